What follows belongs to an exercise in optimizing a design on an open flow for small area; a production flow would make more cautious choices.
At most, simulation tests tie the RTL to the original design; equivalence was not proved.
Order is by start time. A run may have started before the one above it ended, and the first run may already hold edits.
Not every run is shown, and edits may drop behaviour that the tests do not exercise.
No functional check of the RTL was part of runs 1 and 2.
No activity file was given, so power comes from the tool's default toggle rates.

<file path="flow/constraint.sdc">
create_clock -name core_clock -period 5.0 [get_ports {clk}]
set_input_delay 1.0000 -clock core_clock [delete_from_list [all_inputs] [get_ports {clk}]]
set_output_delay 1.0000 -clock core_clock [all_outputs]
set_load 0.01 [all_outputs]
</file>
<file path="flow/config.mk">
export PLATFORM = sky130hd
export DESIGN_NAME = decode_cycle
export DESIGN_NICKNAME = decode_cycle
export VERILOG_FILES = /design/flow/design.v
export SDC_FILE = /design/flow/constraint.sdc
export NUM_CORES = 4
export LEC_CHECK = 0
export CAP_MARGIN = 20
export CORE_MARGIN = 2
export CORE_UTILIZATION = 30
export SLEW_MARGIN = 20
</file>
<file path="flow/design.v">
package decode_cycle_pkg;
  localparam int XLEN  = 32;
  localparam int NREGS = 32;
  localparam logic [6:0] OP_R   = 7'b0110011;
  localparam logic [6:0] OP_I   = 7'b0010011;
  localparam logic [6:0] OP_LW  = 7'b0000011;
  localparam logic [6:0] OP_SW  = 7'b0100011;
  localparam logic [6:0] OP_BEQ = 7'b1100011;
  localparam logic [6:0] OP_JAL = 7'b1101111;
  typedef enum logic [2:0] {
    ALU_ADD = 3'b000,
    ALU_SUB = 3'b001,
    ALU_AND = 3'b010,
    ALU_OR  = 3'b011,
    ALU_SLT = 3'b101
  } alu_ctrl_e;
  typedef enum logic [1:0] {
    RES_ALU = 2'b00,
    RES_MEM = 2'b01,
    RES_PC4 = 2'b10
  } result_src_e;
  typedef enum logic [2:0] {
    IMM_NONE,
    IMM_I,
    IMM_S,
    IMM_B,
    IMM_J
  } imm_src_e;
  typedef struct packed {
    logic        reg_write;
    result_src_e result_src;
    logic        mem_write;
    logic        jump;
    logic        branch;
    alu_ctrl_e   alu_control;
    logic        alu_src;
  } ctrl_t;
  typedef struct packed {
    ctrl_t             ctrl;
    logic [XLEN-1:0]   rd1;
    logic [XLEN-1:0]   rd2;
    logic [XLEN-1:0]   imm;
    logic [4:0]        rs1;
    logic [4:0]        rs2;
    logic [4:0]        rd;
    logic [XLEN-1:0]   pc;
    logic [XLEN-1:0]   pc_plus4;
  } idex_t;
endpackage
module decode_cycle_register_file
(
  input  logic            clk,
  input  logic            rst,
  input  logic [4:0]      a1,
  input  logic [4:0]      a2,
  output logic [31:0]     rd1,
  output logic [31:0]     rd2,
  input  logic            we,
  input  logic [4:0]      a3,
  input  logic [31:0]     wd
);
  logic [decode_cycle_pkg::XLEN-1:0] regs [0:decode_cycle_pkg::NREGS-2];   
  logic            wr_hit;
  assign wr_hit = we && (a3 != 5'd0);
  always_ff @(posedge clk or negedge rst) begin
    if (!rst) begin
      for (int i = 0; i < decode_cycle_pkg::NREGS - 1; i++) regs[i] <= '0;
    end else begin
      for (int i = 1; i < decode_cycle_pkg::NREGS; i++)
        if (wr_hit && a3 == 5'(i)) regs[i-1] <= wd;
    end
  end
  always_comb begin
    rd1 = '0;
    rd2 = '0;
    if (a1 != 5'd0) rd1 = (wr_hit && a3 == a1) ? wd : regs[a1 - 5'd1];
    if (a2 != 5'd0) rd2 = (wr_hit && a3 == a2) ? wd : regs[a2 - 5'd1];
  end
endmodule
module decode_cycle
(
  input  logic        clk,
  input  logic        rst,
  input  logic [31:0] InstrD,
  input  logic [31:0] PCD,
  input  logic [31:0] PCPlus4D,
  input  logic        FlushE,
  input  logic        RegWriteW,
  input  logic [4:0]  RdW,
  input  logic [31:0] ResultW,
  output logic        RegWriteE,
  output logic [1:0]  ResultSrcE,
  output logic        MemWriteE,
  output logic        JumpE,
  output logic        BranchE,
  output logic [2:0]  ALUControlE,
  output logic        ALUSrcE,
  output logic [31:0] RD1E,
  output logic [31:0] RD2E,
  output logic [31:0] ImmExtE,
  output logic [4:0]  Rs1E,
  output logic [4:0]  Rs2E,
  output logic [4:0]  RdE,
  output logic [31:0] PCE,
  output logic [31:0] PCPlus4E
);
  logic [31:0]     instr;
  logic [6:0]      opcode;
  logic [4:0]      rs1;
  logic [4:0]      rs2;
  logic [4:0]      rd;
  decode_cycle_pkg::ctrl_t           ctrl;
  decode_cycle_pkg::imm_src_e        imm_src;
  logic [decode_cycle_pkg::XLEN-1:0] rd1;
  logic [decode_cycle_pkg::XLEN-1:0] rd2;
  decode_cycle_pkg::idex_t           idex_d;
  decode_cycle_pkg::idex_t           idex_q;
  decode_cycle_pkg::alu_ctrl_e       alu_r;
  decode_cycle_pkg::alu_ctrl_e       alu_i;
  logic [decode_cycle_pkg::XLEN-1:0] imm;
  assign instr  = InstrD;
  assign opcode = instr[6:0];
  assign rd     = instr[11:7];
  assign rs1    = instr[19:15];
  assign rs2    = instr[24:20];
  always_comb begin
    case (instr[14:12])
      3'b000:  alu_i = decode_cycle_pkg::ALU_ADD;
      3'b010:  alu_i = decode_cycle_pkg::ALU_SLT;
      3'b110:  alu_i = decode_cycle_pkg::ALU_OR;
      3'b111:  alu_i = decode_cycle_pkg::ALU_AND;
      default: alu_i = decode_cycle_pkg::ALU_ADD;
    endcase
    alu_r = (instr[14:12] == 3'b000 && instr[30]) ? decode_cycle_pkg::ALU_SUB : alu_i;
  end
  always_comb begin
    ctrl    = '0;
    imm_src = decode_cycle_pkg::IMM_NONE;
    case (opcode)
      decode_cycle_pkg::OP_R: begin
        ctrl.reg_write   = 1'b1;
        ctrl.alu_control = alu_r;
      end
      decode_cycle_pkg::OP_I: begin
        ctrl.reg_write   = 1'b1;
        ctrl.alu_src     = 1'b1;
        ctrl.alu_control = alu_i;
        imm_src          = decode_cycle_pkg::IMM_I;
      end
      decode_cycle_pkg::OP_LW: begin
        ctrl.reg_write  = 1'b1;
        ctrl.result_src = decode_cycle_pkg::RES_MEM;
        ctrl.alu_src    = 1'b1;
        imm_src         = decode_cycle_pkg::IMM_I;
      end
      decode_cycle_pkg::OP_SW: begin
        ctrl.mem_write = 1'b1;
        ctrl.alu_src   = 1'b1;
        imm_src        = decode_cycle_pkg::IMM_S;
      end
      decode_cycle_pkg::OP_BEQ: begin
        ctrl.branch      = 1'b1;
        ctrl.alu_control = decode_cycle_pkg::ALU_SUB;
        imm_src          = decode_cycle_pkg::IMM_B;
      end
      decode_cycle_pkg::OP_JAL: begin
        ctrl.jump       = 1'b1;
        ctrl.reg_write  = 1'b1;
        ctrl.result_src = decode_cycle_pkg::RES_PC4;
        imm_src         = decode_cycle_pkg::IMM_J;
      end
      default: ;
    endcase
  end
  decode_cycle_register_file u_rf (
    .clk (clk),
    .rst (rst),
    .a1  (rs1),
    .a2  (rs2),
    .rd1 (rd1),
    .rd2 (rd2),
    .we  (RegWriteW),
    .a3  (RdW),
    .wd  (ResultW)
  );
  always_comb begin
    case (imm_src)
      decode_cycle_pkg::IMM_I:   imm = {{20{instr[31]}}, instr[31:20]};
      decode_cycle_pkg::IMM_S:   imm = {{20{instr[31]}}, instr[31:25], instr[11:7]};
      decode_cycle_pkg::IMM_B:   imm = {{19{instr[31]}}, instr[31], instr[7], instr[30:25], instr[11:8], 1'b0};
      decode_cycle_pkg::IMM_J:   imm = {{11{instr[31]}}, instr[31], instr[19:12], instr[20], instr[30:21], 1'b0};
      default: imm = '0;
    endcase
  end
  always_comb begin
    idex_d.ctrl     = ctrl;
    idex_d.rd1      = rd1;
    idex_d.rd2      = rd2;
    idex_d.imm      = imm;
    idex_d.rs1      = rs1;
    idex_d.rs2      = rs2;
    idex_d.rd       = rd;
    idex_d.pc       = PCD;
    idex_d.pc_plus4 = PCPlus4D;
  end
  always_ff @(posedge clk or negedge rst) begin
    if (!rst)         idex_q <= '0;
    else if (FlushE)  idex_q <= '0;
    else              idex_q <= idex_d;
  end
  assign RegWriteE   = idex_q.ctrl.reg_write;
  assign ResultSrcE  = idex_q.ctrl.result_src;
  assign MemWriteE   = idex_q.ctrl.mem_write;
  assign JumpE       = idex_q.ctrl.jump;
  assign BranchE     = idex_q.ctrl.branch;
  assign ALUControlE = idex_q.ctrl.alu_control;
  assign ALUSrcE     = idex_q.ctrl.alu_src;
  assign RD1E        = idex_q.rd1;
  assign RD2E        = idex_q.rd2;
  assign ImmExtE     = idex_q.imm;
  assign Rs1E        = idex_q.rs1;
  assign Rs2E        = idex_q.rs2;
  assign RdE         = idex_q.rd;
  assign PCE         = idex_q.pc;
  assign PCPlus4E    = idex_q.pc_plus4;
endmodule
</file>
<file path="flow/run.sh">
#!/bin/bash
# synth_recipe.tcl (not shown) runs the flow's synth.tcl, then flattens the netlist and writes it again
# the make line also repeats each setting of config.mk as NAME=value (left out here)
make -C /OpenROAD-flow-scripts/flow DESIGN_CONFIG=/design/flow/config.mk WORK_HOME=/design/flow/orfs CLKGATE_MAP_FILE= SYNTH_SCRIPT=/design/flow/synth_recipe.tcl finish
</file>
==> results of run 1 <==
sequential cells by signal, summed over array words and instances (netlist names):
register   flops
idex_q       173
u_rf.regs    992
cell families (layout without fill, tap and decap cells):
family	Yosys count	count (layout)	share of synthesized area
flip-flops	1165	1165	0.512
multiplexers	1124	1124	0.221
AO/OA/AOI/OAI	1050	1050	0.136
AND/OR/NAND/NOR	930	930	0.0912
buffers and inverters	470	903	0.0381
XOR/XNOR	10	10	0.00154
other	0	31	0
where the power goes:
group | switching (mW) | leakage [nW] | total (mW) | internal (mW)
sequential | 1.93 | 15.0 | 13.0 | 11.1
combinational | 2.03 | 12.6 | 4.03 | 1.99
clock | 4.39 | 2.30 | 10.6 | 6.23
per-layer routing:
layer,GRT usage,up-vias,share of wire
li1,-,18766,-
met1,0.393,26267,0.36
met2,0.456,5367,0.41
met3,0.141,1783,0.15
met4,0.221,24,0.089
met5,0.00844,-,0.00064
cell type report:
| class | count | area [sq um] |
|---|---|---|
| Tap cell | 2495 | 3120 |
| Antenna cell | 31 | 77.6 |
| Clock buffer | 189 | 3860 |
| Fill cell | 18371 | 119000 |
| Timing Repair Buffer | 646 | 6360 |
| Clock inverter | 60 | 856 |
| Inverter | 8 | 30.0 |
| Multi-Input combinational cell | 3114 | 26200 |
| Sequential cell | 1165 | 29200 |
metrics by stage:
step | setup slack, ns | total power [mW]
after floorplan | 2.35 | 14.5
final | 1.35 | 27.7
after CTS | 1.61 | 27.5
after global placement | 0.743 | 16.8
after detailed placement | 0.788 | 16.9
after global routing | 1.50 | 28.4
worst register-to-register path, cell delays in order, from the launching register on:
cell       delay (ns)
dfrtp_1          0.40
mux2_2           0.27
a222oi_1         0.40
o2111ai_1        0.20
nor4b_1          0.68
a21oi_1          0.16
Yosys cell counts, drive strengths merged, types with 6 or more instances:
master,instances
mux2i,101
o21ai,89
o32ai,6
xnor2,8
a31oi,11
or2,6
nand2b,18
nor2b,93
a221oi,48
and4,7
nor3,71
a2111oi,45
a211oi,7
nor2,151
o2111ai,9
o211ai,10
a32oi,12
a22oi,578
a22o,80
dfrtp,1165
nand2,153
o2bb2ai,8
and3b,6
and2,12
o22ai,7
inv,8
a222oi,12
nand3b,18
and3,112
mux2,1019
nor4,64
a21oi,104
nand3,88
a221o,6
clkbuf,228
nand4,87
or3b,7
nor3b,10
nand4b,9
buf,234
worst max path at each step:
stage,startpoint,to,slack (ns)
final,InstrD[18],idex_q[159],1.35
after global routing,RdW[2],idex_q[147],1.50
after CTS,RdW[3],idex_q[147],1.61
after detailed placement,RdW[3],idex_q[147],0.79
after global placement,InstrD[17],idex_q[163],0.74
after floorplan,InstrD[15],idex_q[149],2.35
==> results.sh, run 1 <==
export IMPL_die_width_um=440
export IMPL_synth_top_cell_area_share=0.512
export IMPL_synth_seq_area_share=0.512
export IMPL_resized_gates_after_cts=0
export IMPL_hpwlAfterDp_um=203000
export IMPL_worstPathBufferInverterCount=5
export IMPL_grt_overflow_total=0
export IMPL_worstSkewPairLatency_ns=0.83
export IMPL_critPathMaxFanout=20
export IMPL_synthesis_instances=4749
export IMPL_worst_hold_slack_ns=0.197
export IMPL_worst_path_max_delay_cell="nor2_2"
export IMPL_ios=322
export IMPL_layout_area_overhead_vs_synth_pct=22.4
export IMPL_timing_final_max_slew_violations=0
export IMPL_post_cts_repair_setup_buffers=0
export IMPL_worst_setup_path_type="primary input to flop"
export IMPL_status="complete, no violations"
export IMPL_finalWeightedCongestion=1.02
export IMPL_clk_transition_reported_paths_ns=0.06
export IMPL_max_slew_worst_pin_slew_ns=1.29
export IMPL_placed_cells_incl_taps=7424
export IMPL_die_h_um=440
export IMPL_layout_commonest_cell="dfrtp_1"
export IMPL_drt_iter0_markers=10198
export IMPL_synth_top_cell_by_area="dfrtp_1"
export IMPL_mostFrequentLayoutCells="dfrtp_1, mux2_2, a22oi_1"
export IMPL_timing_final_setup_violations=0
export IMPL_crit_path_frequent_cell="buf_4"
export IMPL_worst_r2r_cell_count=5
export IMPL_cpLargestDelayFamily="buffers and inverters"
export IMPL_fin_worst_skew_ns=0.0544
export IMPL_utilization=0.370
export IMPL_die_area_sq_um=193000
export IMPL_maxClockFrequency_ghz=0.274
export IMPL_syn_num_nets=4886
export IMPL_drcViolationCount=0
export IMPL_async_reset_ff_frac=1.00
export IMPL_syn_area_sq_um=56900
export IMPL_synth_ff_type="dfrtp_1"
export IMPL_clock_root_buffer="clkbuf_16"
export IMPL_placement_io_buffers=321
export IMPL_num_nets_final=5208
export IMPL_synth_enable_flop_cells=0
export IMPL_cp_data_required_time_ns=5.66
export IMPL_final_period_minus_worst_setup_slack_ns=3.65
export IMPL_cts_tree="done"
export IMPL_syn_area_per_cell_sq_um=12.0
export IMPL_grt_usage=0.323
export IMPL_dr_total_vias=52207
export IMPL_placementRows=159
export IMPL_routed_via_density=6.77
export IMPL_cp_depth=11
export IMPL_timing_critical_path_slowest_cell_delay_ns=0.56
export IMPL_worst_slew_margin_rel=0.140
export IMPL_cts_root_to_sink_buffers=3
export IMPL_pin_count_of_the_biggest_net_entering_global_routing=130
export IMPL_detailed_route_wl_um=321000
export IMPL_power_density_nw_per_um2=397
export IMPL_rrSetupSlack_ns=2.73
export IMPL_cts_hold_buf=0
export IMPL_wire_length_of_the_first_global_routing_pass_um=430000
export IMPL_final_period_util=0.730
export IMPL_routed_length_per_placed_instance_um=41.6
export IMPL_worst_endpoint_arrival_ns=4.31
export IMPL_residual_antenna_violating_net_count_after_detailed_routing=0
export IMPL_clock_tree_htree_level_count=4
export IMPL_grt_setup_unrepaired="false"
export IMPL_regToRegStartpoint="u_rf.regs[22][0]"
export IMPL_max_cap_violations=0
export IMPL_synth_area_leaders="dfrtp_1, mux2_2, a22oi_1"
export IMPL_tritoncts_num_sinks=1165
export IMPL_synth_cell_types=75
export IMPL_drive_gt1_frac=0.332
export IMPL_power_leakage_nw=29.8
export IMPL_number_of_global_route_vias_before_repair=49727
export IMPL_ys_warnings_count=3
export IMPL_finalNonFillerCells=7708
export IMPL_timing_rr_end="idex_q[143]"
export IMPL_detailedRoute_firstPassIterationCount=12
export IMPL_critPathLaunchType="primary input"
export IMPL_cts_buffers=136
export IMPL_timing_critical_path_to_type="flop"
export IMPL_min_path_type="primary input to asynchronous set/reset pin"
export IMPL_fp_coreArea_sq_um=188000
export IMPL_hold_violations=0
export IMPL_finalInstanceArea_sq_um=69600
export IMPL_synth_seq_cells=1165
export IMPL_fin_setup_tns_ns=0
export IMPL_worstPathCellList="buf_2, buf_12, nand3b_1, buf_4, nor2_2, buf_4, buf_4, a22oi_1, nand2_1, nor4_1, a21oi_1"
export IMPL_initial_utilization=0.302
export IMPL_worst_ir_drop_vdd_mv=0.338
export IMPL_antenna_violations_before_repair=37
export IMPL_placed_area_sq_um=64800
==> run 2, diff against run 1 <==
--- a/flow/design.v
+++ b/flow/design.v
@@ -47,35 +47,30 @@
     logic [XLEN-1:0]   pc_plus4;
   } idex_t;
 endpackage
-module decode_cycle_register_file
+module decode_cycle_rf_aoi3
 (
-  input  logic            clk,
-  input  logic            rst,
-  input  logic [4:0]      a1,
-  input  logic [4:0]      a2,
-  output logic [31:0]     rd1,
-  output logic [31:0]     rd2,
-  input  logic            we,
-  input  logic [4:0]      a3,
-  input  logic [31:0]     wd
+  input  logic [2:0] s,
+  input  logic [2:0] d,
+  output logic       y_n
 );
-  logic [decode_cycle_pkg::XLEN-1:0] regs [0:decode_cycle_pkg::NREGS-2];   
-  logic            wr_hit;
-  assign wr_hit = we && (a3 != 5'd0);
-  always_ff @(posedge clk or negedge rst) begin
-    if (!rst) begin
-      for (int i = 0; i < decode_cycle_pkg::NREGS - 1; i++) regs[i] <= '0;
-    end else begin
-      for (int i = 1; i < decode_cycle_pkg::NREGS; i++)
-        if (wr_hit && a3 == 5'(i)) regs[i-1] <= wd;
-    end
-  end
-  always_comb begin
-    rd1 = '0;
-    rd2 = '0;
-    if (a1 != 5'd0) rd1 = (wr_hit && a3 == a1) ? wd : regs[a1 - 5'd1];
-    if (a2 != 5'd0) rd2 = (wr_hit && a3 == a2) ? wd : regs[a2 - 5'd1];
-  end
+  assign y_n = ~|(s & d);
+endmodule
+module decode_cycle_rf_rdbit
+(
+  input  logic [30:0] sel,
+  input  logic [30:0] d,
+  output logic        y
+);
+  logic [10:0] g_n;
+  for (genvar k = 0; k < 10; k++) begin : g_grp
+    decode_cycle_rf_aoi3 u_aoi (
+      .s   (sel[3*k +: 3]),
+      .d   (d[3*k +: 3]),
+      .y_n (g_n[k])
+    );
+  end
+  assign g_n[10] = ~(sel[30] & d[30]);
+  assign y = ~&g_n;
 endmodule
 module decode_cycle
 (
@@ -104,20 +99,30 @@
   output logic [31:0] PCE,
   output logic [31:0] PCPlus4E
 );
+  localparam int XLEN = decode_cycle_pkg::XLEN;
+  localparam int N    = decode_cycle_pkg::NREGS - 1;
   logic [31:0]     instr;
   logic [6:0]      opcode;
   logic [4:0]      rs1;
   logic [4:0]      rs2;
   logic [4:0]      rd;
-  decode_cycle_pkg::ctrl_t           ctrl;
-  decode_cycle_pkg::imm_src_e        imm_src;
-  logic [decode_cycle_pkg::XLEN-1:0] rd1;
-  logic [decode_cycle_pkg::XLEN-1:0] rd2;
-  decode_cycle_pkg::idex_t           idex_d;
-  decode_cycle_pkg::idex_t           idex_q;
-  decode_cycle_pkg::alu_ctrl_e       alu_r;
-  decode_cycle_pkg::alu_ctrl_e       alu_i;
-  logic [decode_cycle_pkg::XLEN-1:0] imm;
+  decode_cycle_pkg::ctrl_t     ctrl;
+  decode_cycle_pkg::imm_src_e  imm_src;
+  decode_cycle_pkg::alu_ctrl_e alu_r;
+  decode_cycle_pkg::alu_ctrl_e alu_i;
+  logic [XLEN-1:0] imm;
+  decode_cycle_pkg::ctrl_t     ctrl_q;
+  logic [XLEN-1:0] imm_q;
+  logic [4:0]      rs1_q;
+  logic [4:0]      rs2_q;
+  logic [4:0]      rd_q;
+  logic [XLEN-1:0] pc_q;
+  logic [XLEN-1:0] pc_plus4_q;
+  logic [XLEN-1:0] regs [0:N-1];   
+  logic [N-1:0]    valid;
+  logic [N-1:0]    wsel;
+  logic [N-1:0]    sel1;
+  logic [N-1:0]    sel2;
   assign instr  = InstrD;
   assign opcode = instr[6:0];
   assign rd     = instr[11:7];
@@ -172,17 +177,6 @@
       default: ;
     endcase
   end
-  decode_cycle_register_file u_rf (
-    .clk (clk),
-    .rst (rst),
-    .a1  (rs1),
-    .a2  (rs2),
-    .rd1 (rd1),
-    .rd2 (rd2),
-    .we  (RegWriteW),
-    .a3  (RdW),
-    .wd  (ResultW)
-  );
   always_comb begin
     case (imm_src)
       decode_cycle_pkg::IMM_I:   imm = {{20{instr[31]}}, instr[31:20]};
@@ -192,35 +186,67 @@
       default: imm = '0;
     endcase
   end
-  always_comb begin
-    idex_d.ctrl     = ctrl;
-    idex_d.rd1      = rd1;
-    idex_d.rd2      = rd2;
-    idex_d.imm      = imm;
-    idex_d.rs1      = rs1;
-    idex_d.rs2      = rs2;
-    idex_d.rd       = rd;
-    idex_d.pc       = PCD;
-    idex_d.pc_plus4 = PCPlus4D;
-  end
   always_ff @(posedge clk or negedge rst) begin
-    if (!rst)         idex_q <= '0;
-    else if (FlushE)  idex_q <= '0;
-    else              idex_q <= idex_d;
-  end
-  assign RegWriteE   = idex_q.ctrl.reg_write;
-  assign ResultSrcE  = idex_q.ctrl.result_src;
-  assign MemWriteE   = idex_q.ctrl.mem_write;
-  assign JumpE       = idex_q.ctrl.jump;
-  assign BranchE     = idex_q.ctrl.branch;
-  assign ALUControlE = idex_q.ctrl.alu_control;
-  assign ALUSrcE     = idex_q.ctrl.alu_src;
-  assign RD1E        = idex_q.rd1;
-  assign RD2E        = idex_q.rd2;
-  assign ImmExtE     = idex_q.imm;
-  assign Rs1E        = idex_q.rs1;
-  assign Rs2E        = idex_q.rs2;
-  assign RdE         = idex_q.rd;
-  assign PCE         = idex_q.pc;
-  assign PCPlus4E    = idex_q.pc_plus4;
+    if (!rst) begin
+      ctrl_q     <= '0;
+      imm_q      <= '0;
+      rs1_q      <= '0;
+      rs2_q      <= '0;
+      rd_q       <= '0;
+      pc_q       <= '0;
+      pc_plus4_q <= '0;
+    end else if (FlushE) begin
+      ctrl_q     <= '0;
+      imm_q      <= '0;
+      rs1_q      <= '0;
+      rs2_q      <= '0;
+      rd_q       <= '0;
+      pc_q       <= '0;
+      pc_plus4_q <= '0;
+    end else begin
+      ctrl_q     <= ctrl;
+      imm_q      <= imm;
+      rs1_q      <= rs1;
+      rs2_q      <= rs2;
+      rd_q       <= rd;
+      pc_q       <= PCD;
+      pc_plus4_q <= PCPlus4D;
+    end
+  end
+  always_comb begin
+    for (int i = 0; i < N; i++) begin
+      wsel[i] = RegWriteW && (RdW == 5'(i + 1));
+      sel1[i] = valid[i] && (rs1_q == 5'(i + 1));
+      sel2[i] = valid[i] && (rs2_q == 5'(i + 1));
+    end
+  end
+  always_ff @(posedge clk or negedge rst) begin
+    if (!rst) valid <= '0;
+    else      valid <= valid | wsel;
+  end
+  always_ff @(posedge clk) begin
+    for (int i = 0; i < N; i++)
+      if (wsel[i]) regs[i] <= ResultW;
+  end
+  for (genvar b = 0; b < XLEN; b++) begin : g_rd
+    logic [N-1:0] col;
+    for (genvar i = 0; i < N; i++) begin : g_col
+      assign col[i] = regs[i][b];
+    end
+    decode_cycle_rf_rdbit u_rd1 (.sel(sel1), .d(col), .y(RD1E[b]));
+    decode_cycle_rf_rdbit u_rd2 (.sel(sel2), .d(col), .y(RD2E[b]));
+  end
+  assign RegWriteE   = ctrl_q.reg_write;
+  assign ResultSrcE  = ctrl_q.result_src;
+  assign MemWriteE   = ctrl_q.mem_write;
+  assign JumpE       = ctrl_q.jump;
+  assign BranchE     = ctrl_q.branch;
+  assign ALUControlE = ctrl_q.alu_control;
+  assign ALUSrcE     = ctrl_q.alu_src;
+  assign ImmExtE     = imm_q;
+  assign Rs1E        = rs1_q;
+  assign Rs2E        = rs2_q;
+  assign RdE         = rd_q;
+  assign PCE         = pc_q;
+  assign PCPlus4E    = pc_plus4_q;
 endmodule
--- a/flow/config.mk
+++ b/flow/config.mk
@@ -7,5 +7,6 @@
 export LEC_CHECK = 0
 export CAP_MARGIN = 20
 export CORE_MARGIN = 2
-export CORE_UTILIZATION = 30
+export CORE_UTILIZATION = 45
 export SLEW_MARGIN = 20
+export SYNTH_HIERARCHICAL = 1
==> results.sh, run 2 <==
export IMPL_hpwlAfterDp_um=103000
export IMPL_hold_violations=0
export IMPL_cp_data_required_time_ns=4.00
export IMPL_drt_iter0_markers=8411
export IMPL_yosysMostFrequentCell="edfxtp_1"
export IMPL_worst_slew_margin_rel=0.185
export IMPL_syn_area_sq_um=43700
export IMPL_violations="negative setup slack"
export IMPL_synthesis_instances=2390
export IMPL_critPathMaxFanout=32
export IMPL_cts_root_to_sink_buffers=3
export IMPL_drive_gt1_frac=0.136
export IMPL_placed_area_sq_um=49600
export IMPL_maxClockFrequency_ghz=0.199
export IMPL_critPathLaunchType="flop"
export IMPL_routed_length_per_placed_instance_um=41.0
export IMPL_clk_transition_reported_paths_ns=0.06
export IMPL_worstPathCellList="nor2b_1, nor2b_1, and3_4, a222oi_1, nand4_1, a2111o_1, clkdlybuf4s50_1"
export IMPL_placement_io_buffers=321
export IMPL_worst_ir_drop_vdd_mv=0.290
export IMPL_grt_setup_unrepaired="true"
export IMPL_grt_overflow_total=0
export IMPL_timing_critical_path_to_type="output pin"
export IMPL_max_cap_violations=0
export IMPL_layout_area_overhead_vs_synth_pct=22.4
export IMPL_clock_tree_htree_level_count=3
export IMPL_detailed_route_wl_um=175000
export IMPL_ys_warnings_count=8
export IMPL_finalInstanceArea_sq_um=53500
export IMPL_routed_via_density=7.58
export IMPL_largest_reg_flops=992
export IMPL_pin_count_of_the_biggest_net_entering_global_routing=95
export IMPL_finalWeightedCongestion=0.901
export IMPL_rrSetupSlack_ns=4.15
export IMPL_timing_final_setup_violations=3
export IMPL_synth_cell_types=40
export IMPL_synth_top_cell_by_area="edfxtp_1"
export IMPL_cts_hold_buf=0
export IMPL_grt_usage=0.345
export IMPL_syn_area_per_cell_sq_um=18.3
export IMPL_final_period_minus_worst_setup_slack_ns=5.04
export IMPL_synth_top_cell_area_share=0.681
export IMPL_crit_path_frequent_cell="nor2b_1"
export IMPL_synthTopCellsByCount="edfxtp_1, a222oi_1, dfrtp_1"
export IMPL_num_nets_final=3031
export IMPL_fp_coreArea_sq_um=96400
export IMPL_synth_seq_area_share=0.762
export IMPL_worst_setup_path_type="flop to output pin"
export IMPL_tritoncts_num_sinks=1132
export IMPL_worstSkewPairLatency_ns=0.70
export IMPL_fin_worst_skew_ns=0
export IMPL_dr_total_vias=32354
export IMPL_timing_rr_end="valid[26]"
export IMPL_syn_num_nets=2527
export IMPL_reg_largest_list="regs (992), pc_plus4_q (32), pc_q (32)"
export IMPL_synth_enable_flop_cells=992
export IMPL_worst_endpoint_arrival_ns=4.04
export IMPL_ios=322
export IMPL_synth_ff_type="edfxtp_1"
export IMPL_status="failed layout checks"
export IMPL_die_h_um=316
export IMPL_max_slew_worst_pin_slew_ns=1.22
export IMPL_placementRows=114
export IMPL_report_power_total_mw=20.7
export IMPL_die_area_sq_um=99600
export IMPL_post_cts_repair_setup_buffers=0
export IMPL_cts_buffers=115
export IMPL_mostFrequentLayoutCells="edfxtp_1, a222oi_1, clkdlybuf4s50_1"
export IMPL_regToRegStartpoint="valid[26]"
export IMPL_worst_r2r_cell_count=1
export IMPL_async_reset_ff_frac=0.124
export IMPL_cts_tree="done"
export IMPL_power_density_nw_per_um2=387
export IMPL_min_path_type="primary input to asynchronous set/reset pin"
export IMPL_antenna_violations_before_repair=14
export IMPL_timing_critical_path_slowest_cell_delay_ns=0.60
export IMPL_initial_utilization=0.453
export IMPL_power_leakage_nw=17.8
export IMPL_layout_commonest_cell="edfxtp_1"
export IMPL_residual_antenna_violating_net_count_after_detailed_routing=0
export IMPL_detailedRoute_firstPassIterationCount=13
export IMPL_drcViolationCount=0
export IMPL_clock_root_buffer="clkbuf_16"
export IMPL_die_width_um=316
export IMPL_postLayoutSetupSlackWorst_ns=-0.0351
export IMPL_timing_final_max_slew_violations=0
export IMPL_number_of_global_route_vias_before_repair=32048
export IMPL_wire_length_of_the_first_global_routing_pass_um=240000
export IMPL_largest_register="regs"
export IMPL_synth_area_leaders="edfxtp_1, a222oi_1, dfrtp_1"
export IMPL_worst_path_max_delay_cell="a222oi_1"
export IMPL_final_period_util=1.01
export IMPL_synth_seq_cells=1132
## run 2: cell count changes in the layout (fill, tap and decap cells not counted), moves of 66 or more
| cell | delta |
|---|---|
| nand3_1 | -69 |
| dfrtp_1 | -1025 |
| a22oi_1 | -577 |
| a21oi_1 | -100 |
| buf_4 | -192 |
| nor2_1 | -66 |
| nand2_1 | -69 |
| edfxtp_1 | +992 |
| a222oi_1 | +628 |
| o21ai_0 | -88 |
| mux2i_1 | -101 |
| mux2_2 | -1019 |
| and3_1 | -94 |
| a22o_1 | -80 |
## run 2: worst max path at each step
stage / start / endpoint
after detailed placement: rs2_q[4] / RD2E[6]
final: rs2_q[4] / RD2E[31]
after global placement: rs2_q[4] / RD2E[6]
after CTS: rs1_q[3] / RD1E[13]
after global routing: rs2_q[2] / RD2E[9]
after floorplan: RdW[2] / regs[16][0]
## run 2: area by class of cell
type | instances | area [sq um]
repair buffers | 421 | 4110
inverters | 13 | 48.8
flip-flops and latches | 1132 | 33300
multi-input cells | 1211 | 10600
well taps | 1276 | 1600
clock buffers | 142 | 3110
fillers | 7587 | 42900
clock inverters | 71 | 742
diodes | 5 | 12.5
## run 2: kinds of logic after synthesis
logic type,Yosys count,share of synthesized area
AOI/OAI and AO/OA,748,0.172
buffers and inverters,47,0.00584
and+or+nand+nor,463,0.0601
DFF,1132,0.762
## run 2: per-stage QoR
step	std cells	util	TNS (ns)	setup slack [ns]	hold slack, ns
5_1_grt	4271	0.555	-0.129	-0.0639	0.399
6_report	4271	0.555	-0.0872	-0.0351	0.329
3_3_place_gp	4053	0.514	0	0.517	0.464
2_1_floorplan	2390	-	0	1.70	0.446
4_1_cts	4266	0.555	-0.00436	-0.00436	0.372
3_5_place_dp	4053	0.514	0	0.506	0.463
## run 2: where the power goes
group / switching, mW / internal, mW
clock: 3.68 / 5.12
sequential: 0.116 / 10.5
combinational: 0.792 / 0.530
## run 2: metal layers
metal  part of all wire  wire length (um)  up-vias  GRT usage
met5            0.00011                20        -          0
met4              0.059             10300        2      0.178
met3               0.17             29500      544      0.132
met2               0.44             76300     3188      0.513
met1               0.34             59000    16101      0.441
li1                   -                 -    12519          -
## run 2: per-module statistics from Yosys (local to each module, per instance)
module	cell area [sq um]	cells	times used
decode_cycle	35500	1494	1
decode_cycle_rf_rdbit	27.5	4	64
decode_cycle_rf_aoi3	10.0	1	640
## run 2: critical path, delay by kind of cell, from the launching register on
family          cells  cell delay, ns
simple gates        4            1.26
buf+inv             1            0.51
compound gates      2            1.07
flops               1            0.43
## run 2: what timing repair did
item | 4_1_cts | 5_1_grt
pin swaps | 3 | 9
gates resized for setup | 22 | 22
setup endpoints to repair | 48 | 57
==> run 3, diff against run 2 <==
--- a/flow/design.v
+++ b/flow/design.v
@@ -112,7 +112,12 @@
   decode_cycle_pkg::alu_ctrl_e alu_i;
   logic [XLEN-1:0] imm;
   decode_cycle_pkg::ctrl_t     ctrl_q;
-  logic [XLEN-1:0] imm_q;
+  logic            imm_sign_q;   
+  logic [2:0]      imm_14_12_q;
+  logic            imm_11_q;
+  logic [5:0]      imm_10_5_q;
+  logic            imm_i_fmt;
+  logic            imm_sb_fmt;
   logic [4:0]      rs1_q;
   logic [4:0]      rs2_q;
   logic [4:0]      rd_q;
@@ -189,7 +194,10 @@
   always_ff @(posedge clk or negedge rst) begin
     if (!rst) begin
       ctrl_q     <= '0;
-      imm_q      <= '0;
+      imm_sign_q  <= '0;
+      imm_14_12_q <= '0;
+      imm_11_q    <= '0;
+      imm_10_5_q  <= '0;
       rs1_q      <= '0;
       rs2_q      <= '0;
       rd_q       <= '0;
@@ -197,7 +205,10 @@
       pc_plus4_q <= '0;
     end else if (FlushE) begin
       ctrl_q     <= '0;
-      imm_q      <= '0;
+      imm_sign_q  <= '0;
+      imm_14_12_q <= '0;
+      imm_11_q    <= '0;
+      imm_10_5_q  <= '0;
       rs1_q      <= '0;
       rs2_q      <= '0;
       rd_q       <= '0;
@@ -205,7 +216,10 @@
       pc_plus4_q <= '0;
     end else begin
       ctrl_q     <= ctrl;
-      imm_q      <= imm;
+      imm_sign_q  <= imm[31];
+      imm_14_12_q <= imm[14:12];
+      imm_11_q    <= imm[11];
+      imm_10_5_q  <= imm[10:5];
       rs1_q      <= rs1;
       rs2_q      <= rs2;
       rd_q       <= rd;
@@ -243,7 +257,16 @@
   assign BranchE     = ctrl_q.branch;
   assign ALUControlE = ctrl_q.alu_control;
   assign ALUSrcE     = ctrl_q.alu_src;
-  assign ImmExtE     = imm_q;
+  assign imm_i_fmt  = ctrl_q.alu_src & ~ctrl_q.mem_write;
+  assign imm_sb_fmt = ctrl_q.mem_write | ctrl_q.branch;
+  assign ImmExtE[31:20] = {12{imm_sign_q}};
+  assign ImmExtE[19:15] = ctrl_q.jump ? rs1_q : {5{imm_sign_q}};
+  assign ImmExtE[14:12] = imm_14_12_q;
+  assign ImmExtE[11]    = imm_11_q;
+  assign ImmExtE[10:5]  = imm_10_5_q;
+  assign ImmExtE[4:1]   = imm_sb_fmt ? rd_q[4:1]
+                        : (imm_i_fmt | ctrl_q.jump) ? rs2_q[4:1] : 4'd0;
+  assign ImmExtE[0]     = imm_i_fmt ? rs2_q[0] : ctrl_q.mem_write & rd_q[0];
   assign Rs1E        = rs1_q;
   assign Rs2E        = rs2_q;
   assign RdE         = rd_q;
--- a/flow/config.mk
+++ b/flow/config.mk
@@ -7,6 +7,10 @@
 export LEC_CHECK = 0
 export CAP_MARGIN = 20
 export CORE_MARGIN = 2
-export CORE_UTILIZATION = 45
+export CORE_UTILIZATION = 50
+export CTS_BUF_LIST = sky130_fd_sc_hd__clkbuf_8
+export CTS_CLUSTER_DIAMETER = 80
+export CTS_CLUSTER_SIZE = 16
+export SETUP_SLACK_MARGIN = 0.2
 export SLEW_MARGIN = 20
 export SYNTH_HIERARCHICAL = 1
==> results.sh, run 3 <==
export IMPL_status="complete, no violations"
export IMPL_die_h_um=298
export IMPL_hpwlAfterDp_um=101000
export IMPL_critPathLaunchType="flop"
export IMPL_syn_area_per_cell_sq_um=18.3
export IMPL_placed_area_sq_um=49400
export IMPL_final_period_minus_worst_setup_slack_ns=4.89
export IMPL_detailedRoute_firstPassIterationCount=14
export IMPL_clk_transition_reported_paths_ns=0.11
export IMPL_async_reset_ff_frac=0.116
export IMPL_timing_final_max_slew_violations=0
export IMPL_max_slew_worst_pin_slew_ns=1.16
export IMPL_clock_tree_htree_level_count=3
export IMPL_hold_violations=0
export IMPL_utilization=0.597
export IMPL_tritoncts_num_sinks=1122
export IMPL_worst_slew_margin_rel=0.223
export IMPL_num_nets_final=3052
export IMPL_multi_input_comb_area_sq_um=10800
export IMPL_largest_register="regs"
export IMPL_synthesis_instances=2373
export IMPL_cts_tree="done"
export IMPL_drt_iter0_markers=7884
export IMPL_number_of_global_route_vias_before_repair=32236
export IMPL_min_path_type="primary input to asynchronous set/reset pin"
export IMPL_placementRows=108
export IMPL_worst_path_max_delay_cell="and3_4"
export IMPL_pin_count_of_the_biggest_net_entering_global_routing=102
export IMPL_cts_buffers=80
export IMPL_synth_top_cell_area_share=0.687
export IMPL_drive_gt1_frac=0.142
export IMPL_drcViolationCount=0
export IMPL_ios=322
export IMPL_initial_utilization=0.502
export IMPL_layout_filler_cells=6412
export IMPL_worst_r2r_cell_count=1
export IMPL_grt_usage=0.390
export IMPL_mostFrequentLayoutCells="edfxtp_1, a222oi_1, clkdlybuf4s50_1"
export IMPL_synthTopCellsByCount="edfxtp_1, a222oi_1, nand4_1"
export IMPL_critPathMaxFanout=30
export IMPL_power_density_nw_per_um2=318
export IMPL_synth_seq_area_share=0.762
export IMPL_ys_warnings_count=8
export IMPL_power_leakage_nw=17.2
export IMPL_detailed_route_wl_um=180000
export IMPL_synth_cell_types=43
export IMPL_layout_commonest_cell="edfxtp_1"
export IMPL_worstSkewPairLatency_ns=0.77
export IMPL_postLayoutSetupSlackWorst_ns=0.110
export IMPL_finalInstanceArea_sq_um=51500
export IMPL_syn_num_nets=2510
export IMPL_die_width_um=298
export IMPL_timing_final_setup_violations=0
export IMPL_cp_data_required_time_ns=4.00
export IMPL_cts_root_to_sink_buffers=3
export IMPL_worstPathCellList="nor2_2, and3_4, buf_4, a222oi_1, nand4_1, a2111o_1, clkdlybuf4s50_1"
export IMPL_synth_top_cell_by_area="edfxtp_1"
export IMPL_timing_critical_path_slowest_cell_delay_ns=0.83
export IMPL_synth_seq_cells=1122
export IMPL_residual_antenna_violating_net_count_after_detailed_routing=0
export IMPL_finalWeightedCongestion=0.911
export IMPL_worst_endpoint_arrival_ns=3.89
export IMPL_wire_length_of_the_first_global_routing_pass_um=242000
export IMPL_antenna_violations_before_repair=19
export IMPL_synth_ff_type="edfxtp_1"
export IMPL_routed_via_density=8.06
export IMPL_syn_area_sq_um=43400
export IMPL_placed_cells_incl_taps=3929
export IMPL_routed_length_per_placed_instance_um=43.8
export IMPL_worst_setup_path_type="flop to output pin"
export IMPL_yosysMostFrequentCell="edfxtp_1"
export IMPL_worst_ir_drop_vdd_mv=0.230
export IMPL_fin_setup_tns_ns=0
export IMPL_grt_overflow_total=0
export IMPL_max_cap_violations=0
export IMPL_fp_coreArea_sq_um=86300
export IMPL_pre_cts_ws_ns=0.650
export IMPL_timing_critical_path_to_type="output pin"
export IMPL_clock_root_buffer="clkbuf_8"
export IMPL_layout_area_overhead_vs_synth_pct=18.9
export IMPL_synth_area_leaders="edfxtp_1, a222oi_1, dfrtp_1"
export IMPL_maxClockFrequency_ghz=0.205
export IMPL_final_period_util=0.978
export IMPL_cts_hold_buf=0
export IMPL_grt_setup_unrepaired="true"
export IMPL_layout_area_seq_sq_um=33100
export IMPL_synth_enable_flop_cells=992
export IMPL_largest_reg_flops=992
export IMPL_die_area_sq_um=89100
export IMPL_fin_worst_skew_ns=0
export IMPL_finalNonFillerCells=4106
export IMPL_dr_total_vias=33086
export IMPL_reg_largest_list="regs (992), pc_plus4_q (32), pc_q (32)"
export IMPL_placement_io_buffers=321
## run 3: changes by cell type after synthesis, sizes merged, moves of 6 or more
cell	previous run	this run
nand3	14	7
nand2	73	85
dfrtp	140	130
a221oi	10	4
## run 3: metal layers
metal  vias up  GRT usage  wire [um]
met4        14      0.203      11400
met3       655      0.153      32700
li1      12450          -          -
met1     16401      0.514      60500
met5         -          0         98
met2      3566      0.560      75300
## run 3: critical path: cells and delay by family (launching register included)
family	cells	cell delay, ns
compound gates	2	0.27
buf+inv	2	0.82
flops	1	0.48
simple gates	3	1.52
## run 3: power by group
| part | switching [mW] | internal [mW] |
|---|---|---|
| clock network | 2.91 | 1.52 |
| registers | 0.208 | 10.4 |
| logic | 0.807 | 0.544 |
| total | 3.92 | 12.4 |
## run 3: cell families (layout without fill, tap and decap cells)
kind of cell,Yosys count,after routing,share of synthesized area
other,0,10,0
AOI/OAI and AO/OA,740,740,0.171
DFF,1122,1122,0.762
and+or+nand+nor,467,487,0.0608
buffers and inverters,44,592,0.00600
## run 3: final timing paths
check                           from             to  slack (ns)
hold / removal                   rst        pc_q[3]        0.30
min in group core_clock    valid[17]      valid[17]        0.53
setup reg to reg           valid[29]      valid[29]        3.92
hold reg to reg            valid[17]      valid[17]        0.53
setup / recovery            rs2_q[4]       RD2E[10]        0.11
max in group asynchronous        rst  pc_plus4_q[9]        3.74
## run 3: area by class of cell
type,instances,share of cell area
Sequential cell,1122,0.641
Multi-Input combinational cell,1227,0.210
Timing Repair Buffer,475,0.0951
Tap cell,1155,0.0280
Antenna cell,10,0.000486
Clock buffer,83,0.0222
Inverter,9,0.000656
Clock inverter,25,0.00219
## run 3: what timing repair did
action | in CTS | in global routing
resized for setup | 83 | 37
cloned | 17 | 3
setup buffers | 20 | 19
endpoints found under the setup margin | 64 | 56
pin swaps | 34 | 52
## run 3: modules after synthesis, one instance, submodules excluded
module	copies in the design	cells inside	flip-flops and latches	area, sq um
decode_cycle_rf_rdbit	64	4	0	27.5
decode_cycle	1	1477	1122	35200
decode_cycle_rf_aoi3	640	1	0	10.0
## run 3: per-stage QoR
stage                     hold slack [ns]  power (mW)
after CTS                           0.365        16.3
after global placement              0.487        12.0
after detailed placement            0.483        12.0
final                               0.304        16.4
after floorplan                     0.446        11.1
after global routing                0.397        16.7
==> run 4, diff against run 3 <==
==> flow/flow/run.sh (new file) <==
#!/bin/bash
# Standard ORFS layout (standard.sh), with two changes after the
# standard synthesis: port buffers are sky130_fd_sc_hd__buf_1 instead of the
# delay cell buffer_ports picks, and the clock tree uses clkbuf_8 clusters of
# up to 16 sinks without dummy loads.
set -uo pipefail
bash standard.sh synth > make_synth.log 2>&1 || exit 1
bash standard.sh \
  "BUFFER_PORTS_ARGS=-buffer_cell sky130_fd_sc_hd__buf_1" \
  "CTS_ARGS=-sink_clustering_enable -repair_clock_nets -dont_use_dummy_load -buf_list sky130_fd_sc_hd__clkbuf_8 -sink_clustering_size 16 -sink_clustering_max_diameter 80" \
  finish > make_finish.log 2>&1 || exit 1
==> flow/standard.sh (new file) <==
#!/bin/bash
# synth_recipe.tcl (not shown) runs the flow's synth.tcl, then flattens the netlist and writes it again
# the make line also repeats each setting of config.mk as NAME=value (left out here)
make -C /OpenROAD-flow-scripts/flow DESIGN_CONFIG=/design/flow/config.mk WORK_HOME=/design/flow/orfs CLKGATE_MAP_FILE= SYNTH_SCRIPT=/design/flow/synth_recipe.tcl "${@:-finish}"
==> flow/config.mk (replaced) <==
export PLATFORM = sky130hd
export DESIGN_NAME = decode_cycle
export DESIGN_NICKNAME = decode_cycle
export VERILOG_FILES = /design/flow/design.v
export SDC_FILE = /design/flow/constraint.sdc
export NUM_CORES = 4
export LEC_CHECK = 0
export CAP_MARGIN = 20
export CORE_MARGIN = 2
export CORE_UTILIZATION = 55
export SETUP_SLACK_MARGIN = 0.3
export SLEW_MARGIN = 20
export SYNTH_HIERARCHICAL = 1
removed: flow/run.sh
==> results.sh, run 4 <==
export IMPL_initial_utilization=0.558
export IMPL_clk_transition_reported_paths_ns=0.11
export IMPL_syn_num_nets=2510
export IMPL_cts_root_to_sink_buffers=3
export IMPL_dr_total_vias=32522
export IMPL_grt_overflow_total=0
export IMPL_synth_seq_cells=1122
export IMPL_residual_antenna_violating_net_count_after_detailed_routing=0
export IMPL_synth_enable_flop_cells=992
export IMPL_die_h_um=285
export IMPL_drt_iter0_markers=9021
export IMPL_worstSkewPairLatency_ns=0.73
export IMPL_layout_commonest_cell="edfxtp_1"
export IMPL_fin_setup_tns_ns=0
export IMPL_report_power_total_mw=15.9
export IMPL_synthTopCellsByCount="edfxtp_1, a222oi_1, nand4_1"
export IMPL_regToRegStartpoint="valid[22]"
export IMPL_grt_usage=0.414
export IMPL_worst_ir_drop_vdd_mv=0.259
export IMPL_multi_input_comb_area_sq_um=10500
export IMPL_netSwitchingFraction=0.235
export IMPL_async_reset_ff_frac=0.116
export IMPL_ys_warnings_count=8
export IMPL_clock_tree_htree_level_count=3
export IMPL_synth_top_cell_area_share=0.687
export IMPL_timing_final_setup_violations=0
export IMPL_critPathMaxFanout=15
export IMPL_pre_cts_ws_ns=0.987
export IMPL_p_clk_frac=0.268
export IMPL_power_density_nw_per_um2=328
export IMPL_timing_critical_path_to_type="output pin"
export IMPL_drive_gt1_frac=0.117
export IMPL_min_path_type="primary input to asynchronous set/reset pin"
export IMPL_largest_reg_flops=992
export IMPL_max_slew_worst_pin_slew_ns=1.06
export IMPL_routed_via_density=8.32
export IMPL_die_area_sq_um=81100
export IMPL_routed_length_per_placed_instance_um=43.7
export IMPL_placement_io_buffers=321
export IMPL_die_width_um=285
export IMPL_layout_area_seq_sq_um=33000
export IMPL_synthesis_instances=2373
export IMPL_layout_area_overhead_vs_synth_pct=11.6
export IMPL_synth_area_leaders="edfxtp_1, a222oi_1, dfrtp_1"
export IMPL_power_leakage_nw=15.7
export IMPL_comb_power_share=0.070
export IMPL_postLayoutSetupSlackWorst_ns=0.229
export IMPL_synth_cell_types=43
export IMPL_worst_endpoint_arrival_ns=3.77
export IMPL_fp_coreArea_sq_um=77700
export IMPL_cp_data_required_time_ns=4.00
export IMPL_num_nets_final=2994
export IMPL_final_period_util=0.954
export IMPL_hpwlAfterDp_um=99100
export IMPL_detailed_route_wl_um=171000
export IMPL_grt_setup_unrepaired="true"
export IMPL_yosysMostFrequentCell="edfxtp_1"
export IMPL_sequentialPowerShare=0.662
export IMPL_antenna_violations_before_repair=14
export IMPL_cts_tree="done"
export IMPL_layout_filler_cells=5668
export IMPL_detailedRoute_firstPassIterationCount=14
export IMPL_final_period_minus_worst_setup_slack_ns=4.77
export IMPL_finalWeightedCongestion=0.978
export IMPL_timing_final_max_slew_violations=0
export IMPL_finalNonFillerCells=3907
export IMPL_reg_largest_list="regs (992), pc_plus4_q (32), pc_q (32)"
export IMPL_critPathLaunch="rs2_q[1]"
export IMPL_worst_slew_margin_rel=0.294
export IMPL_cts_buffers=80
export IMPL_cts_hold_buf=0
export IMPL_status="complete, no violations"
export IMPL_wire_length_of_the_first_global_routing_pass_um=236000
export IMPL_max_cap_violations=0
export IMPL_drcViolationCount=0
export IMPL_ios=322
export IMPL_critPathLaunchType="flop"
export IMPL_reported_net_switching_power_mw=3.73
export IMPL_syn_area_sq_um=43400
export IMPL_largest_register="regs"
export IMPL_synth_ff_type="edfxtp_1"
export IMPL_fin_worst_skew_ns=0
export IMPL_placementRows=102
export IMPL_clock_root_buffer="clkbuf_8"
export IMPL_mostFrequentLayoutCells="edfxtp_1, a222oi_1, buf_1"
export IMPL_cell_internal_pwr_mw=12.1
export IMPL_placed_cells_incl_taps=3813
export IMPL_worst_setup_path_type="flop to output pin"
export IMPL_number_of_global_route_vias_before_repair=32023
export IMPL_tritoncts_num_sinks=1122
export IMPL_syn_area_per_cell_sq_um=18.3
export IMPL_maxClockFrequency_ghz=0.210
export IMPL_hold_violations=0
export IMPL_synth_top_cell_by_area="edfxtp_1"
export IMPL_pin_count_of_the_biggest_net_entering_global_routing=96
export IMPL_synth_seq_area_share=0.762
[run 4: cell types whose count changed in the layout (fill, tap and decap cells not counted), moves of 14 or more]
cell             previous run  this run
buf_1                       0       300
buf_12                     46        18
buf_4                     106        92
and3_4                     57        39
inv_1                      29         9
clkdlybuf4s50_1           285         0
[run 4: worst max-delay path, stage by stage (launching register included)]
cell      delay, ns
dfrtp_1        0.55
nor3b_1        0.61
and3_4         0.59
buf_4          0.38
a222oi_1       0.18
nand4_1        0.28
a2111o_1       0.26
buf_1          0.18
[run 4: cell families after synthesis]
kind of cell           share of synthesized area
AO/OA/AOI/OAI                              0.171
buffers and inverters                    0.00600
flip-flops                                 0.762
AND/OR/NAND/NOR                           0.0608
[run 4: layer usage]
metal,track usage,part of all wire
met2,0.612,0.43
met4,0.222,0.064
met3,0.138,0.17
met1,0.547,0.33
met5,0,0.00046
[run 4: Yosys stat by module, one instance, submodules excluded]
module                 copies in the design  flip-flops and latches  cells inside  area (sq um)
decode_cycle_rf_rdbit                    64                       0             4          27.5
decode_cycle_rf_aoi3                    640                       0             1          10.0
decode_cycle                              1                    1122          1477         35200
[run 4: what timing repair did]
| action | 4_1_cts | 5_1_grt |
|---|---|---|
| pin swaps | 3 | 3 |
| gates resized for setup | 14 | 33 |
| setup buffers | 0 | 0 |
| hold endpoints to repair | 0 | 0 |
| setup endpoints to repair | 25 | 50 |
[run 4: power by group through the flow]
| stage | Sequential [mW] | Clock [mW] | Combinational [mW] |
|---|---|---|---|
| after floorplan | 10.7 | 0 | 0.436 |
| after detailed placement | 10.7 | 0 | 1.07 |
| after global placement | 10.7 | 0 | 1.04 |
| final | 10.5 | 4.26 | 1.11 |
| after global routing | 10.5 | 4.60 | 1.15 |
| after CTS | 10.5 | 4.28 | 1.07 |
[run 4: cell type report]
cell class / instances / share of cell area
well taps: 1040 / 0.0269
clock buffers: 80 / 0.0228
diodes: 12 / 0.000621
inverters: 9 / 0.000698
flip-flops and latches: 1122 / 0.683
repair buffers: 437 / 0.0487
multi-input cells: 1207 / 0.217
[run 4: final timing paths]
check                           slack (ns)             end  depth (start not counted)
worst min-delay path                  0.37        pc_q[22]                          1
min in group core_clock               0.45   imm_10_5_q[3]                          3
worst max-delay path                  0.23        RD2E[30]                          7
worst max register to register        4.15       valid[22]                          1
max in group asynchronous             3.35  pc_plus4_q[20]                          2
worst min register to register        0.50       valid[28]                          1
[run 4: metrics by stage]
| stage | instance area, sq um | utilization | hold WS, ns |
|---|---|---|---|
| finish | 48400 | 0.622 | 0.372 |
| global route | 48400 | 0.622 | 0.391 |
| CTS | 48200 | 0.620 | 0.355 |
| detailed placement | 47000 | 0.605 | 0.463 |
| global placement | 46900 | 0.604 | 0.468 |
| floorplan | 43400 | - | 0.446 |
==> run 5, diff against run 4 <==
--- a/flow/design.v
+++ b/flow/design.v
@@ -111,7 +111,12 @@
   decode_cycle_pkg::alu_ctrl_e alu_r;
   decode_cycle_pkg::alu_ctrl_e alu_i;
   logic [XLEN-1:0] imm;
-  decode_cycle_pkg::ctrl_t     ctrl_q;
+  logic            rw_q;
+  logic [2:0]      aluc_q;
+  logic            alu_src_q;
+  logic            ctl_y_q;
+  logic            fmt_j;
+  logic            fmt_s;
   logic            imm_sign_q;   
   logic [2:0]      imm_14_12_q;
   logic            imm_11_q;
@@ -193,7 +198,10 @@
   end
   always_ff @(posedge clk or negedge rst) begin
     if (!rst) begin
-      ctrl_q     <= '0;
+      rw_q       <= '0;
+      aluc_q     <= '0;
+      alu_src_q  <= '0;
+      ctl_y_q    <= '0;
       imm_sign_q  <= '0;
       imm_14_12_q <= '0;
       imm_11_q    <= '0;
@@ -204,7 +212,10 @@
       pc_q       <= '0;
       pc_plus4_q <= '0;
     end else if (FlushE) begin
-      ctrl_q     <= '0;
+      rw_q       <= '0;
+      aluc_q     <= '0;
+      alu_src_q  <= '0;
+      ctl_y_q    <= '0;
       imm_sign_q  <= '0;
       imm_14_12_q <= '0;
       imm_11_q    <= '0;
@@ -215,7 +226,10 @@
       pc_q       <= '0;
       pc_plus4_q <= '0;
     end else begin
-      ctrl_q     <= ctrl;
+      rw_q       <= ctrl.reg_write;
+      aluc_q     <= ctrl.alu_control;
+      alu_src_q  <= ctrl.alu_src;
+      ctl_y_q    <= ctrl.result_src[0] | ctrl.jump;
       imm_sign_q  <= imm[31];
       imm_14_12_q <= imm[14:12];
       imm_11_q    <= imm[11];
@@ -250,23 +264,25 @@
     decode_cycle_rf_rdbit u_rd1 (.sel(sel1), .d(col), .y(RD1E[b]));
     decode_cycle_rf_rdbit u_rd2 (.sel(sel2), .d(col), .y(RD2E[b]));
   end
-  assign RegWriteE   = ctrl_q.reg_write;
-  assign ResultSrcE  = ctrl_q.result_src;
-  assign MemWriteE   = ctrl_q.mem_write;
-  assign JumpE       = ctrl_q.jump;
-  assign BranchE     = ctrl_q.branch;
-  assign ALUControlE = ctrl_q.alu_control;
-  assign ALUSrcE     = ctrl_q.alu_src;
-  assign imm_i_fmt  = ctrl_q.alu_src & ~ctrl_q.mem_write;
-  assign imm_sb_fmt = ctrl_q.mem_write | ctrl_q.branch;
+  assign fmt_j       = ctl_y_q & ~alu_src_q;
+  assign fmt_s       = alu_src_q & ~rw_q;
+  assign RegWriteE   = rw_q;
+  assign ResultSrcE  = {fmt_j, ctl_y_q & alu_src_q};
+  assign MemWriteE   = fmt_s;
+  assign JumpE       = fmt_j;
+  assign BranchE     = aluc_q[0] & ~rw_q;
+  assign ALUControlE = aluc_q;
+  assign ALUSrcE     = alu_src_q;
+  assign imm_i_fmt  = alu_src_q & rw_q;
+  assign imm_sb_fmt = MemWriteE | BranchE;
   assign ImmExtE[31:20] = {12{imm_sign_q}};
-  assign ImmExtE[19:15] = ctrl_q.jump ? rs1_q : {5{imm_sign_q}};
+  assign ImmExtE[19:15] = fmt_j ? rs1_q : {5{imm_sign_q}};
   assign ImmExtE[14:12] = imm_14_12_q;
   assign ImmExtE[11]    = imm_11_q;
   assign ImmExtE[10:5]  = imm_10_5_q;
   assign ImmExtE[4:1]   = imm_sb_fmt ? rd_q[4:1]
-                        : (imm_i_fmt | ctrl_q.jump) ? rs2_q[4:1] : 4'd0;
-  assign ImmExtE[0]     = imm_i_fmt ? rs2_q[0] : ctrl_q.mem_write & rd_q[0];
+                        : (imm_i_fmt | fmt_j) ? rs2_q[4:1] : 4'd0;
+  assign ImmExtE[0]     = imm_i_fmt ? rs2_q[0] : fmt_s & rd_q[0];
   assign Rs1E        = rs1_q;
   assign Rs2E        = rs2_q;
   assign RdE         = rd_q;
==> flow/flow/run.sh (replaced) <==
#!/bin/bash
# Standard ORFS layout (standard.sh), with two changes after the
# standard synthesis: port buffers are sky130_fd_sc_hd__buf_1 instead of the
# delay cell buffer_ports picks, and the clock tree uses clkbuf_8 clusters of
# up to 14 sinks without dummy loads.
set -uo pipefail
bash standard.sh synth > make_synth.log 2>&1 || exit 1
bash standard.sh \
  "BUFFER_PORTS_ARGS=-buffer_cell sky130_fd_sc_hd__buf_1" \
  "CTS_ARGS=-sink_clustering_enable -repair_clock_nets -dont_use_dummy_load -buf_list sky130_fd_sc_hd__clkbuf_8 -sink_clustering_size 14 -sink_clustering_max_diameter 70" \
  finish > make_finish.log 2>&1 || exit 1
==> results.sh, run 5 <==
export IMPL_status="complete, no violations"
export IMPL_die_h_um=285
export IMPL_grt_overflow_total=0
export IMPL_synthesis_instances=2372
export IMPL_final_period_minus_worst_setup_slack_ns=4.74
export IMPL_power_density_nw_per_um2=330
export IMPL_timing_final_setup_violations=0
export IMPL_pin_count_of_the_biggest_net_entering_global_routing=72
export IMPL_cts_buffers=89
export IMPL_syn_num_nets=2509
export IMPL_layout_area_overhead_vs_synth_pct=12.0
export IMPL_number_of_global_route_vias_before_repair=31779
export IMPL_use_met1=0.552
export IMPL_cts_tree="done"
export IMPL_gr_max_usage_layer="met2"
export IMPL_placementRows=102
export IMPL_grt_setup_unrepaired="true"
export IMPL_worstSkewPairLatency_ns=0.70
export IMPL_reg_largest_list="regs (992), pc_plus4_q (32), pc_q (32)"
export IMPL_dr_total_vias=32242
export IMPL_yosysMostFrequentCell="edfxtp_1"
export IMPL_synth_seq_area_share=0.761
export IMPL_num_nets_final=3015
export IMPL_timing_critical_path_to_type="output pin"
export IMPL_maxClockFrequency_ghz=0.211
export IMPL_residual_antenna_violating_net_count_after_detailed_routing=0
export IMPL_min_path_type="primary input to asynchronous set/reset pin"
export IMPL_die_width_um=285
export IMPL_worst_setup_path_type="flop to output pin"
export IMPL_finalNonFillerCells=3923
export IMPL_detailed_route_wl_um=169000
export IMPL_hpwlAfterDp_um=103000
export IMPL_die_area_sq_um=81000
export IMPL_critPathLaunchType="flop"
export IMPL_synthTopCellsByCount="edfxtp_1, a222oi_1, nand4_1"
export IMPL_worst_hold_slack_ns=0.361
export IMPL_synth_ff_type="edfxtp_1"
export IMPL_syn_area_per_cell_sq_um=18.3
export IMPL_pre_cts_ws_ns=1.05
export IMPL_synth_enable_flop_cells=992
export IMPL_antenna_violations_before_repair=12
export IMPL_synth_area_leaders="edfxtp_1, a222oi_1, dfrtp_1"
export IMPL_initial_utilization=0.557
export IMPL_synth_top_cell_area_share=0.688
export IMPL_largest_reg_flops=992
export IMPL_placement_io_buffers=321
export IMPL_cts_hold_buf=0
export IMPL_critPathMaxFanout=10
export IMPL_max_slew_worst_pin_slew_ns=1.25
export IMPL_detailedRoute_firstPassIterationCount=13
export IMPL_fin_setup_tns_ns=0
export IMPL_clock_tree_htree_level_count=3
export IMPL_mostFrequentLayoutCells="edfxtp_1, a222oi_1, buf_1"
export IMPL_postLayoutSetupSlackWorst_ns=0.261
export IMPL_drt_iter0_markers=8632
export IMPL_largest_register="regs"
export IMPL_synth_seq_cells=1119
export IMPL_final_period_util=0.948
export IMPL_worst_endpoint_arrival_ns=3.74
export IMPL_globalRouteMet2Util=0.589
export IMPL_grt_util_met3=0.148
export IMPL_timing_final_max_slew_violations=0
export IMPL_ios=322
export IMPL_fp_coreArea_sq_um=77700
export IMPL_clk_transition_reported_paths_ns=0.09
export IMPL_finalWeightedCongestion=0.946
export IMPL_hold_violations=0
export IMPL_tritoncts_num_sinks=1119
export IMPL_syn_area_sq_um=43300
export IMPL_fin_worst_skew_ns=0
export IMPL_layout_commonest_cell="edfxtp_1"
export IMPL_worst_slew_margin_rel=0.165
export IMPL_grt_usage=0.410
export IMPL_routed_via_density=8.22
export IMPL_cp_data_required_time_ns=4.00
export IMPL_ys_warnings_count=8
export IMPL_synth_top_cell_by_area="edfxtp_1"
export IMPL_drive_gt1_frac=0.125
export IMPL_placed_cells_incl_taps=3827
export IMPL_post_cts_repair_setup_buffers=0
export IMPL_wire_length_of_the_first_global_routing_pass_um=232000
export IMPL_synth_cell_types=44
export IMPL_max_cap_violations=0
export IMPL_async_reset_ff_frac=0.113
export IMPL_cts_root_to_sink_buffers=3
export IMPL_worst_ir_drop_vdd_mv=0.239
export IMPL_routed_length_per_placed_instance_um=43.0
export IMPL_clock_root_buffer="clkbuf_8"
export IMPL_drcViolationCount=0
export IMPL_power_leakage_nw=15.9
[run 5: changes by cell type after synthesis, sizes merged, moves of 2 or more]
cell / before / now
clkbuf: 12 / 17
nand2: 85 / 80
nor2: 44 / 39
nor3b: 4 / 9
and3b: 2 / 6
dfrtp: 130 / 127
o21ai: 1 / 4
nand3: 7 / 5
nand4: 131 / 129
[run 5: area by class of cell]
cell class / count / area, sq um
Sequential cell: 1119 / 33000
Fill cell: 5716 / 29200
Multi-Input combinational cell: 1206 / 10500
Timing Repair Buffer: 454 / 2470
Tap cell: 1040 / 1300
Clock buffer: 89 / 1220
Inverter: 8 / 30.0
Antenna cell: 7 / 17.5
[run 5: report_power, final]
group,internal [mW],leakage (nW),total (mW),switching [mW]
registers,10.4,10.5,10.5,0.118
logic,0.327,4.68,1.10,0.769
clock network,1.59,0.640,4.44,2.85
[run 5: routing by layer]
| layer | up-vias | part of all wire |
|---|---|---|
| li1 | 12304 | - |
| met1 | 15904 | 0.33 |
| met2 | 3446 | 0.43 |
| met3 | 584 | 0.18 |
| met4 | 4 | 0.057 |
| met5 | - | 0.00014 |
[run 5: cells by family after synthesis]
kind of cell,count (synthesis),synth area share
compound gates,745,0.172
simple gates,460,0.0608
flops,1119,0.761
mux,1,0.000231
buf+inv,47,0.00586
[run 5: repair_timing]
item / CTS / global route
gates resized for setup: 2 / 26
endpoints found under the setup margin: 13 / 29
pin swaps: 0 / 3
[run 5: worst max-delay path, cell delays in order (launching register included)]
cell	delay (ns)
dfrtp_1	0.51
and3b_1	0.28
and3_1	0.34
buf_4	0.24
buf_4	0.19
a222oi_1	0.59
nand4_1	0.33
a2111o_1	0.39
buf_1	0.16
[run 5: per-module statistics from Yosys (local to each module, per instance)]
module                 cells inside  cell area [sq um]
decode_cycle                   1476              35100
decode_cycle_rf_rdbit             4               27.5
decode_cycle_rf_aoi3              1               10.0
[run 5: final timing paths]
path / from / endpoint / slack, ns / cells past startpoint
worst max-delay path: rs1_q[3] / RD1E[15] / 0.26 / 8
worst min-delay path: rst / pc_plus4_q[29] / 0.36 / 1
worst max register to register: valid[28] / valid[28] / 4.15 / 1
worst min register to register: valid[7] / valid[7] / 0.52 / 1
max in group asynchronous: rst / rs1_q[2] / 3.72 / 2
min in group core_clock: PCPlus4D[24] / pc_plus4_q[24] / 0.46 / 2
[run 5: metrics by stage]
stage / util / power, mW / area, sq um
floorplan: - / 11.1 / 43300
global placement: 0.606 / 11.7 / 47100
detailed placement: 0.607 / 11.7 / 47100
CTS: 0.622 / 16.0 / 48400
global route: 0.624 / 16.4 / 48500
finish: 0.624 / 16.0 / 48500
==> run 6, diff against run 5 <==
==> flow/flow/run.sh (replaced) <==
#!/bin/bash
# Standard ORFS layout (standard.sh), with two changes after the
# standard synthesis: port buffers are sky130_fd_sc_hd__buf_1 instead of the
# delay cell buffer_ports picks, and the clock tree uses clkbuf_8 clusters of
# up to 16 sinks without dummy loads.
set -uo pipefail
bash standard.sh synth > make_synth.log 2>&1 || exit 1
bash standard.sh \
  "BUFFER_PORTS_ARGS=-buffer_cell sky130_fd_sc_hd__buf_1" \
  "CTS_ARGS=-sink_clustering_enable -repair_clock_nets -dont_use_dummy_load -buf_list sky130_fd_sc_hd__clkbuf_8 -sink_clustering_size 16 -sink_clustering_max_diameter 80" \
  finish > make_finish.log 2>&1 || exit 1
--- a/flow/config.mk
+++ b/flow/config.mk
@@ -7,7 +7,8 @@
 export LEC_CHECK = 0
 export CAP_MARGIN = 20
 export CORE_MARGIN = 2
-export CORE_UTILIZATION = 55
-export SETUP_SLACK_MARGIN = 0.3
+export CORE_UTILIZATION = 50
+export PLACE_DENSITY = 0.75
+export SETUP_SLACK_MARGIN = 0.2
 export SLEW_MARGIN = 20
 export SYNTH_HIERARCHICAL = 1
==> results.sh, run 6 <==
export IMPL_status="complete, no violations"
export IMPL_fin_setup_tns_ns=0
export IMPL_cts_root_to_sink_buffers=3
export IMPL_yosys_area_share_adder=0
export IMPL_critPathLaunchType="flop"
export IMPL_worst_hold_slack_ns=0.291
export IMPL_number_of_global_route_vias_before_repair=31778
export IMPL_finalNonFillerCells=3999
export IMPL_critPathMaxFanout=15
export IMPL_timing_final_max_slew_violations=0
export IMPL_mostFrequentLayoutCells="edfxtp_1, a222oi_1, buf_1"
export IMPL_synth_seq_area_share=0.761
export IMPL_timing_final_setup_violations=0
export IMPL_clk_transition_reported_paths_ns=0.11
export IMPL_synthTopCellsByCount="edfxtp_1, a222oi_1, nand4_1"
export IMPL_syn_area_sq_um=43300
export IMPL_hold_violations=0
export IMPL_min_path_type="primary input to asynchronous set/reset pin"
export IMPL_ys_warnings_count=8
export IMPL_yosysMostFrequentCell="edfxtp_1"
export IMPL_layout_area_overhead_vs_synth_pct=11.2
export IMPL_async_reset_ff_frac=0.113
export IMPL_num_nets_final=2982
export IMPL_cts_buffers=79
export IMPL_clock_root_buffer="clkbuf_8"
export IMPL_post_synth_and_or_nand_nor_area_fraction=0.0608
export IMPL_routed_via_density=8.19
export IMPL_antenna_violations_before_repair=13
export IMPL_initial_utilization=0.506
export IMPL_synth_seq_cells=1119
export IMPL_worst_ir_drop_vdd_mv=0.203
export IMPL_hpwlAfterDp_um=97200
export IMPL_placementRows=107
export IMPL_grt_usage=0.359
export IMPL_syn_area_per_cell_sq_um=18.3
export IMPL_largest_reg_flops=992
export IMPL_ios=322
export IMPL_detailed_route_wl_um=164000
export IMPL_syn_num_nets=2509
export IMPL_placement_io_buffers=321
export IMPL_dominant_combinational_cell_family_by_area_after_synthesis="compound AO/OA/AOI/OAI gates"
export IMPL_cts_tree="done"
export IMPL_maxClockFrequency_ghz=0.207
export IMPL_clock_tree_htree_level_count=3
export IMPL_placed_cells_incl_taps=3906
export IMPL_drt_iter0_markers=9175
export IMPL_residual_antenna_violating_net_count_after_detailed_routing=0
export IMPL_synth_area_leaders="edfxtp_1, a222oi_1, dfrtp_1"
export IMPL_timing_critical_path_to_type="output pin"
export IMPL_pin_count_of_the_biggest_net_entering_global_routing=50
export IMPL_die_area_sq_um=89000
export IMPL_synth_xor_area_frac=0
export IMPL_final_period_util=0.968
export IMPL_drcViolationCount=0
export IMPL_largest_register="regs"
export IMPL_synth_ff_type="edfxtp_1"
export IMPL_synth_mux_area_fraction=0.000231
export IMPL_cp_data_required_time_ns=4.00
export IMPL_grt_overflow_total=0
export IMPL_synth_enable_flop_cells=992
export IMPL_synth_top_cell_by_area="edfxtp_1"
export IMPL_max_cap_violations=0
export IMPL_drive_gt1_frac=0.108
export IMPL_synth_top_cell_area_share=0.688
export IMPL_grt_setup_unrepaired="true"
export IMPL_tritoncts_num_sinks=1119
export IMPL_synth_compound_gate_area_share=0.172
export IMPL_worst_r2r_cell_count=1
export IMPL_fp_coreArea_sq_um=85500
export IMPL_layout_commonest_cell="edfxtp_1"
export IMPL_fin_worst_skew_ns=0
export IMPL_worst_endpoint_arrival_ns=3.84
export IMPL_final_period_minus_worst_setup_slack_ns=4.84
export IMPL_die_width_um=298
export IMPL_reg_largest_list="regs (992), pc_plus4_q (32), pc_q (32)"
export IMPL_worst_setup_path_type="flop to output pin"
export IMPL_power_density_nw_per_um2=327
export IMPL_finalWeightedCongestion=0.944
export IMPL_detailedRoute_firstPassIterationCount=15
export IMPL_worstSkewPairLatency_ns=0.72
export IMPL_worst_slew_margin_rel=0.108
export IMPL_power_leakage_nw=15.7
export IMPL_report_power_total_mw=15.8
export IMPL_synth_cell_types=44
export IMPL_max_slew_worst_pin_slew_ns=1.34
export IMPL_synthesis_instances=2372
export IMPL_die_h_um=298
export IMPL_dr_total_vias=32767
export IMPL_wire_length_of_the_first_global_routing_pass_um=227000
export IMPL_routed_length_per_placed_instance_um=41.0
-- run 6: cell counts after synthesis --
Identical to the previous run, type by type.
-- run 6: logic make-up after synthesis --
| kind of cell | after synthesis |
|---|---|
| AOI/OAI and AO/OA | 745 |
| muxes | 1 |
| DFF | 1119 |
| buffers and inverters | 47 |
| and+or+nand+nor | 460 |
-- run 6: where the power goes --
group / switching (mW) / leakage [nW] / internal [mW]
Clock: 2.77 / 0.568 / 1.42
Sequential: 0.119 / 10.5 / 10.4
Combinational: 0.786 / 4.57 / 0.321
-- run 6: area by class of cell --
cell class | count | area [sq um]
Inverter | 8 | 30.0
Antenna cell | 12 | 30.0
Fill cell | 6417 | 37400
Multi-Input combinational cell | 1206 | 10400
Tap cell | 1144 | 1430
Clock buffer | 79 | 1090
Timing Repair Buffer | 431 | 2210
Sequential cell | 1119 | 33000
-- run 6: metal layers --
layer / track usage / vias up / part of all wire
met3: 0.139 / 863 / 0.20
met1: 0.447 / 15739 / 0.30
met5: 0 / - / 0.00013
met4: 0.211 / 4 / 0.076
li1: - / 12233 / -
met2: 0.534 / 3928 / 0.43
-- run 6: per-module statistics from Yosys, one instance, submodules excluded --
module	times used	flip-flops and latches	cell area, sq um
decode_cycle	1	1119	35100
decode_cycle_rf_aoi3	640	0	10.0
decode_cycle_rf_rdbit	64	0	27.5
-- run 6: worst paths after layout --
check | from | end | slack, ns
setup reg to reg | valid[25] | valid[25] | 4.16
hold reg to reg | valid[21] | valid[21] | 0.50
max in group asynchronous | rst | valid[29] | 3.63
hold / removal | rst | pc_q[5] | 0.29
min in group core_clock | InstrD[28] | imm_10_5_q[3] | 0.46
setup / recovery | rs1_q[1] | RD1E[18] | 0.16
-- run 6: per-stage QoR --
stage / setup WS [ns] / area [sq um] / util
final: 0.159 / 48200 / 0.563
after global placement: 1.03 / 46900 / 0.548
after global routing: 0.196 / 48200 / 0.563
after detailed placement: 1.01 / 46900 / 0.549
after CTS: 0.205 / 48000 / 0.561
after floorplan: 1.74 / 43300 / -
-- run 6: timing repair --
action,4_1_cts,5_1_grt
gates cloned,0,0
hold buffers,0,0
pin swaps,0,1
gates resized for setup,1,17
setup endpoints to repair,1,41
setup buffers,0,0
-- run 6: critical path, stage by stage, from the launching register on --
cell and delay, ns:
dfrtp_1 0.44, nor2b_1 0.55, and3_2 0.79, buf_4 0.42
a222oi_1 0.16, nand4_1 0.24, a2111o_1 0.25, buf_1 0.21
==> run 7, diff against run 6 <==
--- a/flow/config.mk
+++ b/flow/config.mk
@@ -7,8 +7,7 @@
 export LEC_CHECK = 0
 export CAP_MARGIN = 20
 export CORE_MARGIN = 2
-export CORE_UTILIZATION = 50
-export PLACE_DENSITY = 0.75
+export CORE_UTILIZATION = 60
 export SETUP_SLACK_MARGIN = 0.2
 export SLEW_MARGIN = 20
 export SYNTH_HIERARCHICAL = 1
==> results.sh, run 7 <==
export IMPL_status="complete, no violations"
export IMPL_drive_gt1_frac=0.106
export IMPL_drt_iter0_markers=8976
export IMPL_placed_area_sq_um=46800
export IMPL_fp_coreArea_sq_um=71500
export IMPL_wire_length_of_the_first_global_routing_pass_um=224000
export IMPL_worstSkewPairLatency_ns=0.72
export IMPL_hold_violations=0
export IMPL_cts_buffers=79
export IMPL_die_h_um=273
export IMPL_synth_seq_cells=1119
export IMPL_mostFrequentLayoutCells="edfxtp_1, a222oi_1, buf_1"
export IMPL_residual_antenna_violating_net_count_after_detailed_routing=0
export IMPL_layout_commonest_cell="edfxtp_1"
export IMPL_placement_io_buffers=321
export IMPL_final_period_util=0.965
export IMPL_syn_area_per_cell_sq_um=18.3
export IMPL_worst_endpoint_arrival_ns=3.82
export IMPL_timing_final_max_slew_violations=0
export IMPL_finalWeightedCongestion=0.978
export IMPL_grt_usage=0.428
export IMPL_detailed_route_wl_um=162000
export IMPL_pin_count_of_the_biggest_net_entering_global_routing=66
export IMPL_grt_overflow_total=0
export IMPL_die_area_sq_um=74300
export IMPL_dr_total_vias=32644
export IMPL_power_leakage_nw=15.8
export IMPL_synth_top_cell_by_area="edfxtp_1"
export IMPL_detailedRoute_firstPassIterationCount=15
export IMPL_power_density_nw_per_um2=328
export IMPL_worst_slew_margin_rel=0.0991
export IMPL_post_cts_repair_setup_buffers=0
export IMPL_syn_area_sq_um=43300
export IMPL_number_of_global_route_vias_before_repair=31943
export IMPL_min_path_type="primary input to asynchronous set/reset pin"
export IMPL_timing_critical_path_to_type="output pin"
export IMPL_finalInstanceArea_sq_um=47900
export IMPL_hpwlAfterDp_um=96100
export IMPL_cts_hold_buf=0
export IMPL_ios=322
export IMPL_async_reset_ff_frac=0.113
export IMPL_reg_largest_list="regs (992), pc_plus4_q (32), pc_q (32)"
export IMPL_cts_root_to_sink_buffers=3
export IMPL_num_nets_final=2987
export IMPL_die_width_um=273
export IMPL_drcViolationCount=0
export IMPL_synth_ff_type="edfxtp_1"
export IMPL_syn_num_nets=2509
export IMPL_antenna_violations_before_repair=8
export IMPL_routed_via_density=8.58
export IMPL_worst_hold_slack_ns=0.334
export IMPL_placementRows=98
export IMPL_worst_ir_drop_vdd_mv=0.239
export IMPL_fin_worst_skew_ns=0
export IMPL_synth_top_cell_area_share=0.688
export IMPL_fin_setup_tns_ns=0
export IMPL_maxClockFrequency_ghz=0.207
export IMPL_synth_cell_types=44
export IMPL_timing_final_setup_violations=0
export IMPL_grt_setup_unrepaired="false"
export IMPL_tritoncts_num_sinks=1119
export IMPL_initial_utilization=0.606
export IMPL_critPathLaunchType="flop"
export IMPL_largest_register="regs"
export IMPL_layout_area_overhead_vs_synth_pct=10.7
export IMPL_routed_length_per_placed_instance_um=42.5
export IMPL_resized_gates_after_cts=4
export IMPL_synthesis_instances=2372
export IMPL_largest_reg_flops=992
export IMPL_max_cap_violations=0
export IMPL_synth_enable_flop_cells=992
export IMPL_synth_seq_area_share=0.761
export IMPL_yosysMostFrequentCell="edfxtp_1"
export IMPL_synth_area_leaders="edfxtp_1, a222oi_1, dfrtp_1"
export IMPL_clk_transition_reported_paths_ns=0.11
export IMPL_worst_setup_path_type="flop to output pin"
export IMPL_cts_tree="done"
export IMPL_ys_warnings_count=8
export IMPL_synthTopCellsByCount="edfxtp_1, a222oi_1, nand4_1"
export IMPL_clock_root_buffer="clkbuf_8"
export IMPL_clock_tree_htree_level_count=3
export IMPL_max_slew_worst_pin_slew_ns=1.35
export IMPL_cp_data_required_time_ns=4.00
export IMPL_critPathMaxFanout=21
export IMPL_final_period_minus_worst_setup_slack_ns=4.82
[run 7: cell count changes in the layout (fill, tap and decap cells not counted), sizes merged]
cell	previous run	this run
clkbuf	97	99
buf	413	416
diode	12	7
[run 7: worst max-delay path: stages (launching register included)]
cell	delay (ns)
dfrtp_1	0.52
nor3b_1	0.57
and3_2	0.91
buf_4	0.41
a222oi_1	0.11
nand4_1	0.25
a2111o_1	0.16
buf_1	0.17
[run 7: area by class of cell]
| class | instances | area [sq um] |
|---|---|---|
| antenna | 7 | 17.5 |
| clock buffer | 79 | 1090 |
| fill | 4924 | 23600 |
| inverter | 8 | 30.0 |
| multi-input combinational | 1206 | 10400 |
| sequential | 1119 | 33000 |
| tap | 950 | 1190 |
| timing repair buffer | 436 | 2280 |
[run 7: report_power, final]
| part | switching, mW | total (mW) | internal (mW) |
|---|---|---|---|
| Sequential | 0.124 | 10.5 | 10.4 |
| Clock | 2.76 | 4.18 | 1.42 |
| Combinational | 0.742 | 1.06 | 0.317 |
| Total | 3.62 | 15.7 | 12.1 |
[run 7: per-stage QoR]
stage | total power [mW] | setup WS [ns] | cells | utilization
floorplan | 11.1 | 1.74 | 2372 | -
global placement | 11.7 | 1.01 | 3717 | 0.654
detailed placement | 11.7 | 0.925 | 3717 | 0.654
CTS | 15.7 | 0.224 | 3796 | 0.669
global route | 16.1 | 0.209 | 3802 | 0.670
finish | 15.7 | 0.175 | 3805 | 0.670
[run 7: worst paths after layout]
path                            slack [ns]  cells after the start  startpoint       endpoint
worst max-delay path                  0.18                      7    rs2_q[2]       RD2E[24]
worst min-delay path                  0.33                      1         rst  imm_10_5_q[5]
worst max register to register        4.15                      1   valid[18]      valid[18]
worst min register to register        0.52                      1   valid[30]      valid[30]
max in group asynchronous             3.60                      2         rst  pc_plus4_q[6]
min in group core_clock               0.46                      3  InstrD[25]  imm_10_5_q[0]
[run 7: logic make-up (layout without fill, tap and decap cells)]
group	count (synthesis)	after routing	share of synthesized area
compound gates	745	745	0.172
buf+inv	47	523	0.00586
flops	1119	1119	0.761
mux	1	1	0.000231
other cells	0	7	0
simple gates	460	460	0.0608
[run 7: routing by layer]
metal  routed length, um  vias to the layer above  share of wire  track usage
li1                    -                    12231              -            -
met1               53400                    15973           0.33        0.578
met2               66900                     3714           0.41        0.594
met3               31200                      720           0.19        0.179
met4               10100                        6          0.063        0.229
met5                 133                        -        0.00082       0.0116
[run 7: Yosys stat by module, one instance, submodules excluded]
module / cells inside / cell area, sq um / flip-flops and latches / copies in the design
decode_cycle_rf_aoi3: 1 / 10.0 / 0 / 640
decode_cycle: 1476 / 35100 / 1119 / 1
decode_cycle_rf_rdbit: 4 / 27.5 / 0 / 64
==> run 8, diff against run 7 <==
--- a/flow/config.mk
+++ b/flow/config.mk
@@ -7,7 +7,7 @@
 export LEC_CHECK = 0
 export CAP_MARGIN = 20
 export CORE_MARGIN = 2
-export CORE_UTILIZATION = 60
+export CORE_UTILIZATION = 65
 export SETUP_SLACK_MARGIN = 0.2
 export SLEW_MARGIN = 20
 export SYNTH_HIERARCHICAL = 1
==> results.sh, run 8 <==
export IMPL_largest_register="regs"
export IMPL_fin_setup_tns_ns=0
export IMPL_timing_critical_path_slowest_cell_delay_ns=1.03
export IMPL_clock_root_buffer="clkbuf_8"
export IMPL_number_of_global_route_vias_before_repair=31803
export IMPL_gr_max_usage_layer="met2"
export IMPL_synth_ff_type="edfxtp_1"
export IMPL_reported_net_switching_power_mw=3.60
export IMPL_cts_hold_buf=0
export IMPL_async_reset_ff_frac=0.113
export IMPL_status="complete, no violations"
export IMPL_synthesis_instances=2372
export IMPL_maxClockFrequency_ghz=0.203
export IMPL_reg_largest_list="regs (992), pc_plus4_q (32), pc_q (32)"
export IMPL_grt_util_met3=0.188
export IMPL_final_period_util=0.987
export IMPL_wire_length_of_the_first_global_routing_pass_um=217000
export IMPL_worstPathBufferInverterCount=2
export IMPL_tritoncts_num_sinks=1119
export IMPL_worstSkewPairLatency_ns=0.67
export IMPL_hold_violations=0
export IMPL_die_h_um=262
export IMPL_globalRouteMet2Util=0.631
export IMPL_hpwlAfterDp_um=92000
export IMPL_post_cts_repair_setup_buffers=0
export IMPL_drive_gt1_frac=0.102
export IMPL_comb_power_share=0.068
export IMPL_fp_coreArea_sq_um=65900
export IMPL_critPathLaunchType="flop"
export IMPL_ys_warnings_count=8
export IMPL_drcViolationCount=0
export IMPL_timing_critical_path_to_type="output pin"
export IMPL_synth_top_cell_by_area="edfxtp_1"
export IMPL_power_density_nw_per_um2=330
export IMPL_die_width_um=262
export IMPL_resized_gates_after_cts=0
export IMPL_layout_area_seq_sq_um=33000
export IMPL_grt_overflow_total=0
export IMPL_utilization=0.723
export IMPL_synthTopCellsByCount="edfxtp_1, a222oi_1, nand4_1"
export IMPL_final_period_minus_worst_setup_slack_ns=4.93
export IMPL_placementRows=94
export IMPL_crit_path_frequent_cell="and3_1"
export IMPL_critPathMaxFanout=18
export IMPL_synth_cell_types=44
export IMPL_grt_setup_unrepaired="true"
export IMPL_synth_seq_cells=1119
export IMPL_syn_num_nets=2509
export IMPL_worst_path_max_delay_cell="and3_1"
export IMPL_cts_buffers=79
export IMPL_synth_top_cell_area_share=0.688
export IMPL_initial_utilization=0.658
export IMPL_p_clk_frac=0.265
export IMPL_report_power_total_mw=15.7
export IMPL_layout_area_overhead_vs_synth_pct=9.99
export IMPL_regToRegStartpoint="valid[14]"
export IMPL_dr_total_vias=32574
export IMPL_placement_io_buffers=321
export IMPL_timing_final_max_slew_violations=0
export IMPL_synth_seq_area_share=0.761
export IMPL_syn_area_per_cell_sq_um=18.3
export IMPL_detailedRoute_firstPassIterationCount=14
export IMPL_largest_reg_flops=992
export IMPL_worst_endpoint_arrival_ns=3.93
export IMPL_finalInstanceArea_sq_um=47600
export IMPL_layout_filler_cells=4239
export IMPL_placed_area_sq_um=46500
export IMPL_synth_enable_flop_cells=992
export IMPL_min_path_type="primary input to asynchronous set/reset pin"
export IMPL_worstPathCellList="and3_1, and3_1, buf_4, a222oi_1, nand4_1, a2111o_1, buf_1"
export IMPL_clk_transition_reported_paths_ns=0.09
export IMPL_clock_tree_htree_level_count=3
export IMPL_ios=322
export IMPL_sequentialPowerShare=0.668
export IMPL_finalWeightedCongestion=1.05
export IMPL_max_cap_violations=0
export IMPL_num_nets_final=2963
export IMPL_layout_commonest_cell="edfxtp_1"
export IMPL_syn_area_sq_um=43300
export IMPL_synth_area_leaders="edfxtp_1, a222oi_1, dfrtp_1"
export IMPL_antenna_violations_before_repair=6
export IMPL_residual_antenna_violating_net_count_after_detailed_routing=0
export IMPL_timing_final_setup_violations=0
export IMPL_multi_input_comb_area_sq_um=10400
export IMPL_use_met1=0.609
export IMPL_routed_length_per_placed_instance_um=42.0
export IMPL_fin_worst_skew_ns=0
export IMPL_power_leakage_nw=15.6
export IMPL_postLayoutSetupSlackWorst_ns=0.0670
export IMPL_die_area_sq_um=68700
export IMPL_cpLargestDelayFamily="simple AND/OR/NAND/NOR gates"
export IMPL_detailed_route_wl_um=155000
export IMPL_pre_cts_ws_ns=1.01
export IMPL_cp_data_required_time_ns=4.00
export IMPL_worst_setup_path_type="flop to output pin"
export IMPL_worst_slew_margin_rel=0.147
export IMPL_max_slew_worst_pin_slew_ns=1.28
export IMPL_cts_tree="done"
export IMPL_mostFrequentLayoutCells="edfxtp_1, a222oi_1, buf_1"
export IMPL_cts_root_to_sink_buffers=3
export IMPL_worst_ir_drop_vdd_mv=0.259
export IMPL_netSwitchingFraction=0.230
export IMPL_grt_usage=0.450
export IMPL_critPathLaunch="rs2_q[2]"
export IMPL_drt_iter0_markers=9290
export IMPL_cell_internal_pwr_mw=12.1
export IMPL_yosysMostFrequentCell="edfxtp_1"
export IMPL_routed_via_density=8.82
export IMPL_pin_count_of_the_biggest_net_entering_global_routing=64
-- run 8: cell types whose count changed in the layout (fill, tap and decap cells not counted), sizes merged --
cell / change
buf: -21
clkbuf: -3
-- run 8: stage by stage --
stage | std cells | hold slack (ns)
3_5_place_dp | 3609 | 0.496
5_1_grt | 3690 | 0.353
4_1_cts | 3688 | 0.314
3_3_place_gp | 3609 | 0.490
6_report | 3695 | 0.336
2_1_floorplan | 2372 | 0.446
-- run 8: final timing paths --
check                            endpoint  slack [ns]  cells past startpoint
setup / recovery                  RD2E[5]        0.07                      7
min in group core_clock          pc_q[12]        0.49                      2
setup reg to reg                valid[14]        4.12                      1
hold / removal                   pc_q[25]        0.34                      1
hold reg to reg                 valid[17]        0.53                      1
max in group asynchronous  pc_plus4_q[27]        3.59                      2
-- run 8: layout make-up --
| cell class | instances | share of cell area |
|---|---|---|
| multi-input cells | 1206 | 0.218 |
| inverters | 8 | 0.000630 |
| well taps | 864 | 0.0227 |
| repair buffers | 412 | 0.0434 |
| clock buffers | 79 | 0.0228 |
| diodes | 7 | 0.000368 |
| flip-flops and latches | 1119 | 0.692 |
-- run 8: metal layers --
metal	routed length [um]	part of all wire	vias to the layer above
met2	64300	0.41	3925
met5	27	0.00017	-
met3	31500	0.20	782
met4	10500	0.068	4
li1	-	-	12199
met1	48700	0.31	15664
-- run 8: kinds of logic after synthesis --
kind of cell / Yosys count / share of synthesized area
DFF: 1119 / 0.761
AOI/OAI and AO/OA: 745 / 0.172
and+or+nand+nor: 460 / 0.0608
buffers and inverters: 47 / 0.00586
muxes: 1 / 0.000231
-- run 8: power by group through the flow --
stage	registers (mW)	logic (mW)	clock network [mW]
final	10.5	1.06	4.15
after global routing	10.5	1.10	4.46
after CTS	10.5	1.02	4.15
after detailed placement	10.7	1.01	0
after global placement	10.7	0.987	0
after floorplan	10.6	0.437	0
-- run 8: modules after synthesis (local to each module, per instance) --
module,flip-flops and latches,cells inside,cell area (sq um)
decode_cycle,1119,1476,35100
decode_cycle_rf_aoi3,0,1,10.0
decode_cycle_rf_rdbit,0,4,27.5
==> run 9, diff against run 8 <==
--- a/flow/config.mk
+++ b/flow/config.mk
@@ -7,7 +7,8 @@
 export LEC_CHECK = 0
 export CAP_MARGIN = 20
 export CORE_MARGIN = 2
-export CORE_UTILIZATION = 65
+export CORE_UTILIZATION = 60
+export PLACE_DENSITY = 0.8
 export SETUP_SLACK_MARGIN = 0.2
 export SLEW_MARGIN = 20
 export SYNTH_HIERARCHICAL = 1
==> results.sh, run 9 <==
export IMPL_finalInstanceArea_sq_um=48000
export IMPL_die_h_um=273
export IMPL_synth_cell_types=44
export IMPL_layout_area_overhead_vs_synth_pct=10.8
export IMPL_residual_antenna_violating_net_count_after_detailed_routing=0
export IMPL_drcViolationCount=0
export IMPL_num_nets_final=2993
export IMPL_worst_setup_path_type="flop to output pin"
export IMPL_cts_hold_buf=0
export IMPL_synth_area_leaders="edfxtp_1, a222oi_1, dfrtp_1"
export IMPL_mostFrequentLayoutCells="edfxtp_1, a222oi_1, buf_1"
export IMPL_final_period_util=0.973
export IMPL_regToRegStartpoint="valid[28]"
export IMPL_worst_ir_drop_vdd_mv=0.222
export IMPL_placementRows=98
export IMPL_synth_top_cell_area_share=0.688
export IMPL_clock_tree_htree_level_count=3
export IMPL_multi_input_comb_area_sq_um=10400
export IMPL_syn_num_nets=2509
export IMPL_synthesis_instances=2372
export IMPL_pin_count_of_the_biggest_net_entering_global_routing=72
export IMPL_layout_commonest_cell="edfxtp_1"
export IMPL_routed_via_density=8.51
export IMPL_timing_rr_end="valid[28]"
export IMPL_reported_net_switching_power_mw=3.63
export IMPL_utilization=0.671
export IMPL_drive_gt1_frac=0.113
export IMPL_post_cts_repair_setup_buffers=0
export IMPL_worst_r2r_cell_count=1
export IMPL_number_of_global_route_vias_before_repair=32007
export IMPL_cp_data_required_time_ns=4.00
export IMPL_largest_register="regs"
export IMPL_max_slew_worst_pin_slew_ns=1.33
export IMPL_timing_critical_path_slowest_cell_delay_ns=0.98
export IMPL_resized_gates_after_cts=0
export IMPL_maxClockFrequency_ghz=0.206
export IMPL_layout_filler_cells=4694
export IMPL_routed_length_per_placed_instance_um=41.4
export IMPL_cts_tree="done"
export IMPL_cpLargestDelayFamily="simple AND/OR/NAND/NOR gates"
export IMPL_fin_worst_skew_ns=0
export IMPL_clk_transition_reported_paths_ns=0.11
export IMPL_tritoncts_num_sinks=1119
export IMPL_synthTopCellsByCount="edfxtp_1, a222oi_1, nand4_1"
export IMPL_worstPathBufferInverterCount=1
export IMPL_critPathMaxFanout=27
export IMPL_max_cap_violations=0
export IMPL_dr_total_vias=32458
export IMPL_hold_violations=0
export IMPL_die_area_sq_um=74300
export IMPL_hpwlAfterDp_um=94600
export IMPL_netSwitchingFraction=0.231
export IMPL_cts_buffers=80
export IMPL_synth_seq_cells=1119
export IMPL_grt_overflow_total=0
export IMPL_yosysMostFrequentCell="edfxtp_1"
export IMPL_cell_internal_pwr_mw=12.1
export IMPL_grt_usage=0.419
export IMPL_clock_root_buffer="clkbuf_8"
export IMPL_drt_iter0_markers=8861
export IMPL_largest_reg_flops=992
export IMPL_status="complete, no violations"
export IMPL_timing_final_max_slew_violations=0
export IMPL_reg_largest_list="regs (992), pc_plus4_q (32), pc_q (32)"
export IMPL_worstSkewPairLatency_ns=0.69
export IMPL_worst_slew_margin_rel=0.110
export IMPL_initial_utilization=0.606
export IMPL_ys_warnings_count=8
export IMPL_ios=322
export IMPL_p_clk_frac=0.266
export IMPL_worst_endpoint_arrival_ns=3.86
export IMPL_rrSetupSlack_ns=4.14
export IMPL_power_leakage_nw=15.8
export IMPL_timing_final_setup_violations=0
export IMPL_min_path_type="primary input to asynchronous set/reset pin"
export IMPL_fp_coreArea_sq_um=71500
export IMPL_die_width_um=273
export IMPL_finalWeightedCongestion=0.955
export IMPL_report_power_total_mw=15.7
export IMPL_detailed_route_wl_um=158000
export IMPL_synth_top_cell_by_area="edfxtp_1"
export IMPL_placement_io_buffers=321
export IMPL_critPathLaunchType="flop"
export IMPL_final_period_minus_worst_setup_slack_ns=4.86
export IMPL_fin_setup_tns_ns=0
export IMPL_grt_setup_unrepaired="true"
export IMPL_power_density_nw_per_um2=328
export IMPL_timing_critical_path_to_type="output pin"
export IMPL_antenna_violations_before_repair=18
export IMPL_sequentialPowerShare=0.666
export IMPL_worst_path_max_delay_cell="and3_2"
export IMPL_synth_enable_flop_cells=992
export IMPL_worstPathCellList="nor3b_1, and3_2, a222oi_1, nand4_1, a2111o_1, buf_1"
export IMPL_placed_area_sq_um=46800
export IMPL_synth_seq_area_share=0.761
export IMPL_synth_ff_type="edfxtp_1"
export IMPL_async_reset_ff_frac=0.113
export IMPL_cts_root_to_sink_buffers=3
export IMPL_layout_area_seq_sq_um=33000
export IMPL_detailedRoute_firstPassIterationCount=14
export IMPL_comb_power_share=0.068
export IMPL_syn_area_sq_um=43300
export IMPL_syn_area_per_cell_sq_um=18.3
export IMPL_wire_length_of_the_first_global_routing_pass_um=220000
[run 9: cell types whose count changed in the layout (fill, tap and decap cells not counted), sizes merged]
cell / before / now
buf: 395 / 418
diode: 7 / 12
clkbuf: 96 / 103
[run 9: how the worst max path moves through the flow]
stage          cells past startpoint          to     start  slack (ns)
2_1_floorplan                      3  regs[2][0]    RdW[3]        1.74
3_3_place_gp                       7     RD1E[5]  rs1_q[0]        1.12
3_5_place_dp                       7     RD1E[5]  rs1_q[0]        1.01
4_1_cts                            7     RD1E[5]  rs1_q[0]        0.21
5_1_grt                            6     RD2E[1]  rs2_q[3]        0.18
6_report                           6     RD2E[1]  rs2_q[1]        0.14
[run 9: cells by family after synthesis]
group	Yosys count	synth area share
AOI/OAI and AO/OA	745	0.172
buffers and inverters	47	0.00586
DFF	1119	0.761
muxes	1	0.000231
and+or+nand+nor	460	0.0608
[run 9: through the flow]
stage / hold slack, ns / std cells / setup WS, ns
final: 0.352 / 3816 / 0.135
after global routing: 0.413 / 3816 / 0.179
after CTS: 0.354 / 3803 / 0.211
after detailed placement: 0.464 / 3723 / 1.01
after global placement: 0.464 / 3721 / 1.12
after floorplan: 0.446 / 2372 / 1.74
[run 9: layout make-up]
class	instances	share of cell area
repair buffers	441	0.0474
inverters	8	0.000626
flip-flops and latches	1119	0.687
multi-input cells	1206	0.217
diodes	12	0.000626
clock buffers	80	0.0229
well taps	950	0.0248
[run 9: modules after synthesis (local to each module, per instance)]
module	copies in the design	cells inside	flip-flops and latches	area (sq um)
decode_cycle_rf_rdbit	64	4	0	27.5
decode_cycle	1	1476	1119	35100
decode_cycle_rf_aoi3	640	1	0	10.0
[run 9: power by group through the flow]
stage	combinational, mW	clock (mW)	sequential [mW]
CTS	1.02	4.16	10.5
global route	1.10	4.46	10.5
global placement	0.988	0	10.7
detailed placement	1.02	0	10.7
floorplan	0.437	0	10.6
finish	1.07	4.19	10.5
[run 9: per-layer routing]
metal / up-vias / GRT usage / routed length [um]
li1: 12255 / - / -
met2: 4047 / 0.622 / 67600
met5: - / 0 / 70
met4: 10 / 0.262 / 13100
met1: 15292 / 0.500 / 44800
met3: 854 / 0.190 / 32600

[port drivers added, routing unchanged]
Ports are ideal in the flow. The routed layouts listed here were re-timed in OpenROAD. Step 1: set_driving_cell puts a clkbuf_16 on clk and a buf_2 on each other input, an assumption about the parent block. Step 2 times the ports against the registers' clock, not the clock port: input delays grow and output delays shrink by t, the midpoint of the rising clock arrivals with the driver on. Slacks: ideal ports / drivers / drivers and shift; pairs: ideal ports / drivers.
run	shift t [ns]	setup WS [ns]	worst setup path after step 2
run 1	0.897	1.348 / 1.322 / 0.425	input to register
run 2	0.788	-0.035 / -0.115 / 0.672	register to output
run 3	0.819	0.110 / 0.038 / 0.857	register to output
run 4	0.778	0.229 / 0.154 / 0.932	register to output
run 5	0.784	0.261 / 0.194 / 0.978	register to output
run 6	0.795	0.159 / 0.091 / 0.887	register to output
run 7	0.782	0.175 / 0.105 / 0.887	register to output
run 8	0.764	0.067 / 0.002 / 0.766	register to output
run 9	0.772	0.135 / 0.067 / 0.839	register to output
The setup slack of run 1, which loses most, moves by -0.026 ns with the drivers and by -0.923 ns with both steps.
